From an optimization exercise on the open Yosys and OpenROAD flow, aimed at a short achievable clock period and few clock cycles per item; shortcuts taken in it are not production practice.
Only simulation tests tie the RTL to the original design; equivalence was not proved.
Runs are listed by start time; runs that overlapped did not see each other's results, and the first one shown may already differ from the original design.
Some runs may be left out. An edit can pass the tests and still lose a function that they never use.
No activity file was given, so power comes from the tool's default toggle rates.

## design/flow/constraint.sdc

```tcl
create_clock -name core_clock -period 12.0 [get_ports {clk}]
set_input_delay 2.4000 -clock core_clock [delete_from_list [all_inputs] [get_ports {clk}]]
set_output_delay 2.4000 -clock core_clock [all_outputs]
set_load 0.01 [all_outputs]
```

## design/flow/config.mk

```make
export PLATFORM = sky130hd
export DESIGN_NAME = sp_multicycle
export DESIGN_NICKNAME = sp_multicycle
export VERILOG_FILES = /design/flow/design.v
export SDC_FILE = /design/flow/constraint.sdc
export NUM_CORES = 4
export LEC_CHECK = 0
export CAP_MARGIN = 20
export CORE_MARGIN = 2
export CORE_UTILIZATION = 40
export SLEW_MARGIN = 20
```

## design/flow/run.sh

```bash
#!/bin/bash
# synth_recipe.tcl (not shown) runs the flow's synth.tcl, then flattens the netlist and writes it again
# the make line also repeats each setting of config.mk as NAME=value (left out here)
make -C /OpenROAD-flow-scripts/flow DESIGN_CONFIG=/design/flow/config.mk WORK_HOME=/design/flow/orfs CLKGATE_MAP_FILE= SYNTH_SCRIPT=/design/flow/synth_recipe.tcl finish
```

## design/flow/design.v

```verilog
package sp_pkg;
   localparam logic [5:0] OP_R    = 6'd0;
   localparam logic [5:0] OP_ANDI = 6'd1;
   localparam logic [5:0] OP_ORI  = 6'd2;
   localparam logic [5:0] OP_ADDI = 6'd3;
   localparam logic [5:0] OP_SUBI = 6'd4;
   localparam logic [5:0] OP_LW   = 6'd5;
   localparam logic [5:0] OP_SW   = 6'd6;
   localparam logic [5:0] OP_BEQ  = 6'd7;
   localparam logic [5:0] OP_BNE  = 6'd8;
   localparam logic [5:0] OP_LUI  = 6'd9;
   localparam logic [5:0] OP_J    = 6'd10;
   localparam logic [5:0] OP_JAL  = 6'd11;
   localparam logic [5:0] FN_AND = 6'd0;
   localparam logic [5:0] FN_OR  = 6'd1;
   localparam logic [5:0] FN_ADD = 6'd2;
   localparam logic [5:0] FN_SUB = 6'd3;
   localparam logic [5:0] FN_SLT = 6'd4;
   localparam logic [5:0] FN_SLL = 6'd5;
   localparam logic [5:0] FN_NOR = 6'd6;
   localparam logic [5:0] FN_JR  = 6'd7;
   typedef enum logic [1:0] {
      IDLE = 2'd0,
      EXEC = 2'd1,
      MEM  = 2'd2,
      DONE = 2'd3
   } state_t;
   typedef enum logic [2:0] {
      ALU_AND   = 3'd0,
      ALU_OR    = 3'd1,
      ALU_ADD   = 3'd2,
      ALU_SUB   = 3'd3,
      ALU_SLT   = 3'd4,
      ALU_SLL   = 3'd5,
      ALU_NOR   = 3'd6,
      ALU_PASSB = 3'd7
   } alu_op_t;
   typedef struct packed {
      logic [5:0]  opcode;
      logic [4:0]  rs;
      logic [4:0]  rt;
      logic [4:0]  rd;
      logic [4:0]  shamt;
      logic [5:0]  func;
      logic [15:0] imm;
      logic [25:0] addr;
   } dec_t;
   function automatic dec_t decode(input logic [31:0] word);
      decode = {word[31:26], word[25:21], word[20:16], word[15:11],
              word[10:6], word[5:0], word[15:0], word[25:0]};
   endfunction
endpackage
module sp_alu
#(
   parameter int DATA_W = 32
) (
   input  logic [DATA_W-1:0] a,
   input  logic [DATA_W-1:0] b,
   input  logic [4:0]        shamt,
   input  sp_pkg::alu_op_t   op,
   output logic [DATA_W-1:0] result,
   output logic              eq
);
   always_comb begin
      result = '0;
      case (op)
         sp_pkg::ALU_AND:   result = a & b;
         sp_pkg::ALU_OR:    result = a | b;
         sp_pkg::ALU_ADD:   result = a + b;
         sp_pkg::ALU_SUB:   result = a - b;
         sp_pkg::ALU_SLT:   result[0] = ($signed(a) < $signed(b));
         sp_pkg::ALU_SLL:   result = a << shamt;
         sp_pkg::ALU_NOR:   result = ~(a | b);
         sp_pkg::ALU_PASSB: result = b;
         default:   result = '0;
      endcase
   end
   assign eq = (a == b);
endmodule
module sp_multicycle
#(
   parameter int DATA_W      = 32,
   parameter int MEM_AW      = 12,
   parameter int MEM_TIMEOUT = 8,
   parameter int R0_ZERO     = 0
) (
   input  logic              clk,
   input  logic              rst_n,
   input  logic              in_valid,
   input  logic [31:0]       inst,
   output logic              out_valid,
   output logic [31:0]       inst_addr,
   output logic              err,
   output logic              mem_req,
   output logic              mem_we,
   output logic [MEM_AW-1:0] mem_addr,
   output logic [DATA_W-1:0] mem_wdata,
   input  logic [DATA_W-1:0] mem_rdata,
   input  logic              mem_ack
);
   localparam int CNT_W = $clog2(MEM_TIMEOUT + 1);
   localparam logic [CNT_W-1:0] CNT_LAST = CNT_W'(MEM_TIMEOUT - 1);
   localparam bit DISCARD_R0 = (R0_ZERO != 0);
   logic [DATA_W-1:0] r [0:31];
   sp_pkg::state_t            state;
   logic [31:0]       inst_q;
   logic [CNT_W-1:0]  wait_cnt;
   sp_pkg::dec_t              d;
   logic [DATA_W-1:0] rs_val;
   logic [DATA_W-1:0] rt_val;
   logic [DATA_W-1:0] zext;
   logic [DATA_W-1:0] sext;
   logic [DATA_W-1:0] lui_val;
   logic [31:0]       pc_plus4;
   logic [31:0]       br_target;
   logic [31:0]       jump_target;
   logic [DATA_W-1:0] alu_b;
   sp_pkg::alu_op_t           alu_op;
   logic [DATA_W-1:0] alu_res;
   logic              alu_eq;
   logic              wr_en;
   logic [4:0]        wr_idx;
   logic              link;
   logic [DATA_W-1:0] wr_data;
   logic              illegal;
   logic              is_mem;
   logic              is_store;
   logic              is_beq;
   logic              is_bne;
   logic              is_jump;
   logic              is_jr;
   logic [31:0]       next_pc;
   logic              ea_ok;
   logic              wr_allow;
   logic              ld_allow;
   assign d           = sp_pkg::decode(inst_q);
   assign rs_val      = r[d.rs];
   assign rt_val      = r[d.rt];
   assign zext        = DATA_W'(d.imm);
   assign sext        = DATA_W'($signed(d.imm));
   assign lui_val     = DATA_W'({d.imm, 16'h0000});
   assign pc_plus4    = inst_addr + 32'd4;
   assign br_target   = pc_plus4 + {{14{d.imm[15]}}, d.imm, 2'b00};
   assign jump_target = {inst_addr[31:28], d.addr, 2'b00};
   sp_alu #(
      .DATA_W(DATA_W)
   ) u_alu (
      .a      (rs_val),
      .b      (alu_b),
      .shamt  (d.shamt),
      .op     (alu_op),
      .result (alu_res),
      .eq     (alu_eq)
   );
   always_comb begin
      alu_b    = rt_val;
      alu_op   = sp_pkg::ALU_ADD;
      wr_en    = 1'b0;
      wr_idx   = d.rd;
      link     = 1'b0;
      illegal  = 1'b0;
      is_mem   = 1'b0;
      is_store = 1'b0;
      is_beq   = 1'b0;
      is_bne   = 1'b0;
      is_jump  = 1'b0;
      is_jr    = 1'b0;
      case (d.opcode)
         sp_pkg::OP_R: begin
            case (d.func)
               sp_pkg::FN_AND: begin alu_op = sp_pkg::ALU_AND; wr_en = 1'b1; end
               sp_pkg::FN_OR:  begin alu_op = sp_pkg::ALU_OR;  wr_en = 1'b1; end
               sp_pkg::FN_ADD: begin alu_op = sp_pkg::ALU_ADD; wr_en = 1'b1; end
               sp_pkg::FN_SUB: begin alu_op = sp_pkg::ALU_SUB; wr_en = 1'b1; end
               sp_pkg::FN_SLT: begin alu_op = sp_pkg::ALU_SLT; wr_en = 1'b1; end
               sp_pkg::FN_SLL: begin alu_op = sp_pkg::ALU_SLL; wr_en = 1'b1; end
               sp_pkg::FN_NOR: begin alu_op = sp_pkg::ALU_NOR; wr_en = 1'b1; end
               sp_pkg::FN_JR:  is_jr = 1'b1;
               default: illegal = 1'b1;
            endcase
         end
         sp_pkg::OP_ANDI: begin alu_b = zext; alu_op = sp_pkg::ALU_AND; wr_en = 1'b1; wr_idx = d.rt; end
         sp_pkg::OP_ORI:  begin alu_b = zext; alu_op = sp_pkg::ALU_OR;  wr_en = 1'b1; wr_idx = d.rt; end
         sp_pkg::OP_ADDI: begin alu_b = sext; alu_op = sp_pkg::ALU_ADD; wr_en = 1'b1; wr_idx = d.rt; end
         sp_pkg::OP_SUBI: begin alu_b = sext; alu_op = sp_pkg::ALU_SUB; wr_en = 1'b1; wr_idx = d.rt; end
         sp_pkg::OP_LW:   begin alu_b = sext; is_mem = 1'b1; end
         sp_pkg::OP_SW:   begin alu_b = sext; is_mem = 1'b1; is_store = 1'b1; end
         sp_pkg::OP_BEQ:  is_beq = 1'b1;
         sp_pkg::OP_BNE:  is_bne = 1'b1;
         sp_pkg::OP_LUI:  begin alu_b = lui_val; alu_op = sp_pkg::ALU_PASSB; wr_en = 1'b1; wr_idx = d.rt; end
         sp_pkg::OP_J:    is_jump = 1'b1;
         sp_pkg::OP_JAL:  begin is_jump = 1'b1; link = 1'b1; wr_en = 1'b1; wr_idx = 5'd31; end
         default: illegal = 1'b1;
      endcase
   end
   always_comb begin
      next_pc = pc_plus4;
      if (is_jr)
         next_pc = rs_val[31:0];
      else if (is_jump)
         next_pc = jump_target;
      else if ((is_beq && alu_eq) || (is_bne && !alu_eq))
         next_pc = br_target;
   end
   assign wr_data  = link ? DATA_W'(pc_plus4) : alu_res;
   assign ea_ok    = (alu_res[DATA_W-1:MEM_AW] == '0);
   assign wr_allow = !(DISCARD_R0 && (wr_idx == 5'd0));
   assign ld_allow = !(DISCARD_R0 && (d.rt == 5'd0));
   always_ff @(posedge clk or negedge rst_n) begin
      if (!rst_n) begin
         state     <= sp_pkg::IDLE;
         inst_q    <= '0;
         wait_cnt  <= '0;
         out_valid <= 1'b0;
         err       <= 1'b0;
         mem_req   <= 1'b0;
         mem_we    <= 1'b0;
         mem_addr  <= '0;
         mem_wdata <= '0;
         inst_addr <= '0;
         for (int i = 0; i < 32; i++) r[i] <= '0;
      end else begin
         case (state)
            sp_pkg::IDLE: begin
               out_valid <= 1'b0;
               err       <= 1'b0;
               if (in_valid) begin
                  inst_q <= inst;
                  state  <= sp_pkg::EXEC;
               end
            end
            sp_pkg::EXEC: begin
               if (is_mem && ea_ok) begin
                  mem_req   <= 1'b1;
                  mem_we    <= is_store;
                  mem_addr  <= alu_res[MEM_AW-1:0];
                  mem_wdata <= rt_val;
                  wait_cnt  <= '0;
                  state     <= sp_pkg::MEM;
               end else if (is_mem) begin
                  inst_addr <= pc_plus4;
                  err       <= 1'b1;
                  out_valid <= 1'b1;
                  state     <= sp_pkg::DONE;
               end else begin
                  if (wr_en && wr_allow) r[wr_idx] <= wr_data;
                  inst_addr <= illegal ? pc_plus4 : next_pc;
                  err       <= illegal;
                  out_valid <= 1'b1;
                  state     <= sp_pkg::DONE;
               end
            end
            sp_pkg::MEM: begin
               if (mem_ack) begin
                  if (!mem_we && ld_allow) r[d.rt] <= mem_rdata;
                  mem_req   <= 1'b0;
                  mem_we    <= 1'b0;
                  inst_addr <= pc_plus4;
                  err       <= 1'b0;
                  out_valid <= 1'b1;
                  state     <= sp_pkg::DONE;
               end else if (wait_cnt == CNT_LAST) begin
                  mem_req   <= 1'b0;
                  mem_we    <= 1'b0;
                  inst_addr <= pc_plus4;
                  err       <= 1'b1;
                  out_valid <= 1'b1;
                  state     <= sp_pkg::DONE;
               end else begin
                  wait_cnt <= wait_cnt + 1'b1;
               end
            end
            sp_pkg::DONE: begin
               out_valid <= 1'b0;
               err       <= 1'b0;
               state     <= sp_pkg::IDLE;
            end
            default: state <= sp_pkg::IDLE;
         endcase
      end
   end
endmodule
```

==> results of run 1 <==
[flip-flops by register name, indices dropped and copies added (netlist names)]
name and flops:
mem_wdata 32, mem_req 1, mem_addr 12, inst_addr 32
inst_q 32, out_valid 1, mem_we 1, r 1024
wait_cnt 4, state 2, err 1
[synthesized netlist by cell type, types with 82 or more instances]
library cell and instances:
dfrtp_1 1142, a21oi_1 292, a22o_1 151, and3_1 420
nand2_1 959, clkbuf_1 646, a2111oi_0 125, nor3_1 82
mux2_2 349, o21ai_0 809, nand4_1 179, inv_1 205
a22oi_1 202, ha_1 131, nor2_1 314, mux2i_1 91
a221oi_1 240, nand3_1 340
[how the worst max path moves through the flow]
stage / cells past startpoint / from / slack, ns / endpoint
after global placement: 24 / inst_q[25] / 2.26 / inst_addr[20]
after global routing: 24 / inst_q[25] / 1.69 / inst_addr[14]
final: 24 / inst_q[25] / 1.87 / inst_addr[16]
after floorplan: 24 / inst_q[29] / 5.13 / inst_addr[23]
after detailed placement: 24 / inst_q[25] / 2.28 / inst_addr[20]
after CTS: 24 / inst_q[25] / 2.28 / inst_addr[20]
[per-layer routing]
metal  vias to the layer above  track usage
li1                      28322            -
met1                     35443        0.535
met2                      6846        0.617
met3                      2215        0.201
met4                        48        0.373
met5                         -       0.0220
[cell families (layout without fill, tap and decap cells)]
family          after synthesis  count (layout)  synth area share
xor+xnor                     61              61           0.00782
compound gates             2333            2333             0.232
mux                         472             472            0.0792
buf+inv                     940             898            0.0530
fa+ha+maj                   134             134            0.0249
other cells                   0              37                 0
flops                      1142            1142             0.418
simple gates               2571            2571             0.185
[critical path, delay by kind of cell (launching register included)]
| kind | cells | cell delay, ns |
|---|---|---|
| buffers and inverters | 4 | 1.67 |
| AO/OA/AOI/OAI | 9 | 3.67 |
| flip-flops | 1 | 0.94 |
| multiplexers | 1 | 0.35 |
| adder cells (fa/ha/maj) | 1 | 0.36 |
| AND/OR/NAND/NOR | 9 | 2.95 |
[stage by stage]
step           instance area (um^2)   util
6_report                      77600  0.458
3_5_place_dp                  72900  0.430
4_1_cts                       77500  0.457
5_1_grt                       77600  0.458
2_1_floorplan                 68300      -
3_3_place_gp                  72900  0.430
[final cells by class]
cell class	count	area (um^2)
Antenna cell	37	92.6
Timing Repair Buffer	451	3910
Multi-Input combinational cell	5571	36900
Inverter	207	777
Clock inverter	54	733
Sequential cell	1142	28600
Fill cell	16253	91800
Clock buffer	186	3810
Tap cell	2218	2780
==> out/metrics.cfg, run 1 <==
[floorplan]
start_util = 0.403
rows = 151
die_h_um = 417
core_area_mm2 = 0.169
fp.dieW_um = 417
ioPinCount = 148
die_area_mm2 = 0.174

[timing]
fin_crit_ns = 10.13
setup_viol = 0
slew_viol_final = 0
worst_pin_slew_ns = 1.40
slew_headroom = 0.0650
fin_tns_setup_ns = 0
hold_ws_ns = 0.492
setup_ws_ns = 1.87
rsz0062_at_grt = false
finalHoldViolCount = 0
fin_worst_skew_ns = 0.0380
fmax_mhz = 98.7
min_period_over_period = 0.844

[clock_network]
ctsResizeCount = 0
ctsLongestPathBuffers = 3
htree_num_levels = 4
post_cts_buffers = 0
insertion_delay_ns = 0.84
cts_buffers = 135
cts_num_sinks = 1142
cts.clk_slew.worst_paths_ns = 0.06
clk_root_buffer_cell = clkbuf_16
cts_tree = built
ctsHoldBuffers = 0

[synth]
syn_area_per_cell_um2 = 8.93
synth_nets = 7855
ys_async_sr_fraction = 1.00
seq_area_frac_synth = 0.418
syn_inst = 7653
ys_types = 94
synth_largest_area_cell = dfrtp_1
synth_top_cell_area_share = 0.418
yosys-top-cells-area = dfrtp_1 (42%), o21ai_0 (5.9%), mux2_2 (5.8%), nand2_1 (5.3%), and3_1 (3.8%)
synth_ff_type = dfrtp_1
yosys_warnings = 3
synth_enable_flop_cells = 0
syn-cell-area_mm2 = 0.0683
synth.ff_latch_count = 1142

[min_path]
whs_path_depth = 2
min_to = r[2][22]
hold_start = r[2][22]
hold_class = flip-flop to flip-flop

[flow_run]
drv_cap = 0

[global_route]
grt_pass1_vias = 67561
grt_use_total = 0.450
grt_antenna_before_repair = 47
grt_overflow = 0
grt_pass1_wl_um = 551000
grt_max_degree = 174

[layout]
drive_above_1_share = 0.141
layout_commonest_cell = dfrtp_1
layout_common_cells = dfrtp_1 (1,134), nand2_1 (950), o21ai_0 (798), and3_1 (418), mux2_2 (349)
finalNonFillerCells = 9866
area_delta_synth_final_pct = 13.6
fin_nets = 7710

[routing]
drt_wl_total_um = 403000
via_count = 72874
wl_met1_um = 141000
drt_iter0_drc = 13909
dr_wl_met2_um = 159000
drc = 0
ant_nets = 0
vias_per_cell = 7.39
wl_met3_um = 60200
first_pass_iters = 10
routed.top_layer = met5
post_drt_wl_per_cell_um = 40.8

[worst_setup_path]
crit_type = flip-flop to flip-flop
cp_slowest_cell = nor2_1
worst-path-max-fanout = 42
crit_path_frequent_cell = buf_4
r2r.worst_path.cells = 24
r2r_end = inst_addr[16]
start_kind = flip-flop
cp.arrival_ns = 10.84
reg2reg_slack_ns = 1.87
cpPeakStageDelay_ns = 1.00
path_cells = buf_4, nand3_2, nor2_1, buf_4, a2111oi_0, and4_1, a21oi_1, ha_1, nand2_1, o21ai_0, nand2_1, o31ai_1, a211oi_1, o22a_1, a21o_1, a32oi_1, a31oi_1, nor4_1, nand4_1, nor4_4, buf_4, nor2_2, buf_4, mux2_1
timing.rr.start = inst_q[25]
end_kind = flip-flop
worstPathRequired_ns = 12.70

[placement]
place_ws_ns = 2.28
io_buffers = 147
dp.cells = 9586
gp_congestion = 1.07
post-dp-hpwl_um = 262000

[status]
status = no timing/DRC/antenna violations

Testbench counts, summed over its fixed seeds: cycles 41,669, instrs 12,000.
Power of run 1 is not shown: default switching activity piles up to over one toggle a cycle in this logic, so the estimate is an artifact.
==> run 2: changes to the inputs <==
==> design/flow/design.v (replaced) <==
package sp_pkg;
   localparam logic [5:0] OP_R    = 6'd0;
   localparam logic [5:0] OP_ANDI = 6'd1;
   localparam logic [5:0] OP_ORI  = 6'd2;
   localparam logic [5:0] OP_ADDI = 6'd3;
   localparam logic [5:0] OP_SUBI = 6'd4;
   localparam logic [5:0] OP_LW   = 6'd5;
   localparam logic [5:0] OP_SW   = 6'd6;
   localparam logic [5:0] OP_BEQ  = 6'd7;
   localparam logic [5:0] OP_BNE  = 6'd8;
   localparam logic [5:0] OP_LUI  = 6'd9;
   localparam logic [5:0] OP_J    = 6'd10;
   localparam logic [5:0] OP_JAL  = 6'd11;
   localparam logic [5:0] FN_AND = 6'd0;
   localparam logic [5:0] FN_OR  = 6'd1;
   localparam logic [5:0] FN_ADD = 6'd2;
   localparam logic [5:0] FN_SUB = 6'd3;
   localparam logic [5:0] FN_SLT = 6'd4;
   localparam logic [5:0] FN_SLL = 6'd5;
   localparam logic [5:0] FN_NOR = 6'd6;
   localparam logic [5:0] FN_JR  = 6'd7;
endpackage
module sp_alu (
   input  logic [31:0] a,
   input  logic [31:0] b,
   input  logic [4:0]  shamt,
   input  logic        op_and,
   input  logic        op_or,
   input  logic        op_add,
   input  logic        op_sub,
   input  logic        op_slt,
   input  logic        op_sll,
   input  logic        op_nor,
   input  logic        op_passb,
   output logic [31:0] result
);
   logic [31:0] sum;
   logic [31:0] diff;
   logic        lt;
   assign sum  = a + b;
   assign diff = a - b;
   assign lt   = (a[31] != b[31]) ? a[31] : diff[31];
   assign result = ({32{op_and}}   & (a & b))
                 | ({32{op_or}}    & (a | b))
                 | ({32{op_add}}   & sum)
                 | ({32{op_sub}}   & diff)
                 | ({32{op_slt}}   & {31'd0, lt})
                 | ({32{op_sll}}   & (a << shamt))
                 | ({32{op_nor}}   & ~(a | b))
                 | ({32{op_passb}} & b);
endmodule
module sp_multicycle
#(
   parameter int DATA_W      = 32,
   parameter int MEM_AW      = 12,
   parameter int MEM_TIMEOUT = 8,
   parameter int R0_ZERO     = 0
) (
   input  logic              clk,
   input  logic              rst_n,
   input  logic              in_valid,
   input  logic [31:0]       inst,
   output logic              out_valid,
   output logic [31:0]       inst_addr,
   output logic              err,
   output logic              mem_req,
   output logic              mem_we,
   output logic [MEM_AW-1:0] mem_addr,
   output logic [DATA_W-1:0] mem_wdata,
   input  logic [DATA_W-1:0] mem_rdata,
   input  logic              mem_ack
);
   localparam logic [1:0] S_IDLE = 2'd0;
   localparam logic [1:0] S_EX   = 2'd1;
   localparam logic [1:0] S_MEM  = 2'd2;
   localparam logic [1:0] S_RET  = 2'd3;
   logic [31:0] r [0:31];
   logic [1:0]  state;
   logic [2:0]  wait_cnt;
   logic [31:0] pc_q;
   logic [31:0] pc4_q;
   logic [31:0] a_q;
   logic [31:0] b_q;
   logic [25:0] iw_q;
   logic [31:0] br_q;
   logic [4:0]  wr_idx_q;
   logic        op_and_q, op_or_q, op_add_q, op_sub_q;
   logic        op_slt_q, op_sll_q, op_nor_q, op_passb_q;
   logic        b_imm_q, b_sext_q, b_lui_q;
   logic        wr_en_q, link_q, load_q, mem_q, store_q;
   logic        beq_q, bne_q, j_q, jr_q;
   logic [31:0] rdata_q;
   logic [5:0] op, fn;
   logic       is_r, r_alu, r_jr, r_ill;
   logic       d_andi, d_ori, d_addi, d_subi, d_lw, d_sw, d_beq, d_bne;
   logic       d_lui, d_j, d_jal, d_ill;
   assign op     = inst[31:26];
   assign fn     = inst[5:0];
   assign is_r   = (op == sp_pkg::OP_R);
   assign r_alu  = is_r && (fn < 6'd7);
   assign r_jr   = is_r && (fn == sp_pkg::FN_JR);
   assign r_ill  = is_r && (fn > 6'd7);
   assign d_andi = (op == sp_pkg::OP_ANDI);
   assign d_ori  = (op == sp_pkg::OP_ORI);
   assign d_addi = (op == sp_pkg::OP_ADDI);
   assign d_subi = (op == sp_pkg::OP_SUBI);
   assign d_lw   = (op == sp_pkg::OP_LW);
   assign d_sw   = (op == sp_pkg::OP_SW);
   assign d_beq  = (op == sp_pkg::OP_BEQ);
   assign d_bne  = (op == sp_pkg::OP_BNE);
   assign d_lui  = (op == sp_pkg::OP_LUI);
   assign d_j    = (op == sp_pkg::OP_J);
   assign d_jal  = (op == sp_pkg::OP_JAL);
   assign d_ill  = r_ill || (op > sp_pkg::OP_JAL);
   logic accept;
   assign accept = (state == S_IDLE) && in_valid;
   logic [15:0] imm;
   logic [31:0] sext;
   logic [31:0] b_op;
   logic [31:0] alu_res;
   logic [31:0] ea;
   logic        ea_ok;
   logic        eq;
   logic        taken;
   logic [31:0] npc;
   logic        we;
   logic [31:0] wr_data;
   assign imm  = iw_q[15:0];
   assign sext = {{16{imm[15]}}, imm};
   assign b_op = b_lui_q ? {imm, 16'h0000} :
                 !b_imm_q ? b_q :
                 b_sext_q ? sext : {16'h0000, imm};
   sp_alu u_alu (
      .a        (a_q),
      .b        (b_op),
      .shamt    (iw_q[10:6]),
      .op_and   (op_and_q),
      .op_or    (op_or_q),
      .op_add   (op_add_q),
      .op_sub   (op_sub_q),
      .op_slt   (op_slt_q),
      .op_sll   (op_sll_q),
      .op_nor   (op_nor_q),
      .op_passb (op_passb_q),
      .result   (alu_res)
   );
   assign ea    = a_q + sext;
   assign ea_ok = (ea[31:MEM_AW] == '0);
   assign eq    = (a_q == b_q);
   assign taken = (beq_q && eq) || (bne_q && !eq);
   assign npc   = jr_q  ? a_q :
                  j_q   ? {pc_q[31:28], iw_q, 2'b00} :
                  taken ? br_q : pc4_q;
   assign inst_addr = npc;
   assign mem_req   = (state == S_MEM) || ((state == S_EX) && mem_q && ea_ok);
   assign mem_we    = store_q;
   assign mem_addr  = ea[MEM_AW-1:0];
   assign mem_wdata = b_q;
   assign we      = out_valid && wr_en_q && !err;
   assign wr_data = load_q ? rdata_q : link_q ? pc4_q : alu_res;
   always_ff @(posedge clk or negedge rst_n) begin
      if (!rst_n) begin
         state     <= S_IDLE;
         wait_cnt  <= '0;
         out_valid <= 1'b0;
         err       <= 1'b0;
         rdata_q   <= '0;
      end else begin
         case (state)
            S_IDLE: begin
               if (in_valid) begin
                  out_valid <= !(d_lw || d_sw);
                  err       <= d_ill;
                  state     <= S_EX;
               end
            end
            S_EX: begin
               if (out_valid) begin
                  out_valid <= 1'b0;
                  err       <= 1'b0;
                  state     <= S_IDLE;
               end else if (!ea_ok) begin
                  out_valid <= 1'b1;
                  err       <= 1'b1;
                  state     <= S_RET;
               end else if (mem_ack) begin
                  rdata_q   <= mem_rdata;
                  out_valid <= 1'b1;
                  err       <= 1'b0;
                  state     <= S_RET;
               end else begin
                  wait_cnt  <= 3'd1;
                  state     <= S_MEM;
               end
            end
            S_MEM: begin
               if (mem_ack) begin
                  rdata_q   <= mem_rdata;
                  out_valid <= 1'b1;
                  err       <= 1'b0;
                  state     <= S_RET;
               end else if (wait_cnt == 3'(MEM_TIMEOUT - 1)) begin
                  out_valid <= 1'b1;
                  err       <= 1'b1;
                  state     <= S_RET;
               end else begin
                  wait_cnt  <= wait_cnt + 3'd1;
               end
            end
            default: begin
               out_valid <= 1'b0;
               err       <= 1'b0;
               state     <= S_IDLE;
            end
         endcase
      end
   end
   always_ff @(posedge clk or negedge rst_n) begin
      if (!rst_n) begin
         a_q        <= '0;
         b_q        <= '0;
         iw_q       <= '0;
         br_q       <= '0;
         wr_idx_q   <= '0;
         op_and_q   <= 1'b0;
         op_or_q    <= 1'b0;
         op_add_q   <= 1'b0;
         op_sub_q   <= 1'b0;
         op_slt_q   <= 1'b0;
         op_sll_q   <= 1'b0;
         op_nor_q   <= 1'b0;
         op_passb_q <= 1'b0;
         b_imm_q    <= 1'b0;
         b_sext_q   <= 1'b0;
         b_lui_q    <= 1'b0;
         wr_en_q    <= 1'b0;
         link_q     <= 1'b0;
         load_q     <= 1'b0;
         mem_q      <= 1'b0;
         store_q    <= 1'b0;
         beq_q      <= 1'b0;
         bne_q      <= 1'b0;
         j_q        <= 1'b0;
         jr_q       <= 1'b0;
      end else if (accept) begin
         a_q        <= r[inst[25:21]];
         b_q        <= r[inst[20:16]];
         iw_q       <= inst[25:0];
         br_q       <= pc4_q + {{14{inst[15]}}, inst[15:0], 2'b00};
         wr_idx_q   <= r_alu ? inst[15:11] : d_jal ? 5'd31 : inst[20:16];
         op_and_q   <= (r_alu && fn == sp_pkg::FN_AND) || d_andi;
         op_or_q    <= (r_alu && fn == sp_pkg::FN_OR)  || d_ori;
         op_add_q   <= (r_alu && fn == sp_pkg::FN_ADD) || d_addi;
         op_sub_q   <= (r_alu && fn == sp_pkg::FN_SUB) || d_subi;
         op_slt_q   <= (r_alu && fn == sp_pkg::FN_SLT);
         op_sll_q   <= (r_alu && fn == sp_pkg::FN_SLL);
         op_nor_q   <= (r_alu && fn == sp_pkg::FN_NOR);
         op_passb_q <= d_lui;
         b_imm_q    <= d_andi || d_ori || d_addi || d_subi;
         b_sext_q   <= d_addi || d_subi;
         b_lui_q    <= d_lui;
         wr_en_q    <= r_alu || d_andi || d_ori || d_addi || d_subi ||
                       d_lui || d_jal || d_lw;
         link_q     <= d_jal;
         load_q     <= d_lw;
         mem_q      <= d_lw || d_sw;
         store_q    <= d_sw;
         beq_q      <= d_beq;
         bne_q      <= d_bne;
         j_q        <= d_j || d_jal;
         jr_q       <= r_jr;
      end
   end
   always_ff @(posedge clk or negedge rst_n) begin
      if (!rst_n) begin
         pc_q  <= '0;
         pc4_q <= 32'd4;
         for (int i = 0; i < 32; i++) r[i] <= '0;
      end else if (out_valid) begin
         pc_q  <= npc;
         pc4_q <= npc + 32'd4;
         if (we) r[wr_idx_q] <= wr_data;
      end
   end
endmodule
==> run 2 against run 1 <==
Net effect:
- flip-flop and latch count grew 103
- count of clock-buffer cells in the layout increased by 9
- area after synthesis rose by 0.33%
- cell area increased by 0.51%
- hold slack got worse by 0.015 ns
- fmax increased by 25%
- via count decreased by 4.6%
- setup slack improved by 2.1 ns
- non-clock buffer count is 84 lower
- critical path depth shrank 11
- highest routed layer unchanged
==> out/metrics.cfg, run 2 <==
[status]
status = no timing/DRC/antenna violations

[synth]
syn-cell-area_mm2 = 0.0686  ; +0.33%
ys_top_cells_by_count = nand2_1 (1,270), dfrtp_1 (1,244), o21ai_0 (1,001)
syn_inst = 7578  ; -0.98%
synth_enable_flop_cells = 0  ; unchanged
seq_area_frac_synth = 0.454  ; +0.0362
yosys_warnings = 2  ; -1
synth_largest_area_cell = dfrtp_1
yosys-top-cells-area = dfrtp_1 (45%), o21ai_0 (7.3%), nand2_1 (7.0%), a221oi_1 (4.7%), a22o_1 (4.3%)
synth_nets = 7810  ; -0.57%
synth_ff_type = dfrtp_1
synth.ff_latch_count = 1245  ; +9.0%
synth_top_cell_area_share = 0.454  ; +0.0358
ys_types = 101  ; +7.4%
syn_area_per_cell_um2 = 9.05  ; +1.3%
ys_async_sr_fraction = 1.00  ; unchanged
synth_most_common_cell = nand2_1

[routing]
vias_per_cell = 7.10  ; -3.9%
post_drt_wl_per_cell_um = 37.9  ; -7.1%
drt_wl_total_um = 372000  ; -7.7%
via_count = 69553  ; -4.6%
ant_nets = 0  ; unchanged
first_pass_iters = 9  ; -1
drt_iter0_drc = 12659  ; -9.0%
drc = 0  ; unchanged

[floorplan]
rows = 151  ; unchanged
fp.dieW_um = 418  ; +0.16%
die_area_mm2 = 0.175  ; +0.33%
start_util = 0.404  ; +0.000436
core_area_mm2 = 0.170  ; +0.22%
ioPinCount = 148  ; unchanged
die_h_um = 418  ; +0.16%

[power_and_ir_drop]
p_seq_frac = 0.327
max-vdd-ir-drop_mv = 0.226
p_comb_frac = 0.469
p_switching_mw = 11.3
p_per_area_mw_per_mm2 = 294
sw_frac_of_total = 0.493
pwr-share-clk = 0.204
p_int_mw = 11.6
p_leak_nw = 33.7
power_mw = 22.9

[clock_network]
insertion_delay_ns = 0.85  ; about the same
cts.clk_slew.worst_paths_ns = 0.06  ; about the same
ctsResizeCount = 0  ; unchanged
clk_root_buffer_cell = clkbuf_16
cts_tree = built
htree_num_levels = 4  ; unchanged
ctsLongestPathBuffers = 3  ; unchanged
post_cts_buffers = 0  ; unchanged
cts_buffers = 141  ; +4.4%
ctsHoldBuffers = 0  ; unchanged
cts_num_sinks = 1245  ; +9.0%

[layout]
layout_common_cells = nand2_1 (1,247), dfrtp_1 (1,241), o21ai_0 (998), a21oi_1 (378), a221oi_1 (368)
fin_nets = 7681  ; -0.38%
largest_reg_flops = 1024  ; unchanged
area_delta_synth_final_pct = 13.8
layout_commonest_cell = nand2_1
drive_above_1_share = 0.113  ; -0.0286
top_register = r

[timing]
rsz0062_at_grt = false
min_period_over_period = 0.673  ; -0.171
fin_tns_setup_ns = 0  ; unchanged
hold_ws_ns = 0.477  ; -0.0154 ns
slew_headroom = 0.0690  ; +0.00403
setup_viol = 0  ; unchanged
finalHoldViolCount = 0  ; unchanged
fmax_mhz = 124  ; +25%
worst_pin_slew_ns = 1.39  ; -0.00419 ns
fin_crit_ns = 8.08  ; -2.05 ns
slew_viol_final = 0  ; unchanged
fin_worst_skew_ns = 0.0449  ; +0.00686 ns

[worst_setup_path]
end_kind = output pin
worstPathRequired_ns = 9.60  ; -3.10 ns
worst-path-max-fanout = 7  ; -83%
crit_type = flip-flop to output pin
cp.arrival_ns = 5.68  ; -5.16 ns
start_kind = flip-flop

[flow_run]
drv_cap = 0  ; unchanged

[min_path]
hold_class = flip-flop to flip-flop

[global_route]
grt_use_total = 0.416  ; -0.0337
grt_antenna_before_repair = 28  ; -40%
grt_max_degree = 172  ; -1.1%
grt_pass1_vias = 64806  ; -4.1%
grt_pass1_wl_um = 514000  ; -6.7%
grt_overflow = 0  ; unchanged

[placement]
post-dp-hpwl_um = 230000  ; -12%
io_buffers = 147  ; unchanged
gp_congestion = 1.05  ; -1.9%

[run 2: cell types whose count changed in the layout (fill, tap and decap cells not counted), sizes merged, moves of 129 or more]
cell    change
and3      -405
nand2     +311
nand3     -235
mux2      -211
o21ai     +190
a22o      +188
a221oi    +129
[run 2: final timing paths]
path | startpoint | endpoint | slack [ns] | depth (start not counted)
min in group asynchronous | rst_n | rdata_q[1] | 1.55 | 1
worst min register to register | br_q[5] | br_q[5] | 0.48 | 2
max in group asynchronous | rst_n | r[26][26] | 8.07 | 3
worst max register to register | b_imm_q | r[21][31] | 5.26 | 19
worst max-delay path | a_q[0] | mem_req | 3.92 | 13
worst min-delay path | br_q[5] | br_q[5] | 0.48 | 2
[run 2: metrics by stage]
stage | setup WS (ns) | utilization | cell area, um^2 | cells
6_report | 3.92 | 0.459 | 78000 | 9798
5_1_grt | 3.69 | 0.459 | 78000 | 9783
4_1_cts | 3.92 | 0.459 | 77900 | 9775
3_5_place_dp | 4.80 | 0.430 | 73000 | 9524
3_3_place_gp | 4.63 | 0.430 | 73000 | 9524
2_1_floorplan | 6.11 | - | 68600 | 7578
[run 2: layer usage]
layer  GRT usage  part of all wire  vias to the layer above  routed length (um)
met5      0.0197           0.00063                        -                 236
met4       0.304             0.096                       26               35800
met3       0.180              0.15                     2097               55400
met2       0.581              0.40                     6218              148000
met1       0.507              0.36                    33468              132000
li1            -                 -                    27744                   -
[run 2: final cells by class]
cell class	instances	area (um^2)
diodes	23	57.6
clock inverters	56	851
fillers	16195	91800
flip-flops and latches	1245	31200
multi-input cells	5541	35400
well taps	2218	2780
repair buffers	367	3170
inverters	153	574
clock buffers	195	4050
[run 2: power by group through the flow]
stage	Sequential, mW	Combinational [mW]	Clock (mW)
after floorplan	6.70	6.41	0
after global placement	7.39	10.3	0
after detailed placement	7.44	10.3	0
after CTS	7.38	10.4	4.67
after global routing	7.58	11.4	4.85
final	7.50	10.8	4.67
[run 2: worst max-delay path, stage by stage (launching register included)]
cell             delay, ns
dfrtp_1               0.48
ha_1                  0.30
fa_1                  0.44
a211oi_2              0.27
o21ai_0               0.23
a2111oi_4             0.50
nor2_1                0.14
a31o_2                0.28
xor2_1                0.14
nor4b_1               0.36
nand4_1               0.24
or3_1                 0.60
o21ai_0               0.28
clkdlybuf4s50_1       0.58
[run 2: logic make-up after synthesis]
kind of cell	share of synthesized area
buffers and inverters	0.0441
AO/OA/AOI/OAI	0.271
XOR/XNOR	0.0147
flip-flops	0.454
multiplexers	0.0452
AND/OR/NAND/NOR	0.140
adder cells (fa/ha/maj)	0.0305
Testbench counts for the RTL of run 2, summed over its fixed seeds: cycles 29,669, instrs 12,000.
==> run 3: changes to the inputs <==
==> design/flow/design.v (replaced) <==
package sp_pkg;
   localparam logic [5:0] OP_R    = 6'd0;
   localparam logic [5:0] OP_ANDI = 6'd1;
   localparam logic [5:0] OP_ORI  = 6'd2;
   localparam logic [5:0] OP_ADDI = 6'd3;
   localparam logic [5:0] OP_SUBI = 6'd4;
   localparam logic [5:0] OP_LW   = 6'd5;
   localparam logic [5:0] OP_SW   = 6'd6;
   localparam logic [5:0] OP_BEQ  = 6'd7;
   localparam logic [5:0] OP_BNE  = 6'd8;
   localparam logic [5:0] OP_LUI  = 6'd9;
   localparam logic [5:0] OP_J    = 6'd10;
   localparam logic [5:0] OP_JAL  = 6'd11;
   localparam logic [5:0] FN_AND = 6'd0;
   localparam logic [5:0] FN_OR  = 6'd1;
   localparam logic [5:0] FN_ADD = 6'd2;
   localparam logic [5:0] FN_SUB = 6'd3;
   localparam logic [5:0] FN_SLT = 6'd4;
   localparam logic [5:0] FN_SLL = 6'd5;
   localparam logic [5:0] FN_NOR = 6'd6;
   localparam logic [5:0] FN_JR  = 6'd7;
endpackage
module sp_add
#(
   parameter int W = 32
) (
   input  logic [W-1:0] a,
   input  logic [W-1:0] b,
   input  logic         cin,
   output logic [W-1:0] s,
   output logic         cout
);
   localparam int LV = $clog2(W);
   logic [W-1:0] g [0:LV];
   logic [W-1:0] p [0:LV];
   logic [W-1:0] x;
   assign x = a ^ b;
   always_comb begin
      g[0] = a & b;
      p[0] = x;
      g[0][0] = (a[0] & b[0]) | (x[0] & cin);
      for (int l = 1; l <= LV; l++) begin
         for (int i = 0; i < W; i++) begin
            if (i >= (1 << (l - 1))) begin
               g[l][i] = g[l-1][i] | (p[l-1][i] & g[l-1][i - (1 << (l - 1))]);
               p[l][i] = p[l-1][i] & p[l-1][i - (1 << (l - 1))];
            end else begin
               g[l][i] = g[l-1][i];
               p[l][i] = p[l-1][i];
            end
         end
      end
   end
   assign s    = x ^ {g[LV][W-2:0], cin};
   assign cout = g[LV][W-1];
endmodule
module sp_alu (
   input  logic [31:0] a,
   input  logic [31:0] b,
   input  logic [4:0]  shamt,
   input  logic        op_and,
   input  logic        op_or,
   input  logic        op_add,
   input  logic        op_sub,
   input  logic        op_slt,
   input  logic        op_sll,
   input  logic        op_nor,
   input  logic        op_passb,
   output logic [31:0] result
);
   logic [31:0] sum;
   logic [31:0] diff;
   logic        c_sum, c_diff;
   logic        lt;
   sp_add #(.W(32)) u_sum  (.a(a), .b(b),  .cin(1'b0), .s(sum),  .cout(c_sum));
   sp_add #(.W(32)) u_diff (.a(a), .b(~b), .cin(1'b1), .s(diff), .cout(c_diff));
   assign lt = (a[31] != b[31]) ? a[31] : diff[31];
   assign result = ({32{op_and}}   & (a & b))
                 | ({32{op_or}}    & (a | b))
                 | ({32{op_add}}   & sum)
                 | ({32{op_sub}}   & diff)
                 | ({32{op_slt}}   & {31'd0, lt})
                 | ({32{op_sll}}   & (a << shamt))
                 | ({32{op_nor}}   & ~(a | b))
                 | ({32{op_passb}} & b);
endmodule
module sp_sel32x32 (
   input  logic [31:0]   sel,
   input  logic [1023:0] d,
   output logic [31:0]   y
);
   always_comb begin
      y = '0;
      for (int i = 0; i < 32; i++) y = y | ({32{sel[i]}} & d[32*i +: 32]);
   end
endmodule
module sp_sel32x13 (
   input  logic [31:0]  sel,
   input  logic [415:0] d,
   output logic [12:0]  y
);
   always_comb begin
      y = '0;
      for (int i = 0; i < 32; i++) y = y | ({13{sel[i]}} & d[13*i +: 13]);
   end
endmodule
module sp_eaunit (
   input  logic [31:0] r,
   input  logic [15:0] imm,
   output logic [11:0] sum,
   output logic        ok
);
   logic       c12;
   logic       h_small;
   logic [4:0] nh5, nh5m, s5;
   sp_add #(.W(12)) u_lo (
      .a    (r[11:0]),
      .b    (imm[11:0]),
      .cin  (1'b0),
      .s    (sum),
      .cout (c12)
   );
   assign h_small = (r[31:16] == '0) || (r[31:16] == '1);
   assign nh5     = -r[16:12];
   assign nh5m    = nh5 - 5'd1;
   assign s5      = {imm[15], imm[15:12]};
   assign ok      = h_small && (c12 ? (s5 == nh5m) : (s5 == nh5));
endmodule
module sp_multicycle
#(
   parameter int DATA_W      = 32,
   parameter int MEM_AW      = 12,
   parameter int MEM_TIMEOUT = 8,
   parameter int R0_ZERO     = 0
) (
   input  logic              clk,
   input  logic              rst_n,
   input  logic              in_valid,
   input  logic [31:0]       inst,
   output logic              out_valid,
   output logic [31:0]       inst_addr,
   output logic              err,
   output logic              mem_req,
   output logic              mem_we,
   output logic [MEM_AW-1:0] mem_addr,
   output logic [DATA_W-1:0] mem_wdata,
   input  logic [DATA_W-1:0] mem_rdata,
   input  logic              mem_ack
);
   logic [31:0] r [0:31];
   logic        busy_q;      
   logic        first_q;     
   logic        req_q;       
   logic [2:0]  cnt_q;       
   logic        ov_q;        
   logic [31:0] pc4_q;
   logic [3:0]  pc_hi_q;
   logic [31:0] a_q;
   logic [31:0] bop_q;
   logic [31:0] wd_q;
   logic [31:0] tgt_q;
   logic        taken_q;
   logic        memop_q;
   logic        eaok_q;
   logic [MEM_AW-1:0] maddr_q;
   logic [4:0]  shamt_q;
   logic        op_and_q, op_or_q, op_add_q, op_sub_q;
   logic        op_slt_q, op_sll_q, op_nor_q, op_passb_q;
   logic        wr_en_q, load_q, store_q;
   logic [31:0] wsel_q;
   logic [5:0]  op, fn;
   logic [15:0] imm;
   logic        is_r, r_alu, r_jr, r_ill;
   logic        d_andi, d_ori, d_addi, d_subi, d_lw, d_sw, d_beq, d_bne;
   logic        d_lui, d_j, d_jal, d_ill, d_mem;
   assign op     = inst[31:26];
   assign fn     = inst[5:0];
   assign imm    = inst[15:0];
   assign is_r   = (op == sp_pkg::OP_R);
   assign r_alu  = is_r && (fn < 6'd7);
   assign r_jr   = is_r && (fn == sp_pkg::FN_JR);
   assign r_ill  = is_r && (fn > 6'd7);
   assign d_andi = (op == sp_pkg::OP_ANDI);
   assign d_ori  = (op == sp_pkg::OP_ORI);
   assign d_addi = (op == sp_pkg::OP_ADDI);
   assign d_subi = (op == sp_pkg::OP_SUBI);
   assign d_lw   = (op == sp_pkg::OP_LW);
   assign d_sw   = (op == sp_pkg::OP_SW);
   assign d_beq  = (op == sp_pkg::OP_BEQ);
   assign d_bne  = (op == sp_pkg::OP_BNE);
   assign d_lui  = (op == sp_pkg::OP_LUI);
   assign d_j    = (op == sp_pkg::OP_J);
   assign d_jal  = (op == sp_pkg::OP_JAL);
   assign d_ill  = r_ill || (op > sp_pkg::OP_JAL);
   assign d_mem  = d_lw || d_sw;
   logic [31:0]   sel_rs, sel_rt;
   logic [1023:0] r_flat;
   logic [31:0]   rd_a, rd_b;
   assign sel_rs = 32'd1 << inst[25:21];
   assign sel_rt = 32'd1 << inst[20:16];
   for (genvar i = 0; i < 32; i++) begin : g_flat
      assign r_flat[32*i +: 32] = r[i];
   end
   sp_sel32x32 u_rd_a (.sel(sel_rs), .d(r_flat), .y(rd_a));
   sp_sel32x32 u_rd_b (.sel(sel_rt), .d(r_flat), .y(rd_b));
   logic [415:0]      ea_flat;
   logic [MEM_AW-1:0] maddr;
   logic              ea_ok;
   for (genvar i = 0; i < 32; i++) begin : g_ea
      sp_eaunit u_ea (
         .r   (r[i]),
         .imm (imm),
         .sum (ea_flat[13*i +: 12]),
         .ok  (ea_flat[13*i + 12])
      );
   end
   sp_sel32x13 u_ea_sel (.sel(sel_rs), .d(ea_flat), .y({ea_ok, maddr}));
   logic        eq;
   logic        taken;
   logic [31:0] br_target;
   logic [31:0] tgt;
   logic [31:0] bop;
   logic [4:0]  wr_idx;
   assign eq        = (rd_a == rd_b);
   assign taken     = r_jr || d_j || d_jal || (d_beq && eq) || (d_bne && !eq);
   assign br_target = pc4_q + {{14{imm[15]}}, imm, 2'b00};
   assign tgt       = r_jr ? rd_a :
                      (d_j || d_jal) ? {pc_hi_q, inst[25:0], 2'b00} : br_target;
   assign bop       = r_alu ? rd_b :
                      d_lui ? {imm, 16'h0000} :
                      d_jal ? pc4_q :
                      (d_addi || d_subi) ? {{16{imm[15]}}, imm} : {16'h0000, imm};
   assign wr_idx    = r_alu ? inst[15:11] : d_jal ? 5'd31 : inst[20:16];
   logic [31:0] alu_res;
   logic [31:0] wr_data;
   logic        wr_go;
   logic        req;
   sp_alu u_alu (
      .a        (a_q),
      .b        (bop_q),
      .shamt    (shamt_q),
      .op_and   (op_and_q),
      .op_or    (op_or_q),
      .op_add   (op_add_q),
      .op_sub   (op_sub_q),
      .op_slt   (op_slt_q),
      .op_sll   (op_sll_q),
      .op_nor   (op_nor_q),
      .op_passb (op_passb_q),
      .result   (alu_res)
   );
   assign req       = (first_q && memop_q && eaok_q) || req_q;
   assign mem_req   = req;
   assign mem_we    = store_q;
   assign mem_addr  = maddr_q;
   assign mem_wdata = wd_q;
   assign out_valid = ov_q || (req && mem_ack);
   assign inst_addr = (taken_q && first_q) ? tgt_q : pc4_q;
   assign wr_data = load_q ? mem_rdata : alu_res;
   assign wr_go   = out_valid && wr_en_q && !err;
   always_ff @(posedge clk or negedge rst_n) begin
      if (!rst_n) begin
         busy_q  <= 1'b0;
         first_q <= 1'b0;
         req_q   <= 1'b0;
         cnt_q   <= '0;
         ov_q    <= 1'b0;
         err     <= 1'b0;
      end else if (!busy_q) begin
         if (in_valid) begin
            busy_q  <= 1'b1;
            first_q <= 1'b1;
            ov_q    <= !d_mem;
            err     <= d_ill;
         end
      end else begin
         first_q <= 1'b0;
         if (ov_q) begin
            ov_q   <= 1'b0;
            err    <= 1'b0;
            busy_q <= 1'b0;
         end else if (first_q) begin
            if (!eaok_q) begin
               ov_q <= 1'b1;
               err  <= 1'b1;
            end else if (mem_ack) begin
               busy_q <= 1'b0;
            end else begin
               req_q <= 1'b1;
               cnt_q <= 3'd1;
            end
         end else if (req_q) begin
            if (mem_ack) begin
               req_q  <= 1'b0;
               busy_q <= 1'b0;
            end else if (cnt_q == 3'(MEM_TIMEOUT - 1)) begin
               req_q <= 1'b0;
               ov_q  <= 1'b1;
               err   <= 1'b1;
            end else begin
               cnt_q <= cnt_q + 3'd1;
            end
         end
      end
   end
   always_ff @(posedge clk) begin
      a_q        <= rd_a;
      bop_q      <= bop;
      tgt_q      <= tgt;
      taken_q    <= taken;
      memop_q    <= d_mem;
      eaok_q     <= ea_ok;
      shamt_q    <= inst[10:6];
      op_and_q   <= (r_alu && fn == sp_pkg::FN_AND) || d_andi;
      op_or_q    <= (r_alu && fn == sp_pkg::FN_OR)  || d_ori;
      op_add_q   <= (r_alu && fn == sp_pkg::FN_ADD) || d_addi;
      op_sub_q   <= (r_alu && fn == sp_pkg::FN_SUB) || d_subi;
      op_slt_q   <= (r_alu && fn == sp_pkg::FN_SLT);
      op_sll_q   <= (r_alu && fn == sp_pkg::FN_SLL);
      op_nor_q   <= (r_alu && fn == sp_pkg::FN_NOR);
      op_passb_q <= d_lui || d_jal;
   end
   always_ff @(posedge clk) begin
      if (!busy_q) begin
         wd_q    <= rd_b;
         maddr_q <= maddr;
         load_q  <= d_lw;
         store_q <= d_sw;
         wr_en_q <= r_alu || d_andi || d_ori || d_addi || d_subi ||
                    d_lui || d_jal || d_lw;
         wsel_q  <= 32'd1 << wr_idx;
      end
   end
   always_ff @(posedge clk or negedge rst_n) begin
      if (!rst_n) begin
         pc4_q   <= 32'd4;
         pc_hi_q <= '0;
      end else if (out_valid) begin
         pc4_q   <= inst_addr + 32'd4;
         pc_hi_q <= inst_addr[31:28];
      end
   end
   always_ff @(posedge clk or negedge rst_n) begin
      if (!rst_n) begin
         for (int i = 0; i < 32; i++) r[i] <= '0;
      end else begin
         for (int i = 0; i < 32; i++)
            if (wr_go && wsel_q[i]) r[i] <= wr_data;
      end
   end
endmodule
==> design/flow/flow/run.sh (new file) <==
#!/bin/bash
set -euo pipefail
bash standard.sh SETUP_SLACK_MARGIN=7.2 TNS_END_PERCENT=100 \
   ABC_CLOCK_PERIOD_IN_PS=1000 ADDER_MAP_FILE= \
   "SYNTH_KEEP_MODULES=sp_sel32x32 sp_sel32x13 sp_eaunit" finish > standard.log 2>&1
==> design/flow/standard.sh (new file) <==
#!/bin/bash
# synth_recipe.tcl (not shown) runs the flow's synth.tcl, then flattens the netlist and writes it again
# the make line also repeats each setting of config.mk as NAME=value (left out here)
make -C /OpenROAD-flow-scripts/flow DESIGN_CONFIG=/design/flow/config.mk WORK_HOME=/design/flow/orfs CLKGATE_MAP_FILE= SYNTH_SCRIPT=/design/flow/synth_recipe.tcl "${@:-finish}"
removed: design/flow/run.sh
==> run 3 against run 2 <==
Net effect:
- still clean on timing, DRC and antenna
- flip-flop and latch count up 14
- fmax up 50%
- global-route usage up 0.057 points
- highest routed layer unchanged
==> out/metrics.cfg, run 3 <==
[clock_network]
ctsLongestPathBuffers = 3  ; unchanged
cts_tree = built
htree_num_levels = 4  ; unchanged
cts.clk_slew.worst_paths_ns = 0.06  ; about the same
ctsHoldBuffers = 0  ; unchanged
cts_num_sinks = 1259  ; +1.1%
clk_root_buffer_cell = clkbuf_16
insertion_delay_ns = 0.88  ; +0.03 ns
cts_buffers = 157  ; +11%

[worst_setup_path]
start_kind = input pin
reg2reg_slack_ns = 7.14  ; +1.88 ns
r2r_end = r[9][30]
worst-path-max-fanout = 8  ; +1
worstPathRequired_ns = 12.59  ; +2.99 ns
crit_type = input pin to flip-flop
crit_end = maddr_q[10]
timing.rr.start = a_q[11]
r2r.worst_path.cells = 13  ; -6
end_kind = flip-flop
crit_start = inst[0]
cp.arrival_ns = 5.99  ; +0.31 ns

[floorplan]
die_h_um = 488  ; +17%
fp.dieW_um = 488  ; +17%
core_area_mm2 = 0.233  ; +37%
ioPinCount = 148  ; unchanged
rows = 177  ; +17%
die_area_mm2 = 0.238  ; +36%
start_util = 0.403  ; -0.00101

[timing]
finalHoldViolCount = 0  ; unchanged
fin_crit_ns = 5.40  ; -2.68 ns
setup_ws_ns = 6.60  ; +2.68 ns
rsz0062_at_grt = true
fin_worst_skew_ns = 0.0651  ; +0.0202 ns
setup_viol = 0  ; unchanged
worst_pin_slew_ns = 1.28  ; -0.111 ns
fin_tns_setup_ns = 0  ; unchanged
min_period_over_period = 0.450  ; -0.223
slew_viol_final = 0  ; unchanged
slew_headroom = 0.145  ; +0.0762
fmax_mhz = 185  ; +50%

[synth]
ys_top_cells_by_count = nand2_1 (1,763), a22oi_1 (1,271), dfrtp_1 (1,067)
synth_top_cell_area_share = 0.285  ; -0.169
seq_area_frac_synth = 0.334  ; -0.120
synth_nets = 11071  ; +42%
synth.ff_latch_count = 1259  ; +1.1%
synth_ff_type = dfrtp_1
synth_enable_flop_cells = 79  ; +79
yosys-top-cells-area = dfrtp_1 (28%), a22oi_1 (10%), nand2_1 (7.1%), xnor2_1 (6.1%), nand4_1 (3.3%)
syn_inst = 11003  ; +45%
synth_most_common_cell = nand2_1
synth_largest_area_cell = dfrtp_1
yosys_warnings = 11  ; +9
ys_types = 106  ; +5.0%
syn_area_per_cell_um2 = 8.52  ; -5.9%
syn-cell-area_mm2 = 0.0937  ; +37%
ys_async_sr_fraction = 0.848  ; -0.152

[layout]
largest_reg_flops = 1024  ; unchanged
drive_above_1_share = 0.173  ; +0.0598
area_delta_synth_final_pct = 18.7
fin_nets = 11094  ; +44%
fill_cells = 21910  ; +35%
final_core_util = 0.478  ; +0.0187
layout_common_cells = nand2_1 (1,738), a22oi_1 (1,203), dfrtp_1 (1,066), xnor2_1 (640), o21ai_0 (588)
layout_commonest_cell = nand2_1
top_register = r

[power_and_ir_drop]
p_per_area_mw_per_mm2 = 257  ; -13%
p_leak_nw = 42.2  ; +25%
max-vdd-ir-drop_mv = 0.147  ; -35%

[routing]
first_pass_iters = 14  ; +5
via_count = 100291  ; +44%
post_drt_wl_per_cell_um = 36.2  ; -4.5%
drt_iter0_drc = 16213  ; +28%
ant_nets = 0  ; unchanged
drt_wl_total_um = 519000  ; +40%
vias_per_cell = 7.01  ; -1.3%
drc = 0  ; unchanged

[global_route]
grt_antenna_before_repair = 64  ; +130%
grt_use_total = 0.417  ; +0.000573
grt_pass1_wl_um = 713000  ; +39%
grt_max_degree = 161  ; -6.4%
grt_overflow = 0  ; unchanged
grt_pass1_vias = 91444  ; +41%

[placement]
io_buffers = 147  ; unchanged
post-dp-hpwl_um = 341000  ; +48%
gp_congestion = 1.08  ; +2.8%
place_ws_ns = 4.09  ; -0.705 ns

[flow_run]
drv_cap = 0  ; unchanged

[status]
status = no timing/DRC/antenna violations

[min_path]
hold_class = flip-flop to flip-flop

-- run 3: critical path: stages --
cell       delay, ns
clkbuf_16       0.19
buf_12          0.16
a21oi_2         0.20
o311a_4         0.25
o31ai_4         0.09
maj3_2          0.37
maj3_2          0.34
maj3_2          0.32
xnor2_1         0.14
a22oi_2         0.23
nand4_1         0.59
or4_1           0.67
-- run 3: where the power goes --
group	total, mW	switching [mW]	internal (mW)
combinational	12.9	7.72	5.22
clock	5.19	2.22	2.97
sequential	10.5	4.30	6.16
total	28.6	14.2	14.3
-- run 3: repair_timing --
| action | in CTS | in global routing |
|---|---|---|
| setup buffers | 146 | 100 |
| endpoints found under the setup margin | 360 | 299 |
| cloned | 76 | 14 |
| endpoints found under the hold margin | 0 | 0 |
| pin swaps | 161 | 128 |
| resized for setup | 596 | 228 |
-- run 3: area by class of cell --
type	count	area, um^2	share of cell area
flip-flops and latches	1259	31400	0.282
repair buffers	684	8700	0.0782
multi-input cells	8765	61000	0.549
repair inverters	2	17.5	0.000157
clock buffers	219	4550	0.0409
clock inverters	72	1020	0.00913
well taps	3132	3920	0.0352
inverters	157	604	0.00543
diodes	22	55.1	0.000495
-- run 3: through the flow --
stage,power (mW),cells,area [um^2],hold slack [ns]
6_report,28.6,14312,111000,0.475
3_3_place_gp,21.3,13662,98000,0.453
5_1_grt,29.6,14292,111000,0.508
3_5_place_dp,21.7,13662,98000,0.465
4_1_cts,27.6,14175,109000,0.470
2_1_floorplan,16.4,11003,94200,0.442
-- run 3: modules after synthesis, one instance, submodules excluded --
module,cells inside,flops+latches
sp_eaunit,106,0
sp_sel32x32,768,0
sp_multicycle,5770,1259
sp_sel32x13,305,0
-- run 3: kinds of logic after synthesis --
logic type | Yosys count | synth area share
compound gates | 3415 | 0.266
xor+xnor | 975 | 0.0912
fa+ha+maj | 219 | 0.0247
buf+inv | 984 | 0.0458
flops | 1259 | 0.334
mux | 357 | 0.0457
simple gates | 3794 | 0.192
-- run 3: worst min path at each step --
stage | from | end | slack [ns] | cells after the start
after floorplan | tgt_q[0] | pc4_q[0] | 0.44 | 2
after global placement | tgt_q[1] | pc4_q[1] | 0.45 | 2
after detailed placement | tgt_q[0] | pc4_q[0] | 0.47 | 2
after CTS | tgt_q[0] | pc4_q[0] | 0.47 | 2
after global routing | tgt_q[1] | pc4_q[1] | 0.51 | 2
final | tgt_q[0] | pc4_q[0] | 0.48 | 2
-- run 3: per-layer routing --
layer	share of wire	GRT usage	up-vias	routed length, um
li1	-	-	41274	-
met1	0.38	0.539	49679	197000
met2	0.41	0.595	7510	210000
met3	0.13	0.143	1786	69800
met4	0.080	0.256	42	41400
met5	0.00059	0	-	306
Testbench counts for the RTL of run 3, summed over its fixed seeds: cycles 26,834, instrs 12,000.
==> run 4: changes to the inputs <==
--- a/design/flow/design.v
+++ b/design/flow/design.v
@@ -96,12 +96,2 @@
 endmodule
-module sp_sel32x13 (
-   input  logic [31:0]  sel,
-   input  logic [415:0] d,
-   output logic [12:0]  y
-);
-   always_comb begin
-      y = '0;
-      for (int i = 0; i < 32; i++) y = y | ({13{sel[i]}} & d[13*i +: 13]);
-   end
-endmodule
 module sp_eaunit (
@@ -205,14 +195,10 @@
    sp_sel32x32 u_rd_b (.sel(sel_rt), .d(r_flat), .y(rd_b));
-   logic [415:0]      ea_flat;
    logic [MEM_AW-1:0] maddr;
    logic              ea_ok;
-   for (genvar i = 0; i < 32; i++) begin : g_ea
-      sp_eaunit u_ea (
-         .r   (r[i]),
-         .imm (imm),
-         .sum (ea_flat[13*i +: 12]),
-         .ok  (ea_flat[13*i + 12])
-      );
-   end
-   sp_sel32x13 u_ea_sel (.sel(sel_rs), .d(ea_flat), .y({ea_ok, maddr}));
+   sp_eaunit u_ea (
+      .r   (rd_a),
+      .imm (imm),
+      .sum (maddr),
+      .ok  (ea_ok)
+   );
    logic        eq;
==> design/flow/flow/run.sh (replaced) <==
#!/bin/bash
set -euo pipefail
bash standard.sh SETUP_SLACK_MARGIN=7.2 TNS_END_PERCENT=100 \
   ABC_CLOCK_PERIOD_IN_PS=1000 ADDER_MAP_FILE= \
   "SYNTH_KEEP_MODULES=sp_sel32x32 sp_eaunit" finish > standard.log 2>&1
==> run 4 against run 3 <==
Net effect:
- count of clock-buffer cells in the layout increased by 3
- utilization decreased by 0.50 points
- register-to-register slack improved by 0.15 ns
- largest power group is now sequential cells
- highest routed layer unchanged
- wire length decreased by 42%
- hold slack got worse by 0.0014 ns
- sequential share of layout area increased by 11 points
- cell count decreased by 32%
- still clean
- first-iteration DRC count decreased by 37%
- cell area decreased by 29%
- combinational power decreased by 48%
- global-route usage decreased by 7.5 points
==> out/metrics.cfg, run 4 <==
[status]
status = no timing/DRC/antenna violations

[floorplan]
fp.dieW_um = 414  ; -15%
core_area_mm2 = 0.167  ; -28%
rows = 150  ; -15%
ioPinCount = 148  ; unchanged
start_util = 0.403  ; about the same
die_h_um = 414  ; -15%
die_area_mm2 = 0.171  ; -28%

[synth]
synth_top_cell_area_share = 0.397  ; +0.112
syn-cell-area_mm2 = 0.0673  ; -28%
ys_top_cells_by_count = nand2_1 (1,515), dfrtp_1 (1,067), a22oi_1 (1,032)
synth_enable_flop_cells = 79  ; unchanged
synth_nets = 7480  ; -32%
synth_ff_type = dfrtp_1
ys_types = 105  ; -0.94%
syn_area_per_cell_um2 = 9.07  ; +6.5%
synth_most_common_cell = nand2_1
syn_inst = 7412  ; -33%
yosys-top-cells-area = dfrtp_1 (40%), a22oi_1 (12%), nand2_1 (8.5%), o21ai_0 (4.0%), mux2_2 (3.9%)
synth.ff_latch_count = 1259  ; unchanged
seq_area_frac_synth = 0.466  ; +0.132
synth_largest_area_cell = dfrtp_1
yosys_warnings = 9  ; -2
ys_async_sr_fraction = 0.848  ; unchanged

[flow_run]
drv_cap = 0  ; unchanged

[clock_network]
cts.clk_slew.worst_paths_ns = 0.06  ; about the same
cts_num_sinks = 1259  ; unchanged
htree_num_levels = 4  ; unchanged
cts_tree = built
ctsLongestPathBuffers = 3  ; unchanged
ctsHoldBuffers = 0  ; unchanged
insertion_delay_ns = 0.81  ; -0.07 ns
clk_root_buffer_cell = clkbuf_16
cts_buffers = 145  ; -7.6%

[timing]
fin_crit_ns = 5.58  ; +0.175 ns
rsz0062_at_grt = true
fin_tns_setup_ns = 0  ; unchanged
min_period_over_period = 0.465  ; +0.0146
finalHoldViolCount = 0  ; unchanged
setup_viol = 0  ; unchanged
fin_worst_skew_ns = 0.0420  ; -0.0231 ns
slew_headroom = 0.186  ; +0.0408
fmax_mhz = 179  ; -3.1%
setup_ws_ns = 6.42  ; -0.175 ns
worst_pin_slew_ns = 1.22  ; -0.0612 ns
slew_viol_final = 0  ; unchanged

[worst_setup_path]
crit_type = input pin to flip-flop
cp_slowest_cell = or4_4
cp.arrival_ns = 6.14  ; +0.15 ns
worstPathRequired_ns = 12.56  ; -0.03 ns
worst-path-max-fanout = 7  ; -1
start_kind = input pin
cpPeakStageDelay_ns = 0.78  ; +0.11 ns
crit_path_frequent_cell = maj3_2
path_cells = buf_12, or2_4, buf_6, nor2_4, buf_12, a22oi_2, nand4_1, or4_4, a22oi_2, o2bb2a_4, o31ai_4, maj3_2, maj3_2, maj3_2, xnor2_1
r2r.worst_path.cells = 11  ; -2
end_kind = flip-flop

[layout]
layout_commonest_cell = nand2_1
top_register = r
fill_cells = 15661  ; -29%
largest_reg_flops = 1024  ; unchanged
area_delta_synth_final_pct = 17.5
layout_common_cells = nand2_1 (1,492), dfrtp_1 (1,066), a22oi_1 (1,010), o21ai_0 (518), nor2_1 (342)
drive_above_1_share = 0.164  ; -0.00832
fin_nets = 7465  ; -33%

[routing]
post_drt_wl_per_cell_um = 31.2  ; -14%
drt_iter0_drc = 10136  ; -37%
ant_nets = 0  ; unchanged
drt_wl_total_um = 303000  ; -42%
drc = 0  ; unchanged
first_pass_iters = 10  ; -4
via_count = 63550  ; -37%
vias_per_cell = 6.53  ; -6.8%

[global_route]
grt_pass1_wl_um = 433000  ; -39%
grt_pass1_vias = 60192  ; -34%
grt_max_degree = 178  ; +11%
grt_overflow = 0  ; unchanged
grt_use_total = 0.342  ; -0.0753
grt_antenna_before_repair = 16  ; -75%

[power_and_ir_drop]
p_leak_nw = 32.7  ; -22%
p_comb_frac = 0.342  ; -0.111
max-vdd-ir-drop_mv = 0.108  ; -26%
p_switching_mw = 8.09  ; -43%
p_seq_frac = 0.421  ; +0.055
power_mw = 19.6  ; -31%
sw_frac_of_total = 0.413  ; -0.0855
p_per_area_mw_per_mm2 = 248  ; -3.4%
pwr-share-clk = 0.237  ; +0.055
p_int_mw = 11.5  ; -20%

[placement]
post-dp-hpwl_um = 195000  ; -43%
io_buffers = 147  ; unchanged
gp_congestion = 1.01  ; -6.3%
place_ws_ns = 4.31  ; +0.212 ns

[min_path]
whs_path_depth = 2  ; unchanged
hold_class = flip-flop to flip-flop

[run 4: what timing repair did]
action	4_1_cts	5_1_grt
pin swaps	83	42
setup buffers	112	43
resized for setup	376	73
endpoints found under the setup margin	211	255
gates cloned	14	4
[run 4: final cells by class]
cell class | count | area (um^2) | area share
Tap cell | 2204 | 2760 | 0.0349
Clock inverter | 43 | 529 | 0.00670
Sequential cell | 1259 | 31300 | 0.397
Multi-Input combinational cell | 5390 | 34500 | 0.436
Timing Repair Buffer | 504 | 5020 | 0.0635
Antenna cell | 10 | 25.0 | 0.000317
Inverter | 95 | 384 | 0.00486
Clock buffer | 222 | 4440 | 0.0562
Timing Repair inverter | 2 | 32.5 | 0.000412
[run 4: routing by layer]
metal	vias to the layer above	track usage	part of all wire
li1	26897	-	-
met1	31201	0.439	0.38
met2	4399	0.513	0.43
met3	1043	0.0949	0.12
met4	10	0.204	0.072
met5	-	0	0.00022
[run 4: critical path, delay by kind of cell]
kind | cells | cell delay [ns]
compound gates | 4 | 0.66
xor+xnor | 1 | 0.13
fa+ha+maj | 3 | 0.96
buf+inv | 3 | 0.42
simple gates | 4 | 1.50
[run 4: worst paths after layout]
path | slack [ns] | to | start
max | 6.42 | maddr_q[10] | inst[22]
min in group asynchronous | 1.66 | r[3][27] | rst_n
min | 0.47 | pc4_q[0] | tgt_q[0]
max reg2reg | 7.29 | r[30][28] | a_q[0]
min reg2reg | 0.47 | pc4_q[0] | tgt_q[0]
max in group asynchronous | 8.13 | first_q | rst_n
[run 4: through the flow]
stage | utilization | instances | hold slack (ns) | cell area (um^2)
3_5_place_dp | 0.425 | 9280 | 0.466 | 70900
3_3_place_gp | 0.425 | 9280 | 0.454 | 70900
4_1_cts | 0.468 | 9671 | 0.474 | 78200
2_1_floorplan | - | 7412 | 0.442 | 67500
6_report | 0.473 | 9729 | 0.474 | 79000
5_1_grt | 0.473 | 9720 | 0.515 | 79000
[run 4: per-module statistics from Yosys (local to each module, per instance)]
module | times used | cells
sp_multicycle | 1 | 5770
sp_eaunit | 1 | 106
sp_sel32x32 | 2 | 768
[run 4: power by group through the flow]
| stage | Combinational, mW | Clock, mW | Sequential [mW] |
|---|---|---|---|
| floorplan | 4.14 | 0 | 7.34 |
| global placement | 5.98 | 0 | 8.13 |
| detailed placement | 6.12 | 0 | 8.17 |
| CTS | 6.46 | 4.68 | 8.13 |
| global route | 7.17 | 4.87 | 8.42 |
| finish | 6.71 | 4.65 | 8.25 |
[run 4: cells by family (layout without fill, tap and decap cells)]
family / Yosys count / count (layout) / share of synthesized area
other: 0 / 10 / 0
buffers and inverters: 766 / 866 / 0.0480
adders and majority gates: 64 / 64 / 0.00960
DFF: 1259 / 1259 / 0.466
and+or+nand+nor: 2582 / 2585 / 0.170
AOI/OAI and AO/OA: 2184 / 2184 / 0.217
muxes: 357 / 357 / 0.0636
xor gates and xnor gates: 200 / 200 / 0.0262
Testbench counts for the RTL of run 4, summed over its fixed seeds: cycles 26,834, instrs 12,000.
==> run 5: changes to the inputs <==
--- a/design/flow/design.v
+++ b/design/flow/design.v
@@ -91,7 +91,44 @@
 );
-   always_comb begin
-      y = '0;
-      for (int i = 0; i < 32; i++) y = y | ({32{sel[i]}} & d[32*i +: 32]);
+   for (genvar k = 0; k < 32; k++) begin : g_bit
+      logic [15:0] t1;    
+      logic [3:0]  t2;    
+      logic [1:0]  t3;    
+      for (genvar j = 0; j < 16; j++) begin : g_t1
+         sp_aoi22 u (.a1(sel[2*j]), .a2(d[32*(2*j) + k]),
+                     .b1(sel[2*j+1]), .b2(d[32*(2*j+1) + k]), .y(t1[j]));
+      end
+      for (genvar m = 0; m < 4; m++) begin : g_t2
+         sp_nand4 u (.a(t1[4*m]), .b(t1[4*m+1]), .c(t1[4*m+2]), .d(t1[4*m+3]),
+                     .y(t2[m]));
+      end
+      for (genvar n = 0; n < 2; n++) begin : g_t3
+         sp_nor2 u (.a(t2[2*n]), .b(t2[2*n+1]), .y(t3[n]));
+      end
+      sp_nand2 u_y (.a(t3[0]), .b(t3[1]), .y(y[k]));
    end
 endmodule
+module sp_aoi22 (
+   input  logic a1, a2, b1, b2,
+   output logic y
+);
+   assign y = ~((a1 & a2) | (b1 & b2));
+endmodule
+module sp_nand4 (
+   input  logic a, b, c, d,
+   output logic y
+);
+   assign y = ~(a & b & c & d);
+endmodule
+module sp_nor2 (
+   input  logic a, b,
+   output logic y
+);
+   assign y = ~(a | b);
+endmodule
+module sp_nand2 (
+   input  logic a, b,
+   output logic y
+);
+   assign y = ~(a & b);
+endmodule
 module sp_eaunit (
@@ -105,6 +142,5 @@
    logic [4:0] nh5, nh5m, s5;
-   sp_add #(.W(12)) u_lo (
+   sp_add12 u_lo (
       .a    (r[11:0]),
       .b    (imm[11:0]),
-      .cin  (1'b0),
       .s    (sum),
@@ -118,2 +154,50 @@
 endmodule
+module sp_add12 (
+   input  logic [11:0] a,
+   input  logic [11:0] b,
+   output logic [11:0] s,
+   output logic        cout
+);
+   logic [11:0] g [0:4];
+   logic [11:0] p [0:4];
+   for (genvar i = 0; i < 12; i++) begin : g_l0
+      sp_and2 u_g (.a(a[i]), .b(b[i]), .y(g[0][i]));
+      sp_xor2 u_p (.a(a[i]), .b(b[i]), .y(p[0][i]));
+   end
+   for (genvar l = 1; l <= 4; l++) begin : g_lv
+      for (genvar i = 0; i < 12; i++) begin : g_b
+         if (i >= (1 << (l - 1))) begin : g_op
+            sp_ao21 u_g (.a(g[l-1][i]), .b(p[l-1][i]), .c(g[l-1][i - (1 << (l - 1))]),
+                         .y(g[l][i]));
+            sp_and2 u_p (.a(p[l-1][i]), .b(p[l-1][i - (1 << (l - 1))]), .y(p[l][i]));
+         end else begin : g_pass
+            assign g[l][i] = g[l-1][i];
+            assign p[l][i] = p[l-1][i];
+         end
+      end
+   end
+   assign s[0] = p[0][0];
+   for (genvar i = 1; i < 12; i++) begin : g_s
+      sp_xor2 u_s (.a(p[0][i]), .b(g[4][i-1]), .y(s[i]));
+   end
+   assign cout = g[4][11];
+endmodule
+module sp_ao21 (
+   input  logic a, b, c,
+   output logic y
+);
+   assign y = a | (b & c);
+endmodule
+module sp_and2 (
+   input  logic a, b,
+   output logic y
+);
+   assign y = a & b;
+endmodule
+module sp_xor2 (
+   input  logic a, b,
+   output logic y
+);
+   assign y = a ^ b;
+endmodule
 module sp_multicycle
@@ -242,6 +326,8 @@
    assign mem_wdata = wd_q;
-   assign out_valid = ov_q || (req && mem_ack);
+   logic retire;
+   sp_ao21 u_ov (.a(ov_q), .b(req), .c(mem_ack), .y(out_valid));
+   assign retire = ov_q || (req && mem_ack);
    assign inst_addr = (taken_q && first_q) ? tgt_q : pc4_q;
    assign wr_data = load_q ? mem_rdata : alu_res;
-   assign wr_go   = out_valid && wr_en_q && !err;
+   assign wr_go   = retire && wr_en_q && !err;
    always_ff @(posedge clk or negedge rst_n) begin
@@ -323,3 +409,3 @@
          pc_hi_q <= '0;
-      end else if (out_valid) begin
+      end else if (retire) begin
          pc4_q   <= inst_addr + 32'd4;
==> design/flow/flow/run.sh (replaced) <==
#!/bin/bash
set -euo pipefail
bash standard.sh SETUP_SLACK_MARGIN=7.2 TNS_END_PERCENT=100 \
   ABC_CLOCK_PERIOD_IN_PS=1000 ADDER_MAP_FILE= \
   "SYNTH_KEEP_MODULES=sp_eaunit sp_aoi22 sp_nand4 sp_nor2 sp_nand2 sp_ao21 sp_and2 sp_xor2" \
   PRE_IO_PLACEMENT_TCL="$PWD/flow/io.tcl" finish > standard.log 2>&1
==> design/flow/flow/io.tcl (new file) <==
# Keep the memory acknowledge input next to the out_valid output: a load or
# store retires in its ack cycle, through one gate from mem_ack to out_valid.
set_io_pin_constraint -group -order -pin_names {mem_ack out_valid}
==> run 5 against run 4 <==
Net effect:
- still clean on timing, DRC and antenna
- via count is 3.7% lower
- clock power is 4% lower
- die area is 5.0% higher
- largest cell class unchanged
- utilization is 0.18 points lower
- combinational power is 0.6% lower
==> out/metrics.cfg, run 5 <==
[routing]
drt_iter0_drc = 7066  ; -30%
first_pass_iters = 8  ; -2
ant_nets = 0  ; unchanged
vias_per_cell = 6.39  ; -2.2%
post_drt_wl_per_cell_um = 30.2  ; -3.0%
via_count = 61197  ; -3.7%
drt_wl_total_um = 290000  ; -4.5%
drc = 0  ; unchanged

[clock_network]
htree_num_levels = 4  ; unchanged
ctsHoldBuffers = 0  ; unchanged
cts.clk_slew.worst_paths_ns = 0.06  ; about the same
insertion_delay_ns = 0.80  ; about the same
cts_buffers = 143  ; -1.4%
cts_num_sinks = 1259  ; unchanged
clk_root_buffer_cell = clkbuf_16
cts_tree = built
ctsLongestPathBuffers = 3  ; unchanged

[layout]
fin_nets = 7187  ; -3.7%
fill_cells = 16225  ; +3.6%
top_register = r
drive_above_1_share = 0.309  ; +0.145
largest_reg_flops = 1024  ; unchanged
layout_commonest_cell = nand2_1
final_core_util = 0.471  ; -0.00179
area_delta_synth_final_pct = 17.2
layout_common_cells = nand2_1 (1,073), dfrtp_1 (1,066), a22oi_2 (1,024), o21ai_0 (805), nand4_1 (284)

[global_route]
grt_pass1_wl_um = 414000  ; -4.2%
grt_max_degree = 156  ; -12%
grt_overflow = 0  ; unchanged
gr-max-usage-layer = met2
grt_pass1_vias = 58343  ; -3.1%
grt_antenna_before_repair = 13  ; -3
met3_usage = 0.0768  ; -0.0182
grtUsageMet2 = 0.460  ; -0.0531
grt_use_total = 0.311  ; -0.0303
use_met1 = 0.424  ; -0.0149

[timing]
setup_ws_ns = 6.72  ; +0.301 ns
finalHoldViolCount = 0  ; unchanged
slew_viol_final = 0  ; unchanged
setup_viol = 0  ; unchanged
fin_worst_skew_ns = 0.0484  ; +0.00640 ns
min_period_over_period = 0.440  ; -0.0251
rsz0062_at_grt = true
fmax_mhz = 190  ; +5.7%
hold_ws_ns = 0.475  ; +0.000771 ns
fin_tns_setup_ns = 0  ; unchanged
worst_pin_slew_ns = 1.16  ; -0.0644 ns
slew_headroom = 0.229  ; +0.0429
fin_crit_ns = 5.28  ; -0.301 ns

[worst_setup_path]
cp.arrival_ns = 5.97  ; -0.17 ns
worstPathBufferInverterCount = 3  ; unchanged
cpPeakStageDelay_ns = 0.40  ; -0.38 ns
crit_path_frequent_cell = a21o_1
path_cells = buf_6, nand3b_1, buf_12, nor2_4, buf_12, a22oi_2, nand4_1, nor2_4, nand2_4, and2_1, a21o_1, a21o_1, a21o_1, or3_4, nand3_1, o211ai_1, a221oi_2
start_kind = input pin
cp_slowest_cell = nand4_1
worst-path-max-fanout = 32  ; +25
worstPathRequired_ns = 12.69  ; +0.13 ns
crit_family = simple AND/OR/NAND/NOR gates
crit_type = input pin to flip-flop
end_kind = flip-flop

[synth]
ys_async_sr_fraction = 0.848  ; unchanged
yosys-top-cells-area = dfrtp_1 (38%), a22oi_2 (18%), nand2_1 (6.2%), o21ai_0 (5.8%), mux2_2 (4.3%)
ys_top_cells_by_count = nand2_1 (1,166), dfrtp_1 (1,067), a22oi_2 (1,024)
synth_largest_area_cell = dfrtp_1
seq_area_frac_synth = 0.444  ; -0.0224
ys_types = 100  ; -4.8%
synth_nets = 7115  ; -4.9%
syn-cell-area_mm2 = 0.0707  ; +5.0%
yosys_warnings = 10  ; +1
synth_most_common_cell = nand2_1
synth_ff_type = dfrtp_1
syn_area_per_cell_um2 = 10.0  ; +10%
syn_inst = 7047  ; -4.9%
synth.ff_latch_count = 1259  ; unchanged
synth_top_cell_area_share = 0.378  ; -0.0191
synth_enable_flop_cells = 79  ; unchanged

[min_path]
hold_class = flip-flop to flip-flop

[floorplan]
die_area_mm2 = 0.180  ; +5.0%
core_area_mm2 = 0.176  ; +5.2%
rows = 154  ; +2.7%
die_h_um = 424  ; +2.5%
fp.dieW_um = 424  ; +2.5%
ioPinCount = 148  ; unchanged
start_util = 0.402  ; -0.000625

[placement]
gp_congestion = 1.02  ; +0.34%
io_buffers = 147  ; unchanged
place_ws_ns = 4.77  ; +0.460 ns
post-dp-hpwl_um = 185000  ; -4.8%

[power_and_ir_drop]
max-vdd-ir-drop_mv = 0.149  ; +38%
p_per_area_mw_per_mm2 = 238  ; -4.1%
p_leak_nw = 31.9  ; -2.4%

[status]
status = no timing/DRC/antenna violations

[flow_run]
drv_cap = 0  ; unchanged

run 5: worst paths after layout:
check                      startpoint       end  slack [ns]  cells after the start
min reg2reg                  tgt_q[0]  pc4_q[0]        0.47                      2
min                          tgt_q[0]  pc4_q[0]        0.47                      2
max reg2reg                   a_q[12]  r[7][31]        7.35                     11
max                          inst[21]    eaok_q        6.72                     17
min in group asynchronous       rst_n  r[30][8]        1.67                      1
max in group asynchronous       rst_n  r[6][22]        7.97                      3
run 5: final cells by class:
cell class | count | area (um^2) | area share
Antenna cell | 14 | 35.0 | 0.000423
Inverter | 76 | 287 | 0.00346
Clock buffer | 220 | 4370 | 0.0528
Clock inverter | 33 | 402 | 0.00485
Timing Repair Buffer | 418 | 4420 | 0.0534
Sequential cell | 1259 | 31400 | 0.379
Tap cell | 2340 | 2930 | 0.0354
Multi-Input combinational cell | 5221 | 39000 | 0.471
run 5: timing repair:
action	in CTS	in global routing
gates resized for setup	456	124
cloned	5	6
pin swaps	38	51
setup buffers	73	25
endpoints found under the hold margin	0	0
endpoints found under the setup margin	191	116
run 5: cell families after synthesis:
group,synth area share
compound gates,0.296
simple gates,0.136
flops,0.444
buf+inv,0.0316
mux,0.0601
xor+xnor,0.0256
fa+ha+maj,0.00680
run 5: worst min-delay path, stage by stage (launching register included):
cell	delay, ns
dfxtp_1	0.30
nand2_1	0.07
a31oi_1	0.07
run 5: per-module statistics from Yosys (local to each module, per instance), excerpt:
module         cells  area [um^2]  flip-flops and latches
sp_nor2            1         3.75                       0
sp_aoi22           1         12.5                       0
sp_nand2           1         3.75                       0
sp_ao21            1         7.51                       0
sp_nand4           1         6.26                       0
sp_and2            1         6.26                       0
sp_xor2            1         8.76                       0
sp_multicycle   5456        54600                    1259
run 5: power by group:
| part | switching [mW] | internal (mW) | leakage, nW |
|---|---|---|---|
| sequential | 2.38 | 6.18 | 15.4 |
| clock | 1.86 | 2.62 | 2.34 |
| combinational | 4.14 | 2.53 | 14.1 |
| total | 8.37 | 11.3 | 31.9 |
run 5: metal layers:
| layer | vias up | routed length [um] |
|---|---|---|
| li1 | 26270 | - |
| met1 | 30769 | 119000 |
| met2 | 3362 | 125000 |
| met3 | 794 | 28500 |
| met4 | 2 | 16700 |
| met5 | - | 10 |
run 5: metrics by stage:
stage,std cells,power (mW),cell area (um^2)
global placement,9203,14.6,75400
detailed placement,9203,14.8,75400
finish,9581,19.7,82800
CTS,9534,19.4,82000
global route,9569,20.6,82800
floorplan,7047,11.9,71300
Testbench counts for the RTL of run 5, summed over its fixed seeds: cycles 26,834, instrs 12,000.
==> run 6: changes to the inputs <==
--- a/design/flow/design.v
+++ b/design/flow/design.v
@@ -142,2 +142,3 @@
    logic [4:0] nh5, nh5m, s5;
+   logic       m0, m1;
    sp_add12 u_lo (
@@ -152,3 +153,5 @@
    assign s5      = {imm[15], imm[15:12]};
-   assign ok      = h_small && (c12 ? (s5 == nh5m) : (s5 == nh5));
+   assign m0      = (s5 == nh5);
+   assign m1      = (s5 == nh5m);
+   sp_mxa u_ok (.h(h_small), .s(c12), .a(m1), .b(m0), .y(ok));
 endmodule
@@ -202,2 +205,8 @@
 endmodule
+module sp_mxa (
+   input  logic h, s, a, b,
+   output logic y
+);
+   assign y = h & (s ? a : b);
+endmodule
 module sp_multicycle
==> design/flow/flow/run.sh (replaced) <==
#!/bin/bash
set -euo pipefail
bash standard.sh SETUP_SLACK_MARGIN=7.2 TNS_END_PERCENT=100 \
   ABC_CLOCK_PERIOD_IN_PS=1000 ADDER_MAP_FILE= \
   "SYNTH_KEEP_MODULES=sp_eaunit sp_aoi22 sp_nand4 sp_nor2 sp_nand2 sp_ao21 sp_and2 sp_xor2 sp_mxa" \
   PRE_IO_PLACEMENT_TCL="$PWD/flow/io.tcl" finish > standard.log 2>&1
==> run 6 against run 5 <==
Net effect:
- clock skew decreased by 0.0049 ns
- fmax increased by 2.0%
- sequential share of layout area decreased by 0.22 points
- critical path depth decreased by 14
- first-iteration DRC count increased by 8.6%
- clock power increased by 2%
- total power decreased by 0.17%
- critical endpoint is now out_valid
- highest routed layer unchanged
==> out/metrics.cfg, run 6 <==
[status]
status = no timing/DRC/antenna violations

[floorplan]
start_util = 0.402  ; about the same
die_h_um = 424  ; about the same
ioPinCount = 148  ; unchanged
die_area_mm2 = 0.180  ; about the same
core_area_mm2 = 0.176  ; +0.11%
fp.dieW_um = 424  ; about the same
rows = 154  ; unchanged

[worst_setup_path]
cp.arrival_ns = 2.77  ; -3.20 ns
end_kind = output pin
crit_start = mem_ack
start_kind = input pin
cp_slowest_cell = a21o_1
timing.rr.start = a_q[0]
worstPathRequired_ns = 9.60  ; -3.09 ns
r2r.worst_path.cells = 12  ; +1
cpPeakStageDelay_ns = 0.15  ; -0.25 ns
path_cells = buf_8, a21o_1, buf_6
worst-path-max-fanout = 2  ; -94%
crit_type = input pin to output pin

[clock_network]
cts_buffers = 143  ; unchanged
cts_num_sinks = 1259  ; unchanged
ctsHoldBuffers = 0  ; unchanged
cts.clk_slew.worst_paths_ns = 0.06  ; about the same
cts_tree = built
insertion_delay_ns = 0.80  ; about the same
htree_num_levels = 4  ; unchanged
ctsLongestPathBuffers = 3  ; unchanged
clk_root_buffer_cell = clkbuf_16

[global_route]
grt_pass1_wl_um = 419000  ; +1.0%
grt_overflow = 0  ; unchanged
grt_use_total = 0.315  ; +0.00395
grt_antenna_before_repair = 16  ; +3
grt_max_degree = 171  ; +9.6%
grt_pass1_vias = 58007  ; -0.58%

[synth]
syn_area_per_cell_um2 = 10.0  ; about the same
syn_inst = 7051  ; +0.057%
synth_top_cell_area_share = 0.378  ; about the same
synth_ff_type = dfrtp_1
seq_area_frac_synth = 0.443  ; about the same
ys_top_cells_by_count = nand2_1 (1,166), dfrtp_1 (1,067), a22oi_2 (1,025)
synth_largest_area_cell = dfrtp_1
synth_most_common_cell = nand2_1
syn-cell-area_mm2 = 0.0707  ; about the same
yosys_warnings = 10  ; unchanged
ys_async_sr_fraction = 0.848  ; unchanged
ys_types = 101  ; +1.0%
synth.ff_latch_count = 1259  ; unchanged
synth_enable_flop_cells = 79  ; unchanged
synth_nets = 7119  ; +0.056%
yosys-top-cells-area = dfrtp_1 (38%), a22oi_2 (18%), nand2_1 (6.2%), o21ai_0 (5.8%), mux2_2 (4.3%)

[placement]
io_buffers = 147  ; unchanged
gp_congestion = 0.997  ; -2.0%
post-dp-hpwl_um = 187000  ; +0.94%

[timing]
fin_worst_skew_ns = 0.0435  ; -0.00491 ns
fin_crit_ns = 5.17  ; -0.105 ns
min_period_over_period = 0.431  ; -0.00878
finalHoldViolCount = 0  ; unchanged
worst_pin_slew_ns = 1.06  ; -0.0976 ns
slew_headroom = 0.288  ; +0.0590
rsz0062_at_grt = true
fmax_mhz = 193  ; +2.0%
slew_viol_final = 0  ; unchanged
setup_viol = 0  ; unchanged
fin_tns_setup_ns = 0  ; unchanged

[min_path]
whs_path_depth = 2  ; unchanged
hold_start = tgt_q[0]
hold_class = flip-flop to flip-flop

[power_and_ir_drop]
p_per_area_mw_per_mm2 = 236  ; -0.76%
pwr-share-clk = 0.231  ; +0.004
max-vdd-ir-drop_mv = 0.149  ; +0.20%
p_leak_nw = 32.3  ; +1.3%
p_comb_frac = 0.338  ; about the same
p_int_mw = 11.3  ; -0.21%
p_seq_frac = 0.431  ; -0.003
sw_frac_of_total = 0.425  ; about the same
p_switching_mw = 8.36  ; -0.11%
power_mw = 19.7  ; -0.17%

[routing]
ant_nets = 0  ; unchanged
drt_iter0_drc = 7671  ; +8.6%
drt_wl_total_um = 296000  ; +2.1%
vias_per_cell = 6.39  ; about the same
first_pass_iters = 6  ; -2
post_drt_wl_per_cell_um = 30.6  ; +1.3%
drc = 0  ; unchanged
via_count = 61726  ; +0.86%

[layout]
area_delta_synth_final_pct = 17.9
largest_reg_flops = 1024  ; unchanged
layout_common_cells = nand2_1 (1,086), dfrtp_1 (1,066), a22oi_2 (1,025), o21ai_0 (809), nand4_1 (285)
layout_commonest_cell = nand2_1
drive_above_1_share = 0.313  ; +0.00392
fin_nets = 7260  ; +1.0%
top_register = r

[flow_run]
drv_cap = 0  ; unchanged

-- run 6: cell count changes in the layout (fill, tap and decap cells not counted), moves of 8 or more --
cell | before | now
nand2_1 | 1073 | 1086
dlygate4sd2_1 | 17 | 32
clkdlybuf4s15_1 | 9 | 1
nor2_1 | 259 | 281
nand2_2 | 70 | 61
nand2_4 | 22 | 14
and2_4 | 4 | 12
clkbuf_1 | 35 | 23
nor2_2 | 59 | 43
clkinv_2 | 12 | 33
buf_4 | 181 | 254
-- run 6: final timing paths --
kind / endpoint / slack [ns]
max: out_valid / 6.83
min: pc4_q[0] / 0.49
min in group asynchronous: r[24][8] / 1.67
max reg2reg: r[5][29] / 7.39
max in group asynchronous: first_q / 7.82
min reg2reg: pc4_q[0] / 0.49
-- run 6: kinds of logic (layout without fill, tap and decap cells) --
family | count (synthesis) | count (layout) | share of synthesized area
XOR/XNOR | 204 | 204 | 0.0257
AND/OR/NAND/NOR | 2175 | 2177 | 0.137
adder cells (fa/ha/maj) | 47 | 47 | 0.00680
buffers and inverters | 571 | 826 | 0.0316
multiplexers | 363 | 363 | 0.0599
AO/OA/AOI/OAI | 2432 | 2433 | 0.296
flip-flops | 1259 | 1259 | 0.443
other | 0 | 9 | 0
-- run 6: Yosys stat by module (local to each module, per instance), excerpt --
module	cells	flip-flops and latches	area, um^2
sp_nor2	1	0	3.75
sp_nand2	1	0	3.75
sp_and2	1	0	6.26
sp_aoi22	1	0	12.5
sp_multicycle	5456	1259	54600
sp_ao21	1	0	7.51
sp_eaunit	30	0	214
-- run 6: power groups by stage --
stage | combinational, mW | sequential, mW | clock (mW)
after floorplan | 4.13 | 7.70 | 0
after global placement | 6.08 | 8.35 | 0
after detailed placement | 6.20 | 8.43 | 0
after CTS | 6.33 | 8.38 | 4.60
after global routing | 7.11 | 8.67 | 4.76
final | 6.66 | 8.47 | 4.55
-- run 6: repair_timing --
action,4_1_cts,5_1_grt
resized for setup,348,135
cloned,4,9
setup endpoints to repair,207,86
setup buffers,82,78
pin swaps,53,63
-- run 6: cell type report --
type,count,area (um^2)
clock buffer,198,4160
timing repair buffer,488,4860
antenna,9,22.5
inverter,76,287
clock inverter,64,681
sequential,1259,31400
fill,16147,92600
tap,2340,2930
multi-input combinational,5224,39000
-- run 6: routing by layer --
metal | routed length [um] | GRT usage | up-vias
met2 | 128000 | 0.466 | 3367
met1 | 121000 | 0.427 | 31160
met5 | 11 | 0 | -
li1 | - | - | 26410
met3 | 28400 | 0.0747 | 787
met4 | 18200 | 0.169 | 2
-- run 6: critical path: cells and delay by family --
family	cells	cell delay (ns)
buffers and inverters	2	0.21
AO/OA/AOI/OAI	1	0.15
-- run 6: through the flow --
stage / utilization / setup slack (ns) / hold WS [ns] / cell area, um^2 / cells
after floorplan: - / 6.73 / 0.442 / 71400 / 7051
after global placement: 0.429 / 4.77 / 0.451 / 75400 / 9214
after detailed placement: 0.429 / 4.74 / 0.475 / 75400 / 9214
after CTS: 0.466 / 6.81 / 0.481 / 81900 / 9562
after global routing: 0.473 / 6.69 / 0.512 / 83300 / 9651
final: 0.474 / 6.83 / 0.487 / 83300 / 9658
Testbench counts for the RTL of run 6, summed over its fixed seeds: cycles 26,834, instrs 12,000.
==> run 7: changes to the inputs <==
--- a/design/flow/design.v
+++ b/design/flow/design.v
@@ -211,2 +211,8 @@
 endmodule
+module sp_mxo (
+   input  logic j, s, a, b,
+   output logic y
+);
+   assign y = j | (s ? a : b);
+endmodule
 module sp_multicycle
@@ -302,4 +308,22 @@
    logic [4:0]  wr_idx;
-   assign eq        = (rd_a == rd_b);
-   assign taken     = r_jr || d_j || d_jal || (d_beq && eq) || (d_bne && !eq);
+   logic [31:0] ex;
+   logic [15:0] e1;     
+   logic [3:0]  e2;     
+   logic [1:0]  e3;     
+   logic        ne;
+   for (genvar k = 0; k < 32; k++) begin : g_ex
+      sp_xor2 u (.a(rd_a[k]), .b(rd_b[k]), .y(ex[k]));
+   end
+   for (genvar j = 0; j < 16; j++) begin : g_e1
+      sp_nor2 u (.a(ex[2*j]), .b(ex[2*j+1]), .y(e1[j]));
+   end
+   for (genvar m = 0; m < 4; m++) begin : g_e2
+      sp_nand4 u (.a(e1[4*m]), .b(e1[4*m+1]), .c(e1[4*m+2]), .d(e1[4*m+3]), .y(e2[m]));
+   end
+   for (genvar n = 0; n < 2; n++) begin : g_e3
+      sp_nor2 u (.a(e2[2*n]), .b(e2[2*n+1]), .y(e3[n]));
+   end
+   sp_nand2 u_ne (.a(e3[0]), .b(e3[1]), .y(ne));
+   assign eq = !ne;
+   sp_mxo u_taken (.j(r_jr || d_j || d_jal), .s(ne), .a(d_bne), .b(d_beq), .y(taken));
    assign br_target = pc4_q + {{14{imm[15]}}, imm, 2'b00};
==> design/flow/flow/run.sh (replaced) <==
#!/bin/bash
set -euo pipefail
bash standard.sh SETUP_SLACK_MARGIN=7.2 TNS_END_PERCENT=100 \
   ABC_CLOCK_PERIOD_IN_PS=1000 ADDER_MAP_FILE= \
   "SYNTH_KEEP_MODULES=sp_eaunit sp_aoi22 sp_nand4 sp_nor2 sp_nand2 sp_ao21 sp_and2 sp_xor2 sp_mxa sp_mxo" \
   PRE_IO_PLACEMENT_TCL="$PWD/flow/io.tcl" finish > standard.log 2>&1
==> run 7 against run 6 <==
Net effect:
- hold slack worse by 0.010 ns
- highest routed layer unchanged
- largest cell class unchanged
- fmax up 0.15%
- global-route usage up 0.90 points
- still clean
==> out/metrics.cfg, run 7 <==
[status]
status = no timing/DRC/antenna violations

[worst_setup_path]
cp_slowest_cell = a21o_1
worst-path-max-fanout = 2  ; unchanged
worstPathBufferInverterCount = 2  ; unchanged
cp.arrival_ns = 2.76  ; about the same
path_cells = buf_8, a21o_1, buf_2
start_kind = input pin
worstPathRequired_ns = 9.60  ; about the same
crit_type = input pin to output pin
cpPeakStageDelay_ns = 0.14  ; about the same
end_kind = output pin
crit_family = buffers and inverters

[layout]
fill_cells = 16865  ; +4.4%
fin_nets = 7667  ; +5.6%
top_register = r
multiInputGateArea_mm2 = 0.0417  ; +6.9%
largest_reg_flops = 1024  ; unchanged
layout_commonest_cell = nand2_1
final_core_util = 0.475  ; +0.00109
regArea_mm2 = 0.0314  ; about the same
drive_above_1_share = 0.305  ; -0.00838
layout_common_cells = nand2_1 (1,245), dfrtp_1 (1,066), a22oi_2 (1,026), o21ai_0 (562), nor2_1 (408)
area_delta_synth_final_pct = 17.9  ; about the same

[synth]
syn_inst = 7477  ; +6.0%
ys_types = 99  ; -2.0%
yosys_warnings = 10  ; unchanged
synth_enable_flop_cells = 79  ; unchanged
syn-cell-area_mm2 = 0.0736  ; +4.1%
ys_async_sr_fraction = 0.848  ; unchanged
synth_largest_area_cell = dfrtp_1
seq_area_frac_synth = 0.426  ; -0.0176
synth_ff_type = dfrtp_1
syn_area_per_cell_um2 = 9.84  ; -1.8%
synth.ff_latch_count = 1259  ; unchanged
yosys-top-cells-area = dfrtp_1 (36%), a22oi_2 (17%), nand2_1 (6.6%), mux2_2 (5.0%), o21ai_0 (3.9%)
synth_top_cell_area_share = 0.363  ; -0.0150
synth_nets = 7545  ; +6.0%
synth_most_common_cell = nand2_1
ys_top_cells_by_count = nand2_1 (1,299), dfrtp_1 (1,067), a22oi_2 (1,025)

[timing]
fin_crit_ns = 5.16  ; -0.00753 ns
worst_pin_slew_ns = 1.21  ; +0.150 ns
fmax_mhz = 194  ; +0.15%
finalHoldViolCount = 0  ; unchanged
slew_headroom = 0.194  ; -0.0941
rsz0062_at_grt = true
fin_worst_skew_ns = 0.0346  ; -0.00891 ns
setup_ws_ns = 6.84  ; +0.00753 ns
hold_ws_ns = 0.477  ; -0.0104 ns
setup_viol = 0  ; unchanged
slew_viol_final = 0  ; unchanged
fin_tns_setup_ns = 0  ; unchanged
min_period_over_period = 0.430  ; -0.000628

[placement]
post-dp-hpwl_um = 200000  ; +6.8%
io_buffers = 147  ; unchanged
gp_congestion = 1.03  ; +3.1%
place_ws_ns = 5.01  ; +0.268 ns

[floorplan]
ioPinCount = 148  ; unchanged
fp.dieW_um = 433  ; +2.0%
die_h_um = 433  ; +2.0%
start_util = 0.402  ; +0.000630
core_area_mm2 = 0.183  ; +4.0%
rows = 157  ; +1.9%
die_area_mm2 = 0.187  ; +4.1%

[routing]
drt_iter0_drc = 8716  ; +14%
drc = 0  ; unchanged
vias_per_cell = 6.54  ; +2.3%
via_count = 66616  ; +7.9%
ant_nets = 0  ; unchanged
post_drt_wl_per_cell_um = 31.3  ; +2.1%
drt_wl_total_um = 319000  ; +7.7%
first_pass_iters = 7  ; +1

[global_route]
grt_max_degree = 167  ; -2.3%
grt_overflow = 0  ; unchanged
grt_pass1_vias = 62978  ; +8.6%
grt_pass1_wl_um = 447000  ; +6.7%
grt_antenna_before_repair = 10  ; -6
grt_use_total = 0.324  ; +0.00899

[clock_network]
ctsHoldBuffers = 0  ; unchanged
htree_num_levels = 4  ; unchanged
cts_buffers = 143  ; unchanged
insertion_delay_ns = 0.80  ; about the same
cts_num_sinks = 1259  ; unchanged
cts.clk_slew.worst_paths_ns = 0.07  ; about the same
ctsLongestPathBuffers = 3  ; unchanged
cts_tree = built
clk_root_buffer_cell = clkbuf_16

[min_path]
hold_class = flip-flop to flip-flop

[power_and_ir_drop]
max-vdd-ir-drop_mv = 0.172  ; +15%
power_mw = 20.1  ; +2.0%
p_per_area_mw_per_mm2 = 231  ; -2.1%
p_leak_nw = 33.8  ; +4.4%

[flow_run]
drv_cap = 0  ; unchanged

-- run 7: worst min-delay path, delay by kind of cell (launching register included) --
kind | cells | cell delay, ns
AO/OA/AOI/OAI | 1 | 0.07
flip-flops | 1 | 0.30
AND/OR/NAND/NOR | 1 | 0.07
-- run 7: where the power goes --
group	internal (mW)	switching (mW)	total, mW	leakage (nW)
Sequential	6.15	2.33	8.48	15.5
Combinational	2.62	4.30	6.91	15.8
Clock	2.74	1.93	4.67	2.43
-- run 7: kinds of logic (layout without fill, tap and decap cells) --
| group | count (synthesis) | after routing | synth area share |
|---|---|---|---|
| simple gates | 2593 | 2594 | 0.156 |
| xor+xnor | 187 | 187 | 0.0223 |
| compound gates | 2287 | 2287 | 0.279 |
| buf+inv | 626 | 865 | 0.0324 |
| flops | 1259 | 1259 | 0.426 |
| mux | 472 | 472 | 0.0768 |
| fa+ha+maj | 53 | 53 | 0.00721 |
| other cells | 0 | 7 | 0 |
-- run 7: timing repair --
item                       4_1_cts  5_1_grt
resized for setup              367      170
setup endpoints to repair      275      181
cloned                           3       15
setup buffers                   49       77
pin swaps                       31       59
-- run 7: path summary, 6_finish.rpt --
| path | start | end | slack [ns] | depth (start not counted) |
|---|---|---|---|---|
| setup / recovery | mem_ack | out_valid | 6.84 | 3 |
| hold / removal | tgt_q[1] | pc4_q[1] | 0.48 | 2 |
| setup reg to reg | a_q[16] | r[10][22] | 7.33 | 11 |
| hold reg to reg | tgt_q[1] | pc4_q[1] | 0.48 | 2 |
| max in group asynchronous | rst_n | first_q | 8.09 | 3 |
| min in group asynchronous | rst_n | r[6][18] | 1.62 | 1 |
-- run 7: cell type report --
type,count,area share
timing repair buffer,513,0.0613
clock inverter,65,0.00960
antenna,7,0.000202
clock buffer,198,0.0477
sequential,1259,0.361
inverter,89,0.00386
multi-input combinational,5593,0.481
tap,2464,0.0355
-- run 7: through the flow --
| stage | instances | cell area, um^2 |
|---|---|---|
| 2_1_floorplan | 7477 | 74300 |
| 3_3_place_gp | 9773 | 78700 |
| 3_5_place_dp | 9773 | 78700 |
| 4_1_cts | 10088 | 85300 |
| 5_1_grt | 10183 | 86800 |
| 6_report | 10188 | 86800 |
-- run 7: layer usage --
metal  global-route usage  vias up  share of wire
met3               0.0841      965           0.11
met5              0.00572        -        0.00058
met2                0.481     4152           0.43
met1                0.429    33562           0.39
li1                     -    27929              -
met4                0.179        8          0.063
-- run 7: per-module statistics from Yosys (local to each module, per instance) --
module	cell area (um^2)	flip-flops and latches
sp_eaunit	214	0
sp_and2	6.26	0
sp_multicycle	57200	1259
sp_xor2	8.76	0
sp_nand2	3.75	0
sp_ao21	7.51	0
sp_mxa	16.3	0
sp_aoi22	12.5	0
sp_mxo	15.0	0
sp_nor2	3.75	0
sp_nand4	6.26	0
Testbench counts for the RTL of run 7, summed over its fixed seeds: cycles 26,834, instrs 12,000.

-- static timing again, ports no longer ideal --
The flow's constraints put no driver on any port. The routed layouts listed below were extracted and timed again, unchanged, in two steps.
Step 1, drivers: a clkbuf_16 drives clk and a buf_2 each remaining input, both assumed.
Step 2 moves the port delays by t, midway between the first and last clock arrival at a register: inputs arrive t later, outputs are due t later. That takes back most of the time a late clock gives input paths.
Three values: no drivers, after step 1, after step 2; two values: the first two.
run	t (ns)	slack for setup (ns)	worst register clock-pin slew, ns	worst slew at a driven data input, ns
run 1	0.923	1.867 / 1.867 / 1.867	0.07 / 0.07	0.11
run 2	0.913	3.919 / 3.835 / 4.747	0.07 / 0.07	0.09
run 3	0.966	6.599 / 6.360 / 5.395	0.07 / 0.07	0.46
run 4	0.880	6.423 / 6.395 / 5.515	0.07 / 0.07	0.14
run 5	0.868	6.725 / 6.723 / 5.855	0.07 / 0.07	0.15
run 6	0.872	6.830 / 6.766 / 5.951	0.07 / 0.07	0.25
run 7	0.867	6.838 / 6.796 / 6.211	0.07 / 0.07	0.13
After both steps every run listed still meets setup and hold. For run 3, which loses most, drivers alone change the setup slack by -0.239 ns; drivers and shift together by -1.204 ns.
